This design comes from an exercise in tuning for a short achievable clock period and few clock cycles on the open sky130 flow, not from production work. Only simulation tests tie the RTL to the original design; equivalence was not proved. The runs stand in the order in which they began. Some may have run side by side, so a run need not build on the results above it, and the first need not be the original design. Some runs may be left out. An edit can pass the tests and still lose a function that they never use. No activity file was given, so power comes from the tool's default toggle rates.

--- flow/run.sh ---
#!/bin/bash
# synth_recipe.tcl (not shown) runs the flow's synth.tcl, then flattens the netlist and writes it again
# the make line also repeats each setting of config.mk as NAME=value (left out here)
make -C /OpenROAD-flow-scripts/flow DESIGN_CONFIG=/design/flow/config.mk WORK_HOME=/design/flow/orfs CLKGATE_MAP_FILE= SYNTH_SCRIPT=/design/flow/synth_recipe.tcl finish
--- flow/config.mk ---
export PLATFORM = sky130hd
export DESIGN_NAME = dcache_top
export DESIGN_NICKNAME = dcache_top
export VERILOG_FILES = /design/flow/design.v
export SDC_FILE = /design/flow/constraint.sdc
export NUM_CORES = 4
export LEC_CHECK = 0
export CAP_MARGIN = 20
export CORE_MARGIN = 2
export CORE_UTILIZATION = 40
export PLACE_DENSITY = 0.6
export SLEW_MARGIN = 20
--- flow/constraint.sdc ---
create_clock -name core_clock -period 8.0 [get_ports {clk}]
set_input_delay 1.6000 -clock core_clock [delete_from_list [all_inputs] [get_ports {clk}]]
set_output_delay 1.6000 -clock core_clock [all_outputs]
set_load 0.01 [all_outputs]
--- flow/design.v ---
package dcache_pkg;
    typedef logic [16-1:0] addr_t;
    typedef logic [32-1:0] word_t;
    typedef logic [$clog2(2)-1:0] way_t;
    typedef enum logic [2:0] {
        IDLE,
        LOAD,
        STORE,
        WB_ACK,
        WB_DATA,
        RSP,
        FILL
    } ctrl_state_e;
    typedef enum logic [1:0] {
        MEM_READ,
        MEM_WRITE_BACK,
        MEM_EVICT
    } mem_req_e;
    typedef enum logic {
        RSP_REPLACE_OK,
        RSP_READ_OK
    } mem_rsp_e;
endpackage
`timescale 1ns/10ps
module dp_ram #(
    parameter int ADDR_W = 4,
    parameter int DATA_W = 32
) (
    input  logic              clk,
    input  logic              rd_en_i,
    input  logic [ADDR_W-1:0] rd_adr_i,
    output logic [DATA_W-1:0] rd_dat_o,
    input  logic              wr_en_i,
    input  logic [ADDR_W-1:0] wr_adr_i,
    input  logic [DATA_W-1:0] wr_dat_i
);
    logic [DATA_W-1:0] mem [2**ADDR_W];
    always @(posedge clk) begin
        if (wr_en_i) begin
            mem[wr_adr_i] <= wr_dat_i;
        end
    end
    always_ff @(posedge clk) begin
        if (rd_en_i) begin
            rd_dat_o <= mem[rd_adr_i];
        end
    end
endmodule
`timescale 1ns/10ps
module dcache_tag_store (
    input  logic                 clk,
    input  logic                 resetn,
    input  logic                 rd_en_i,
    input  logic [4-1:0] index_i,
    input  logic [8-1:0] lookup_tag_i,
    input  logic                 wr_en_i,
    input  dcache_pkg::way_t                 wr_way_i,
    input  logic                 wr_valid_i,
    input  logic                 wr_dirty_i,
    input  logic [8-1:0] wr_tag_i,
    input  logic                 ptr_advance_i,
    output logic                 hit_o,
    output dcache_pkg::way_t                 hit_way_o,
    output dcache_pkg::way_t                 victim_way_o,
    output logic                 victim_valid_o,
    output logic                 victim_dirty_o,
    output logic [8-1:0] victim_tag_o
);
    localparam int WAY_FIELD_W = 8 + 2;
    localparam int PTR_LSB = 2 * WAY_FIELD_W;
    localparam int SET_W = PTR_LSB + $clog2(2);
    logic [SET_W-1:0] set_rd;
    logic [SET_W-1:0] set_wr;
    logic [2-1:0][8-1:0] way_tag;
    logic [2-1:0] way_valid;
    logic [2-1:0] way_dirty;
    logic [2-1:0] way_hit;
    dcache_pkg::way_t ptr;
    logic [SET_W-1:0] tag_mem [16];
    always_ff @(posedge clk) begin
        if (!resetn) begin
            for (int i = 0; i < 16; i++) begin
                tag_mem[i] <= '0;
            end
        end else if (wr_en_i) begin
            tag_mem[index_i] <= set_wr;
        end
    end
    always_ff @(posedge clk) begin
        if (rd_en_i) begin
            set_rd <= tag_mem[index_i];
        end
    end
    always_comb begin
        for (int w = 0; w < 2; w++) begin
            way_tag[w]   = set_rd[w*WAY_FIELD_W +: 8];
            way_valid[w] = set_rd[w*WAY_FIELD_W + 8];
            way_dirty[w] = set_rd[w*WAY_FIELD_W + 8 + 1];
            way_hit[w]   = way_valid[w] && (way_tag[w] == lookup_tag_i);
        end
        ptr = set_rd[PTR_LSB +: $clog2(2)];
    end
    assign hit_o = |way_hit;
    always_comb begin
        hit_way_o = '0;
        for (int w = 0; w < 2; w++) begin
            if (way_hit[w]) begin
                hit_way_o = w;
            end
        end
    end
    assign victim_way_o   = ptr;
    assign victim_valid_o = way_valid[ptr];
    assign victim_dirty_o = way_dirty[ptr];
    assign victim_tag_o   = way_tag[ptr];
    always_comb begin
        set_wr = set_rd;
        set_wr[wr_way_i*WAY_FIELD_W +: WAY_FIELD_W] = {wr_dirty_i, wr_valid_i, wr_tag_i};
        set_wr[PTR_LSB +: $clog2(2)] = ptr + ptr_advance_i;
    end
endmodule
`timescale 1ns/10ps
module dcache_data_store (
    input  logic                                 clk,
    input  logic                                 rd_en_i,
    input  logic [4+2-1:0]   rd_adr_i,
    input  dcache_pkg::way_t                                 rd_way_i,
    output dcache_pkg::word_t                                rd_dat_o,
    input  logic                                 wr_en_i,
    input  dcache_pkg::way_t                                 wr_way_i,
    input  logic [4+2-1:0]   wr_adr_i,
    input  dcache_pkg::word_t                                wr_dat_i,
    input  logic [4-1:0]                 wr_sel_i
);
    dcache_pkg::word_t way_rd [2];
    dcache_pkg::word_t wr_merged;
    always_comb begin
        wr_merged = way_rd[wr_way_i];
        for (int b = 0; b < 4; b++) begin
            if (wr_sel_i[b]) begin
                wr_merged[b*8 +: 8] = wr_dat_i[b*8 +: 8];
            end
        end
    end
    for (genvar w = 0; w < 2; w++) begin : g_way
        dp_ram #(
            .ADDR_W (4 + 2),
            .DATA_W (32)
        ) u_way_ram (
            .clk      (clk),
            .rd_en_i  (rd_en_i),
            .rd_adr_i (rd_adr_i),
            .rd_dat_o (way_rd[w]),
            .wr_en_i  (wr_en_i && (wr_way_i == w)),
            .wr_adr_i (wr_adr_i),
            .wr_dat_i (wr_merged)
        );
    end
    assign rd_dat_o = way_rd[rd_way_i];
endmodule
`timescale 1ns/10ps
module dcache_ctrl (
    input  logic                                 clk,
    input  logic                                 resetn,
    input  logic                                 cpu_req_i,
    input  logic                                 cpu_we_i,
    input  dcache_pkg::addr_t                                cpu_adr_i,
    input  dcache_pkg::word_t                                cpu_dat_i,
    input  logic [4-1:0]                 cpu_sel_i,
    output logic                                 cpu_ack_o,
    output dcache_pkg::word_t                                cpu_dat_o,
    input  logic                                 mem_ready_i,
    input  logic                                 mem_wb_ack_i,
    input  logic                                 mem_rsp_valid_i,
    input  dcache_pkg::mem_rsp_e                             mem_rsp_type_i,
    input  dcache_pkg::word_t                                mem_rsp_data_i,
    output logic                                 mem_rsp_ack_o,
    output logic                                 mem_req_valid_o,
    output dcache_pkg::mem_req_e                             mem_req_type_o,
    output dcache_pkg::addr_t                                mem_req_adr_o,
    output dcache_pkg::word_t                                mem_req_data_o,
    output logic                                 tag_rd_en_o,
    output logic [4-1:0]               tag_index_o,
    output logic [8-1:0]                 lookup_tag_o,
    output logic                                 tag_wr_en_o,
    output dcache_pkg::way_t                                 tag_wr_way_o,
    output logic                                 tag_wr_valid_o,
    output logic                                 tag_wr_dirty_o,
    output logic [8-1:0]                 tag_wr_tag_o,
    output logic                                 ptr_advance_o,
    input  logic                                 hit_i,
    input  dcache_pkg::way_t                                 hit_way_i,
    input  dcache_pkg::way_t                                 victim_way_i,
    input  logic                                 victim_valid_i,
    input  logic                                 victim_dirty_i,
    input  logic [8-1:0]                 victim_tag_i,
    output logic                                 data_rd_en_o,
    output logic [4+2-1:0]   data_rd_adr_o,
    output dcache_pkg::way_t                                 data_rd_way_o,
    output logic                                 data_wr_en_o,
    output dcache_pkg::way_t                                 data_wr_way_o,
    output logic [4+2-1:0]   data_wr_adr_o,
    output dcache_pkg::word_t                                data_wr_dat_o,
    output logic [4-1:0]                 data_wr_sel_o,
    input  dcache_pkg::word_t                                data_rd_dat_i
);
    localparam int IDX_LSB = 2 + 2;
    dcache_pkg::ctrl_state_e state_q, state_d;
    logic [2-1:0] wb_ptr_q, wb_ptr_d;
    logic [2-1:0] fill_ptr_q, fill_ptr_d;
    dcache_pkg::addr_t adr_q;
    dcache_pkg::word_t dat_q;
    logic [4-1:0] sel_q;
    dcache_pkg::mem_rsp_e rsp_type_q;
    dcache_pkg::word_t rsp_data_q;
    logic rsp_take;
    logic cpu_take;
    logic [4-1:0] index_q;
    logic [2-1:0] block_q;
    dcache_pkg::addr_t victim_base;
    assign rsp_take = (state_q == dcache_pkg::IDLE) && mem_rsp_valid_i;
    assign cpu_take = (state_q == dcache_pkg::IDLE) && !mem_rsp_valid_i && cpu_req_i;
    assign mem_rsp_ack_o = rsp_take;
    assign index_q      = adr_q[IDX_LSB +: 4];
    assign block_q      = adr_q[2 +: 2];
    assign lookup_tag_o = adr_q[16-1 -: 8];
    assign victim_base  = {victim_tag_i, index_q, {IDX_LSB{1'b0}}};
    assign cpu_dat_o      = data_rd_dat_i;
    assign mem_req_data_o = data_rd_dat_i;
    always_ff @(posedge clk) begin
        if (!resetn) begin
            state_q    <= dcache_pkg::IDLE;
            wb_ptr_q   <= '0;
            fill_ptr_q <= '0;
        end else begin
            state_q    <= state_d;
            wb_ptr_q   <= wb_ptr_d;
            fill_ptr_q <= fill_ptr_d;
        end
    end
    always_ff @(posedge clk) begin
        if (cpu_take) begin
            adr_q <= cpu_adr_i;
            dat_q <= cpu_dat_i;
            sel_q <= cpu_sel_i;
        end
        if (rsp_take) begin
            rsp_type_q <= mem_rsp_type_i;
        end
        rsp_data_q <= mem_rsp_data_i;
    end
    always_comb begin
        state_d    = state_q;
        wb_ptr_d   = wb_ptr_q;
        fill_ptr_d = fill_ptr_q;
        cpu_ack_o       = 1'b0;
        mem_req_valid_o = 1'b0;
        mem_req_type_o  = dcache_pkg::MEM_READ;
        mem_req_adr_o   = victim_base;
        tag_rd_en_o    = 1'b0;
        tag_index_o    = index_q;
        tag_wr_en_o    = 1'b0;
        tag_wr_way_o   = victim_way_i;
        tag_wr_valid_o = 1'b0;
        tag_wr_dirty_o = 1'b0;
        tag_wr_tag_o   = lookup_tag_o;
        ptr_advance_o  = 1'b0;
        data_rd_en_o  = 1'b0;
        data_rd_adr_o = {index_q, block_q};
        data_rd_way_o = victim_way_i;
        data_wr_en_o  = 1'b0;
        data_wr_way_o = victim_way_i;
        data_wr_adr_o = {index_q, block_q};
        data_wr_dat_o = rsp_data_q;
        data_wr_sel_o = '1;
        case (state_q)
            dcache_pkg::IDLE: begin
                if (rsp_take) begin
                    tag_rd_en_o = 1'b1;
                    state_d     = dcache_pkg::RSP;
                end else if (cpu_take) begin
                    tag_rd_en_o   = 1'b1;
                    tag_index_o   = cpu_adr_i[IDX_LSB +: 4];
                    data_rd_en_o  = 1'b1;
                    data_rd_adr_o = cpu_adr_i[2 +: 4 + 2];
                    state_d       = cpu_we_i ? dcache_pkg::STORE : dcache_pkg::LOAD;
                end
            end
            dcache_pkg::LOAD, dcache_pkg::STORE: begin
                data_rd_way_o = hit_way_i;
                state_d       = dcache_pkg::IDLE;
                if (hit_i) begin
                    cpu_ack_o = 1'b1;
                    if (state_q == dcache_pkg::STORE) begin
                        data_wr_en_o   = 1'b1;
                        data_wr_way_o  = hit_way_i;
                        data_wr_dat_o  = dat_q;
                        data_wr_sel_o  = sel_q;
                        tag_wr_en_o    = 1'b1;
                        tag_wr_way_o   = hit_way_i;
                        tag_wr_valid_o = 1'b1;
                        tag_wr_dirty_o = 1'b1;
                    end
                end else if (mem_ready_i) begin
                    mem_req_valid_o = 1'b1;
                    if (!victim_valid_i) begin
                        mem_req_type_o = dcache_pkg::MEM_READ;
                        mem_req_adr_o  = adr_q;
                    end else if (victim_dirty_i) begin
                        mem_req_type_o = dcache_pkg::MEM_WRITE_BACK;
                        wb_ptr_d       = '0;
                        data_rd_en_o   = 1'b1;
                        data_rd_adr_o  = {index_q, wb_ptr_d};
                        state_d        = dcache_pkg::WB_ACK;
                    end else begin
                        mem_req_type_o = dcache_pkg::MEM_EVICT;
                    end
                end
            end
            dcache_pkg::WB_ACK, dcache_pkg::WB_DATA: begin
                if (state_q == dcache_pkg::WB_ACK && !mem_wb_ack_i) begin
                    state_d = dcache_pkg::IDLE;
                end else begin
                    mem_req_valid_o = 1'b1;
                    mem_req_type_o  = dcache_pkg::MEM_WRITE_BACK;
                    wb_ptr_d        = wb_ptr_q + 1'b1;
                    data_rd_en_o    = 1'b1;
                    data_rd_adr_o   = {index_q, wb_ptr_d};
                    state_d         = (wb_ptr_d == '0) ? dcache_pkg::IDLE : dcache_pkg::WB_DATA;
                end
            end
            dcache_pkg::RSP: begin
                if (rsp_type_q == dcache_pkg::RSP_REPLACE_OK) begin
                    tag_wr_en_o = 1'b1;
                    state_d     = dcache_pkg::IDLE;
                end else begin
                    fill_ptr_d    = '0;
                    data_wr_en_o  = 1'b1;
                    data_wr_adr_o = {index_q, fill_ptr_d};
                    state_d       = dcache_pkg::FILL;
                end
            end
            dcache_pkg::FILL: begin
                fill_ptr_d    = fill_ptr_q + 1'b1;
                data_wr_en_o  = 1'b1;
                data_wr_adr_o = {index_q, fill_ptr_d};
                if (fill_ptr_d == (4 - 1)) begin
                    tag_wr_en_o    = 1'b1;
                    tag_wr_valid_o = 1'b1;
                    ptr_advance_o  = 1'b1;
                    state_d        = dcache_pkg::IDLE;
                end
            end
            default: begin
                state_d = dcache_pkg::IDLE;
            end
        endcase
    end
endmodule
`timescale 1ns/10ps
module dcache_top (
    input  logic                 clk,
    input  logic                 resetn,
    input  logic                 cpu_req_i,
    input  logic                 cpu_we_i,
    input  logic [16-1:0]    cpu_adr_i,
    input  logic [32-1:0]    cpu_dat_i,
    input  logic [4-1:0] cpu_sel_i,
    output logic                 cpu_ack_o,
    output logic [32-1:0]    cpu_dat_o,
    input  logic                 mem_ready_i,
    input  logic                 mem_wb_ack_i,
    input  logic                 mem_rsp_valid_i,
    input  logic                 mem_rsp_type_i,
    input  logic [32-1:0]    mem_rsp_data_i,
    output logic                 mem_rsp_ack_o,
    output logic                 mem_req_valid_o,
    output logic [1:0]           mem_req_type_o,
    output logic [16-1:0]    mem_req_adr_o,
    output logic [32-1:0]    mem_req_data_o
);
    logic tag_rd_en;
    logic [4-1:0] tag_index;
    logic [8-1:0] lookup_tag;
    logic tag_wr_en;
    dcache_pkg::way_t tag_wr_way;
    logic tag_wr_valid;
    logic tag_wr_dirty;
    logic [8-1:0] tag_wr_tag;
    logic ptr_advance;
    logic hit;
    dcache_pkg::way_t hit_way;
    dcache_pkg::way_t victim_way;
    logic victim_valid;
    logic victim_dirty;
    logic [8-1:0] victim_tag;
    logic data_rd_en;
    logic [4+2-1:0] data_rd_adr;
    dcache_pkg::way_t data_rd_way;
    dcache_pkg::word_t data_rd_dat;
    logic data_wr_en;
    dcache_pkg::way_t data_wr_way;
    logic [4+2-1:0] data_wr_adr;
    dcache_pkg::word_t data_wr_dat;
    logic [4-1:0] data_wr_sel;
    dcache_ctrl u_ctrl (
        .tag_rd_en_o    (tag_rd_en),
        .tag_index_o    (tag_index),
        .lookup_tag_o   (lookup_tag),
        .tag_wr_en_o    (tag_wr_en),
        .tag_wr_way_o   (tag_wr_way),
        .tag_wr_valid_o (tag_wr_valid),
        .tag_wr_dirty_o (tag_wr_dirty),
        .tag_wr_tag_o   (tag_wr_tag),
        .ptr_advance_o  (ptr_advance),
        .hit_i          (hit),
        .hit_way_i      (hit_way),
        .victim_way_i   (victim_way),
        .victim_valid_i (victim_valid),
        .victim_dirty_i (victim_dirty),
        .victim_tag_i   (victim_tag),
        .data_rd_en_o   (data_rd_en),
        .data_rd_adr_o  (data_rd_adr),
        .data_rd_way_o  (data_rd_way),
        .data_wr_en_o   (data_wr_en),
        .data_wr_way_o  (data_wr_way),
        .data_wr_adr_o  (data_wr_adr),
        .data_wr_dat_o  (data_wr_dat),
        .data_wr_sel_o  (data_wr_sel),
        .data_rd_dat_i  (data_rd_dat),
        .*
    );
    dcache_tag_store u_tag_store (
        .clk            (clk),
        .resetn         (resetn),
        .rd_en_i        (tag_rd_en),
        .index_i        (tag_index),
        .lookup_tag_i   (lookup_tag),
        .wr_en_i        (tag_wr_en),
        .wr_way_i       (tag_wr_way),
        .wr_valid_i     (tag_wr_valid),
        .wr_dirty_i     (tag_wr_dirty),
        .wr_tag_i       (tag_wr_tag),
        .ptr_advance_i  (ptr_advance),
        .hit_o          (hit),
        .hit_way_o      (hit_way),
        .victim_way_o   (victim_way),
        .victim_valid_o (victim_valid),
        .victim_dirty_o (victim_dirty),
        .victim_tag_o   (victim_tag)
    );
    dcache_data_store u_data_store (
        .clk      (clk),
        .rd_en_i  (data_rd_en),
        .rd_adr_i (data_rd_adr),
        .rd_way_i (data_rd_way),
        .rd_dat_o (data_rd_dat),
        .wr_en_i  (data_wr_en),
        .wr_way_i (data_wr_way),
        .wr_adr_i (data_wr_adr),
        .wr_dat_i (data_wr_dat),
        .wr_sel_i (data_wr_sel)
    );
endmodule
==> results of run 1 <==
[routing by layer]
layer / vias up / track usage (%) / share of wire [%]
met5: - / 0 / 0.018
met4: 14 / 11.2 / 5.0
met3: 1018 / 4.18 / 10
met2: 6554 / 38.2 / 46
met1: 57971 / 34.2 / 39
li1: 48018 / - / -
[cells by family after synthesis]
kind of cell	count (synthesis)	synth area share, %
buffers and inverters	900	2.42
AO/OA/AOI/OAI	2209	7.26
AND/OR/NAND/NOR	4262	10.0
flip-flops	4609	76.4
multiplexers	599	3.79
adder cells (fa/ha/maj)	2	0.0139
XOR/XNOR	17	0.0824
[through the flow]
step	total power, mW	hold WS (ns)	utilization [%]	instance area [um^2]
after floorplan	34.9	0.477	-	181000
after global placement	39.8	0.497	42.7	192000
after detailed placement	39.9	0.520	42.7	192000
after CTS	60.4	0.536	45.9	206000
after global routing	62.1	0.565	45.9	206000
final	60.4	0.534	46.0	206000
[area by class of cell]
| class | instances | area share (%) |
|---|---|---|
| antenna | 18 | 0.0218 |
| clock buffer | 551 | 5.72 |
| clock inverter | 277 | 1.20 |
| inverter | 14 | 0.0254 |
| multi-input combinational | 7089 | 19.4 |
| sequential | 4609 | 66.8 |
| tap | 5952 | 3.61 |
| timing repair buffer | 675 | 3.25 |
[power groups by stage]
stage	clock network (mW)	registers, mW	logic, mW
4_1_cts	21.0	27.5	11.9
5_1_grt	22.0	27.5	12.6
6_report	20.9	27.5	12.0
3_3_place_gp	0	28.0	11.8
2_1_floorplan	0	27.6	7.34
3_5_place_dp	0	28.0	11.9
[flip-flops by register name, indices dropped and copies added (netlist names)]
register                               cells
u_ctrl.rsp_data_q                         32
u_ctrl.state_q                             3
u_ctrl.rsp_type_q                          1
u_tag_store.set_rd                        21
u_ctrl.adr_q                              16
u_tag_store.tag_mem                      336
u_ctrl.sel_q                               4
u_ctrl.dat_q                              32
u_data_store.g_way.u_way_ram.mem        4096
u_ctrl.fill_ptr_q                          2
u_data_store.g_way.u_way_ram.rd_dat_o     64
u_ctrl.wb_ptr_q                            2
[worst paths after layout]
kind                            slack, ns  cells past startpoint                                        end
worst max-delay path                 1.53                     13  u_data_store.g_way[0].u_way_ram.mem[5][1]
worst min-delay path                 0.53                      2                         u_ctrl.wb_ptr_q[1]
worst max register to register       1.53                     13  u_data_store.g_way[0].u_way_ram.mem[5][1]
worst min register to register       0.53                      2                         u_ctrl.wb_ptr_q[1]
[layout by cell type (no fill, tap or decap), types with 145 or more instances in the layout]
master / netlist / routed
mux2i_1: 500 / 491
clkdlybuf4s50_1: 0 / 176
nor2_1: 628 / 494
nor4_1: 257 / 254
buf_4: 118 / 408
o21ai_1: 137 / 145
nand3_1: 418 / 413
o22ai_1: 192 / 192
a31oi_1: 278 / 278
nand2_1: 2632 / 2621
a21oi_1: 1044 / 1042
clkbuf_16: 0 / 455
and3_1: 154 / 153
edfxtp_1: 4570 / 4570
[worst register-to-register path: cells and delay by family (launching register included)]
family,cells,cell delay [ns]
AO/OA/AOI/OAI,4,1.78
XOR/XNOR,1,0.39
buffers and inverters,4,2.15
flip-flops,1,0.53
AND/OR/NAND/NOR,4,1.23
==> run_results.csv, run 1 <==
group,metric,value,unit
outcome,run_status,"timing/DRC/antenna clean",
synthesis,syn_inst,12598,
timing,period_minus_slack,6.47,ns
critical_path,crit_type,"flip-flop to flip-flop",
layout,final-instance-count-excl-fill,19185,
floorplan,die-height,676,um
timing,worst_clock_skew,0.0413,ns
critical_path,cpMaxStageDelayCell,"o21ai_4",
timing,setup_tns,0,ns
layout,ff_latch_area,138000,um^2
place,dp_slack,0.961,ns
critical_path,crit_fanout,59,
power_and_ir_drop,power_per_cell_area,293,nW/um^2
synthesis,yosysTopAreaCellShare,76.0,%
timing,worstMarginPinSlew,1.34,ns
clock_network,cts-root-buf,"clkbuf_16",
drt,dr_total_vias,113575,
critical_path,crit_top_cell,"buf_4",
place,numPlacedInstances,18333,
drt,drtIter0Drc,16335,
drt,drtPass1Iterations,8,
timing,fmax,155,MHz
floorplan,design.die.area,457000,um^2
synthesis,prevailing_post_synth_register_cell,"edfxtp_1",
grt,grt_pass1_vias,105007,
critical_path,cp_slowest_stage_delay,0.89,ns
critical_path,crit_buf_inv,4,
power_and_ir_drop,switching_power,18.2,mW
timing,hold_violations,0,
critical_path,cpLargestDelayFamily,"buffers and inverters",
power_and_ir_drop,pwr-share-comb,19.9,%
critical_path,cp-startpoint,"u_ctrl.adr_q[13]",
floorplan,start_util,40.2,%
drt,via_per_inst,5.92,
layout,areaGrowthSynthToFinish,14.3,%
floorplan,fp.dieW,676,um
clock_network,buffer_count_from_post_cts_setup_fixing,0,
clock_network,cts.hold.buffers_added,0,
floorplan,std_cell_rows,246,
min_path,worstHoldStart,"u_ctrl.wb_ptr_q[1]",
power_and_ir_drop,internal_power,42.2,mW
floorplan,io_pins,177,
synthesis,share_of_the_yosys_chip_area_belonging_to_registers,76.4,%
clock_network,cts.repair.resized,0,
clock_network,cts-root-to-sink-buffers,4,
drt,drt-wirelength-per-cell,30.3,um
synthesis,postSynthAreaPerCell,14.3,um^2
layout,layout.filler_cells,39043,
power_and_ir_drop,power.ir.vdd_worst,0.216,mV
timing,setup_ws,1.53,ns
grt,grt_first_pass_wirelength,810000,um
timing,unrepaired_setup_endpoints_after_global_routing,"no",
min_path,class_of_the_worst_hold_path,"flip-flop to flip-flop",
place,numPortBuffers,176,
synthesis,netlist_area,181000,um^2
clock_network,h_tree_depth,5,
power_and_ir_drop,power.share.clock,34.6,%
grt,grt_overflow,0,
synthesis,top_cell_type_by_total_area_after_synthesis,"edfxtp_1",
clock_network,worstSkewPairLatency,1.01,ns
grt,grt_start_max_net_pins,148,
floorplan,design.core.area,449000,um^2
run,cap_viol_max_count,0,
clock_network,cts.sink_count,4609,
timing,setup_viol,0,
power_and_ir_drop,power.share.switching,30.2,%
layout,multi_input_comb_area,40000,um^2
synthesis,ys_ff_latch,4609,
synthesis,synth_commonest_cells,"4570 x edfxtp_1, 2632 x nand2_1, 1044 x a21oi_1",
grt,globalRouteTotalUtil,24.7,%
critical_path,required_time_of_the_critical_path,8.68,ns
layout,final_layout_size_suffix_gt1_share,11.4,%
critical_path,timing.critical_path.cells,"xnor2_1, nand3_1, nor3_1, nand2_1, a22o_2, clkinv_1, buf_4, nand2_1, a21oi_1, a21oi_1, o21ai_4, buf_4, buf_4",
critical_path,setup.worst_path.end_class,"flip-flop",
synthesis,asyncSetResetFlopFracSynth,0,%
drt,total_drc_errors_in_the_routed_layout,0,
synthesis,largest_cells_by_area_after_synthesis,"edfxtp_1 76%, nand2_1 5.5%, a21oi_1 2.9%",
drt,drtAntennaViolNets,0,
critical_path,startpoint_type,"flip-flop",
clock_network,cts.clk_slew.worst_paths,0.06,ns
timing,final_min_period_over_clock_period,80.8,%
power_and_ir_drop,power.share.sequential,45.5,%
clock_network,cts_tree,"done",
place,globalplace.congestion,0.858,
drt,wirelength,581000,um
synthesis,ys_types,67,
synthesis,synth-edff-count,4570,
place,dpl.hpwl,337000,um
synthesis,yosysWarningCount,5,
synthesis,post-synth-top-count-cell,"edfxtp_1",
timing,maxSlewViolCount,0,
critical_path,crit_arrival,7.14,ns
clock_network,cts_made_buffers,446,
timing,max_slew_margin,9.54,%
layout,final_nets,12929,
critical_path,regToRegStartpoint,"u_ctrl.adr_q[13]",
grt,initial_antenna_violation_count,37,
power_and_ir_drop,static-leakage-power,68.9,nW
Testbench counts, summed over its fixed seeds: cycles 96,406.
==> run 2, diff against run 1 <==
==> flow/design.v (replaced) <==
`timescale 1ns/10ps
module dcache_top (
    input  logic        clk,
    input  logic        resetn,
    input  logic        cpu_req_i,
    input  logic        cpu_we_i,
    input  logic [15:0] cpu_adr_i,
    input  logic [31:0] cpu_dat_i,
    input  logic [3:0]  cpu_sel_i,
    output logic        cpu_ack_o,
    output logic [31:0] cpu_dat_o,
    input  logic        mem_ready_i,
    input  logic        mem_wb_ack_i,
    input  logic        mem_rsp_valid_i,
    input  logic        mem_rsp_type_i,
    input  logic [31:0] mem_rsp_data_i,
    output logic        mem_rsp_ack_o,
    output logic        mem_req_valid_o,
    output logic [1:0]  mem_req_type_o,
    output logic [15:0] mem_req_adr_o,
    output logic [31:0] mem_req_data_o
);
    localparam logic [1:0] T_READ  = 2'd0;
    localparam logic [1:0] T_WB    = 2'd1;
    localparam logic [1:0] T_EVICT = 2'd2;
    localparam logic [2:0] J_IDLE  = 3'd0;
    localparam logic [2:0] J_WBREQ = 3'd1;
    localparam logic [2:0] J_BEAT  = 3'd2;
    localparam logic [2:0] J_EVREQ = 3'd3;
    localparam logic [2:0] J_RDREQ = 3'd4;
    localparam logic [2:0] J_RSP   = 3'd5;
    localparam logic [2:0] J_FILL  = 3'd6;
    logic [31:0][7:0]   tag_q;
    logic [31:0]        valid_q;
    logic [31:0]        dirty_q;
    logic [15:0]        ptr_q;
    logic [31:0][127:0] line_q;
    logic               ack_q;
    logic [31:0]        dat_q;
    logic               r_valid;
    logic               r_we;
    logic               r_lbm;       
    logic [15:0]        r_adr;
    logic [31:0]        r_dat;
    logic [3:0]         r_sel;
    logic [15:0]        r_soh;       
    logic [31:0]        r_match;     
    logic               lb_valid;
    logic [7:0]         lb_tag;
    logic [3:0]         lb_set;
    logic               lb_way;
    logic [3:0][31:0]   lb_dat;
    logic [3:0]         lb_arr;      
    logic [3:0][3:0]    lb_mask;     
    logic [3:0]         lb_cp;       
    logic [2:0]         js;
    logic [1:0]         jcnt;
    logic [11:0]        j_line;      
    logic [2:0][31:0]   wb_rest;     
    logic               m_valid;
    logic [1:0]         m_type;
    logic [11:0]        m_line;
    logic [31:0]        m_data;
    assign cpu_ack_o       = ack_q;
    assign cpu_dat_o       = dat_q;
    assign mem_rsp_ack_o   = 1'b1;
    assign mem_req_valid_o = m_valid;
    assign mem_req_type_o  = m_type;
    assign mem_req_adr_o   = {m_line, 4'b0000};
    assign mem_req_data_o  = m_data;
    logic        capture;
    logic        in_lbm;
    logic        fast_ld;
    logic [15:0] in_soh;
    logic [31:0] in_match;
    assign capture = cpu_req_i && !ack_q && !r_valid;
    assign in_lbm  = lb_valid && (cpu_adr_i[15:4] == {lb_tag, lb_set});
    assign fast_ld = capture && !cpu_we_i && in_lbm && lb_arr[cpu_adr_i[3:2]];
    always_comb begin
        for (int s = 0; s < 16; s++) begin
            in_soh[s] = (cpu_adr_i[7:4] == s);
        end
        for (int l = 0; l < 32; l++) begin
            in_match[l] = valid_q[l] && (tag_q[l] == cpu_adr_i[15:8]);
        end
    end
    logic [3:0]   r_set;
    logic [1:0]   r_word;
    logic [7:0]   r_tag;
    logic [1:0]   hitw;
    logic [127:0] set_line0, set_line1;
    logic [7:0]   set_tag0, set_tag1;
    logic [1:0]   set_valid, set_dirty;
    logic         set_ptr;
    assign r_set  = r_adr[7:4];
    assign r_word = r_adr[3:2];
    assign r_tag  = r_adr[15:8];
    always_comb begin
        hitw      = '0;
        set_line0 = '0;
        set_line1 = '0;
        set_tag0  = '0;
        set_tag1  = '0;
        set_valid = '0;
        set_dirty = '0;
        set_ptr   = 1'b0;
        for (int s = 0; s < 16; s++) begin
            hitw[0]   = hitw[0]   | (r_soh[s] & r_match[2*s]);
            hitw[1]   = hitw[1]   | (r_soh[s] & r_match[2*s+1]);
            set_line0 = set_line0 | ({128{r_soh[s]}} & line_q[2*s]);
            set_line1 = set_line1 | ({128{r_soh[s]}} & line_q[2*s+1]);
            set_tag0  = set_tag0  | ({8{r_soh[s]}} & tag_q[2*s]);
            set_tag1  = set_tag1  | ({8{r_soh[s]}} & tag_q[2*s+1]);
            set_valid = set_valid | ({2{r_soh[s]}} & valid_q[2*s +: 2]);
            set_dirty = set_dirty | ({2{r_soh[s]}} & dirty_q[2*s +: 2]);
            set_ptr   = set_ptr   | (r_soh[s] & ptr_q[s]);
        end
    end
    logic         hit;
    logic         hway;
    logic [127:0] hline;
    logic [31:0]  hword;
    logic         vway;
    logic         vvalid;
    logic         vdirty;
    logic [7:0]   vtag;
    logic         victim_lb;
    logic [127:0] vline;
    assign hit    = |hitw;
    assign hway   = hitw[1];
    assign hline  = hway ? set_line1 : set_line0;
    assign hword  = hline[32*r_word +: 32];
    assign vway      = set_ptr;
    assign vvalid    = set_valid[vway];
    assign vdirty    = set_dirty[vway];
    assign vtag      = vway ? set_tag1 : set_tag0;
    assign victim_lb = lb_valid && (lb_set == r_set) && (lb_way == vway);
    assign vline     = victim_lb ? lb_dat : (vway ? set_line1 : set_line0);
    logic       busy;
    logic       fill_now;
    logic [1:0] fill_word;
    assign busy      = (js != J_IDLE);
    assign fill_now  = (js == J_FILL) || ((js == J_RSP) && mem_rsp_valid_i);
    assign fill_word = (js == J_FILL) ? jcnt : 2'd0;
    logic s_lb_st, s_lb_ld, s_hit_ld, s_switch, s_miss, r_done;
    assign s_lb_st  = r_valid && r_lbm && r_we;
    assign s_lb_ld  = r_valid && r_lbm && !r_we &&
                      (lb_arr[r_word] || (fill_now && (fill_word == r_word)));
    assign s_hit_ld = r_valid && !r_lbm && hit && !r_we;
    assign s_switch = r_valid && !r_lbm && hit && !busy;
    assign s_miss   = r_valid && !r_lbm && !hit && !busy;
    assign r_done   = s_lb_st || s_lb_ld || s_hit_ld || s_switch || (s_miss && r_we);
    logic [31:0] lb_word_fwd;
    always_comb begin
        for (int b = 0; b < 4; b++) begin
            lb_word_fwd[8*b +: 8] = (lb_arr[r_word] || lb_mask[r_word][b]) ?
                                    lb_dat[r_word][8*b +: 8] : mem_rsp_data_i[8*b +: 8];
        end
    end
    always_ff @(posedge clk) begin
        if (!resetn) begin
            ack_q   <= 1'b0;
            r_valid <= 1'b0;
        end else begin
            ack_q   <= fast_ld || (capture && cpu_we_i) || s_lb_ld || s_hit_ld;
            r_valid <= (capture && !fast_ld) || (r_valid && !r_done);
        end
    end
    always_ff @(posedge clk) begin
        if (!r_valid) begin
            r_we    <= cpu_we_i;
            r_adr   <= cpu_adr_i;
            r_dat   <= cpu_dat_i;
            r_sel   <= cpu_sel_i;
            r_lbm   <= in_lbm;
            r_soh   <= in_soh;
            r_match <= in_match;
        end else if (s_miss) begin
            r_lbm   <= 1'b1;
        end
        if (!r_valid) begin
            dat_q <= lb_dat[cpu_adr_i[3:2]];
        end else if (r_lbm) begin
            dat_q <= lb_word_fwd;
        end else begin
            dat_q <= hword;
        end
    end
    logic [3:0][31:0] lb_load;
    always_comb begin
        for (int w = 0; w < 4; w++) begin
            for (int b = 0; b < 4; b++) begin
                lb_load[w][8*b +: 8] = (r_we && (r_word == w) && r_sel[b]) ?
                                       r_dat[8*b +: 8] : hline[32*w + 8*b +: 8];
            end
        end
    end
    always_ff @(posedge clk) begin
        for (int w = 0; w < 4; w++) begin
            for (int b = 0; b < 4; b++) begin
                if (s_switch || s_miss) begin
                    lb_dat[w][8*b +: 8] <= lb_load[w][8*b +: 8];
                end else if (s_lb_st && (r_word == w) && r_sel[b]) begin
                    lb_dat[w][8*b +: 8] <= r_dat[8*b +: 8];
                end else if (fill_now && (fill_word == w) && !lb_mask[w][b]) begin
                    lb_dat[w][8*b +: 8] <= mem_rsp_data_i[8*b +: 8];
                end
            end
        end
        if (s_switch || s_miss) begin
            lb_tag <= r_tag;
            lb_set <= r_set;
            lb_way <= s_miss ? vway : hway;
        end
    end
    always_ff @(posedge clk) begin
        if (!resetn) begin
            lb_valid <= 1'b0;
            lb_cp    <= '0;
            lb_arr   <= '0;
            lb_mask  <= '0;
        end else begin
            lb_cp <= '0;
            if (s_switch) begin
                lb_valid <= 1'b1;
                lb_arr   <= 4'b1111;
                lb_mask  <= '0;
                if (r_we) lb_cp[r_word] <= 1'b1;
            end else if (s_miss) begin
                lb_valid <= 1'b1;
                lb_arr   <= 4'b0000;
                lb_mask  <= '0;
                if (r_we) lb_mask[r_word] <= r_sel;
            end else begin
                if (s_lb_st) begin
                    lb_cp[r_word]   <= 1'b1;
                    lb_mask[r_word] <= lb_mask[r_word] | r_sel;
                end
                if (fill_now) begin
                    lb_cp[fill_word]  <= 1'b1;
                    lb_arr[fill_word] <= 1'b1;
                end
            end
        end
    end
    always_ff @(posedge clk) begin
        for (int l = 0; l < 32; l++) begin
            for (int w = 0; w < 4; w++) begin
                if (lb_cp[w] && ({lb_set, lb_way} == l)) begin
                    line_q[l][32*w +: 32] <= lb_dat[w];
                end
            end
        end
    end
    always_ff @(posedge clk) begin
        if (!resetn) begin
            tag_q   <= '0;
            valid_q <= '0;
            dirty_q <= '0;
            ptr_q   <= '0;
        end else begin
            if (s_miss) begin
                tag_q[{r_set, vway}]   <= r_tag;
                valid_q[{r_set, vway}] <= 1'b1;
                dirty_q[{r_set, vway}] <= r_we;
                ptr_q[r_set]           <= !vway;
            end
            if (s_switch && r_we) begin
                dirty_q[{r_set, hway}] <= 1'b1;
            end
            if (s_lb_st) begin
                dirty_q[{lb_set, lb_way}] <= 1'b1;
            end
        end
    end
    always_ff @(posedge clk) begin
        if (!resetn) begin
            js      <= J_IDLE;
            m_valid <= 1'b0;
        end else begin
            case (js)
                J_IDLE: begin
                    if (s_miss) begin
                        m_valid <= 1'b1;
                        if (vvalid && vdirty) begin
                            m_type <= T_WB;
                            m_line <= {vtag, r_set};
                            js     <= J_WBREQ;
                        end else if (vvalid) begin
                            m_type <= T_EVICT;
                            m_line <= {vtag, r_set};
                            js     <= J_EVREQ;
                        end else begin
                            m_type <= T_READ;
                            m_line <= r_adr[15:4];
                            js     <= J_RDREQ;
                        end
                    end
                end
                J_WBREQ: begin
                    if (mem_ready_i) begin
                        js   <= J_BEAT;
                        jcnt <= 2'd0;
                    end
                end
                J_BEAT: begin
                    jcnt <= jcnt + 2'd1;
                    if (jcnt == 2'd3) begin
                        m_type <= T_READ;
                        m_line <= j_line;
                        js     <= J_RDREQ;
                    end
                end
                J_EVREQ: begin
                    if (mem_ready_i) begin
                        m_type <= T_READ;
                        m_line <= j_line;
                        js     <= J_RDREQ;
                    end
                end
                J_RDREQ: begin
                    if (mem_ready_i) begin
                        m_valid <= 1'b0;
                        js      <= J_RSP;
                    end
                end
                J_RSP: begin
                    if (mem_rsp_valid_i) begin
                        js   <= J_FILL;
                        jcnt <= 2'd1;
                    end
                end
                J_FILL: begin
                    jcnt <= jcnt + 2'd1;
                    if (jcnt == 2'd3) begin
                        js <= J_IDLE;
                    end
                end
                default: begin
                    js <= J_IDLE;
                end
            endcase
        end
    end
    always_ff @(posedge clk) begin
        if (js == J_IDLE) begin
            j_line  <= r_adr[15:4];
            m_data  <= vline[31:0];
            wb_rest <= vline[127:32];
        end else if (js == J_BEAT) begin
            m_data  <= wb_rest[0];
            wb_rest <= {32'd0, wb_rest[2:1]};
        end
    end
endmodule
--- a/flow/config.mk
+++ b/flow/config.mk
@@ -6,7 +6,10 @@
 export NUM_CORES = 4
 export LEC_CHECK = 0
+export ABC_CLOCK_PERIOD_IN_PS = 2500
 export CAP_MARGIN = 20
 export CORE_MARGIN = 2
 export CORE_UTILIZATION = 40
 export PLACE_DENSITY = 0.6
+export SETUP_SLACK_MARGIN = 5
 export SLEW_MARGIN = 20
+export TNS_END_PERCENT = 100
==> run_results.csv, run 2 <==
group,metric,value,unit
outcome,run_status,"timing/DRC/antenna clean",
critical_path,crit_fanout,1,
floorplan,start_util,40.1,%
synthesis,asyncSetResetFlopFracSynth,0,%
synthesis,ys_ff_latch,4892,
synthesis,yosysWarningCount,1,
layout,final_layout_size_suffix_gt1_share,24.3,%
timing,setup_viol,0,
timing,final_min_period_over_clock_period,46.8,%
critical_path,cp-startpoint,"m_data[31]",
floorplan,design.core.area,474000,um^2
clock_network,h_tree_depth,6,
power_and_ir_drop,power_per_cell_area,290,nW/um^2
synthesis,synth-edff-count,4493,
synthesis,netlist_area,190000,um^2
critical_path,crit_type,"flip-flop to primary output",
layout,areaGrowthSynthToFinish,24.1,%
critical_path,cp_slowest_stage_delay,0.79,ns
clock_network,cts-root-buf,"clkbuf_16",
run,cap_viol_max_count,0,
drt,total_drc_errors_in_the_routed_layout,0,
layout,register_containing_the_most_flip_flops_in_the_final_layout,"line_q",
place,globalplace.congestion,0.994,
drt,dr_total_vias,133562,
timing,fmax,267,MHz
critical_path,timing.critical_path.cells,"buf_2",
synthesis,synth_commonest_cells,"4493 x edfxtp_1, 1250 x a22oi_1, 928 x nand2_1",
synthesis,ys_types,88,
clock_network,worstSkewPairLatency,1.13,ns
layout,final_core_util,49.7,%
timing,max_slew_margin,25.6,%
critical_path,regToRegStartpoint,"r_soh[12]",
critical_path,crit_arrival,2.15,ns
synthesis,postSynthAreaPerCell,15.8,um^2
timing,worst_clock_skew,0.0736,ns
clock_network,cts.hold.buffers_added,0,
timing,unrepaired_setup_endpoints_after_global_routing,"yes",
clock_network,cts.sink_count,4892,
timing,hold_violations,0,
floorplan,design.die.area,480000,um^2
timing,period_minus_slack,3.75,ns
critical_path,worst-r2r-setup-slack,4.32,ns
clock_network,cts.clk_slew.worst_paths,0.06,ns
grt,grt_first_pass_wirelength,1050000,um
place,numPortBuffers,167,
critical_path,critical_register_to_register_path_endpoint,"dat_q[31]",
floorplan,fp.dieW,693,um
drt,drt-wirelength-per-cell,40.0,um
layout,largest_reg_flops,4096,
critical_path,number_of_logic_stages_on_the_critical_path_including_buffering,1,
critical_path,setup.worst_path.end_class,"primary output",
synthesis,syn_inst,12032,
min_path,class_of_the_worst_hold_path,"flip-flop to flip-flop",
drt,drtPass1Iterations,14,
grt,grt_start_max_net_pins,129,
synthesis,top_cell_type_by_total_area_after_synthesis,"edfxtp_1",
layout,final_nets,13126,
floorplan,std_cell_rows,253,
grt,globalRouteTotalUtil,31.4,%
critical_path,crit_buf_inv,1,
timing,setup_tns,0,ns
synthesis,prevailing_post_synth_register_cell,"edfxtp_1",
drt,drtAntennaViolNets,0,
synthesis,share_of_the_yosys_chip_area_belonging_to_registers,75.2,%
timing,timing.hold.ws,0.491,ns
place,numPlacedInstances,18073,
critical_path,setup.worst_path.end,"mem_req_data_o[31]",
layout,final-instance-count-excl-fill,19736,
synthesis,largest_cells_by_area_after_synthesis,"edfxtp_1 71%, a22oi_1 4.9%, dfxtp_1 4.2%",
layout,top_regs,"line_q x4096, tag_q x256, lb_dat x128",
grt,grt_overflow,0,
critical_path,required_time_of_the_critical_path,6.40,ns
drt,drtIter0Drc,24448,
power_and_ir_drop,power.ir.vdd_worst,0.324,mV
floorplan,die-height,693,um
timing,worstMarginPinSlew,1.12,ns
drt,via_per_inst,6.77,
synthesis,yosysTopAreaCellShare,71.0,%
clock_network,cts-root-to-sink-buffers,4,
layout,layout_common_cells,"4493 x edfxtp_1, 1217 x a22oi_1, 875 x nand2_1",
clock_network,cts_tree,"done",
drt,wirelength,789000,um
grt,initial_antenna_violation_count,99,
floorplan,io_pins,177,
critical_path,startpoint_type,"flip-flop",
critical_path,cpMaxStageDelayCell,"edfxtp_1",
critical_path,cpLargestDelayFamily,"flip-flops",
synthesis,post-synth-top-count-cell,"edfxtp_1",
layout,final_common_cell,"edfxtp_1",
critical_path,r2r_cells,14,
grt,grt_pass1_vias,122092,
place,dpl.hpwl,404000,um
timing,maxSlewViolCount,0,
power_and_ir_drop,static-leakage-power,77.6,nW
clock_network,cts_made_buffers,522,
==> run 2: cell count changes after synthesis, sizes merged, moves of 284 or more <==
cell	before	now
nand2	2637	930
a22oi	65	1252
a21oi	1044	160
a22o	1	580
a221oi	12	508
dfxtp	39	399
mux2i	500	216
==> run 2: worst min-delay path by stage <==
stage,slack [ns],cells after the start,endpoint,startpoint
2_1_floorplan,0.44,0,j_line[3],r_adr[7]
3_3_place_gp,0.47,2,valid_q[13],valid_q[13]
3_5_place_dp,0.48,2,valid_q[7],valid_q[7]
4_1_cts,0.49,2,valid_q[7],valid_q[7]
5_1_grt,0.50,2,dirty_q[3],dirty_q[3]
6_report,0.49,2,tag_q[79],tag_q[79]
==> run 2: where the power goes <==
part           internal, mW  leakage [nW]  switching, mW
clock                  12.9          7.81           10.4
sequential             29.6          43.9          0.668
combinational          4.76          25.9           9.90
==> run 2: what timing repair did <==
| action | 4_1_cts | 5_1_grt |
|---|---|---|
| gates cloned | 109 | 10 |
| setup buffers | 368 | 154 |
| setup endpoints to repair | 3150 | 2239 |
| resized for setup | 1967 | 606 |
| pin swaps | 361 | 325 |
==> run 2: cell families after synthesis <==
kind of cell             after synthesis  synth area share, %
flip-flops                          4892                 75.2
AO/OA/AOI/OAI                       3123                 12.9
AND/OR/NAND/NOR                     2402                 6.17
buffers and inverters                985                 2.03
multiplexers                         320                 2.17
XOR/XNOR                             283                 1.31
adder cells (fa/ha/maj)               25                0.165
other                                  2              0.00395
==> run 2: area by class of cell <==
type | count | area [um^2]
tap | 6247 | 7820
clock inverter | 239 | 2090
inverter | 128 | 564
fill | 38523 | 238000
sequential | 4892 | 143000
clock buffer | 691 | 14000
timing repair inverter | 5 | 55.1
multi-input combinational | 6166 | 51800
antenna | 74 | 185
timing repair buffer | 1294 | 16100
==> run 2: layer usage <==
metal,vias up,part of all wire (%),track usage (%)
met5,-,0.092,0
met3,2581,15,11.3
met4,50,7.8,20.3
met1,68074,35,40.0
li1,51169,-,-
met2,11688,42,45.4
==> run 2: stage by stage <==
step	total power, mW	setup WS (ns)	instance area (um^2)
2_1_floorplan	35.4	4.35	191000
3_3_place_gp	40.6	2.75	201000
3_5_place_dp	40.7	2.62	201000
4_1_cts	66.5	4.27	231000
5_1_grt	69.2	4.19	236000
6_report	68.3	4.25	236000
Testbench counts for the RTL of run 2, summed over its fixed seeds: cycles 79,204.
==> run 3, diff against run 2 <==
==> flow/design.v (replaced) <==
`timescale 1ns/10ps
module dcache_top (
    input  logic        clk,
    input  logic        resetn,
    input  logic        cpu_req_i,
    input  logic        cpu_we_i,
    input  logic [15:0] cpu_adr_i,
    input  logic [31:0] cpu_dat_i,
    input  logic [3:0]  cpu_sel_i,
    output logic        cpu_ack_o,
    output logic [31:0] cpu_dat_o,
    input  logic        mem_ready_i,
    input  logic        mem_wb_ack_i,
    input  logic        mem_rsp_valid_i,
    input  logic        mem_rsp_type_i,
    input  logic [31:0] mem_rsp_data_i,
    output logic        mem_rsp_ack_o,
    output logic        mem_req_valid_o,
    output logic [1:0]  mem_req_type_o,
    output logic [15:0] mem_req_adr_o,
    output logic [31:0] mem_req_data_o
);
    localparam logic [1:0] T_READ  = 2'd0;
    localparam logic [1:0] T_WB    = 2'd1;
    localparam logic [1:0] T_EVICT = 2'd2;
    localparam logic [2:0] J_IDLE  = 3'd0;
    localparam logic [2:0] J_WBREQ = 3'd1;
    localparam logic [2:0] J_BEAT  = 3'd2;
    localparam logic [2:0] J_EVREQ = 3'd3;
    localparam logic [2:0] J_RDREQ = 3'd4;
    localparam logic [2:0] J_RSP   = 3'd5;
    localparam logic [2:0] J_FILL  = 3'd6;
    logic [31:0][7:0]   tag_q;
    logic [31:0]        valid_q;
    logic [31:0]        dirty_q;
    logic [15:0]        ptr_q;
    logic [15:0][1:0]   vi_type_q;
    logic [15:0][7:0]   vi_tag_q;
    logic [31:0][127:0] line_q;
    logic               ack_q;
    logic [31:0]        dat_q;
    logic               r_valid;
    logic               r_we;
    logic               r_lbm;       
    logic               r_emiss;     
    logic [15:0]        r_adr;
    logic [31:0]        r_dat;
    logic [3:0]         r_sel;
    logic [15:0]        r_soh;       
    logic [1:0]         r_hitw;      
    logic               r_vway;      
    logic [1:0]         r_vtype;     
    logic [7:0]         r_vtag;      
    logic [1:0]         r_otype;     
    logic [7:0]         r_otag;
    logic [3:0][31:0]   r_vdat;      
    logic               lb_valid;
    logic [7:0]         lb_tag;
    logic [3:0]         lb_set;
    logic [31:0]        lb_loc;      
    logic [3:0][31:0]   lb_dat;
    logic [3:0]         lb_arr;      
    logic [3:0][3:0]    lb_mask;     
    logic [31:0][3:0]   lb_wen;      
    logic [3:0]         lb_cpw;      
    logic [31:0][3:0][3:0] st_en;    
    logic [2:0]         js;
    logic [1:0]         jcnt;
    logic [11:0]        j_line;      
    logic [11:0]        v_line;      
    logic [3:0][31:0]   wb_buf;      
    logic               m_valid;
    logic [1:0]         m_type;
    logic [11:0]        m_line;
    logic [31:0]        m_data;
    assign cpu_ack_o       = ack_q;
    assign cpu_dat_o       = dat_q;
    assign mem_rsp_ack_o   = 1'b1;
    assign mem_req_valid_o = m_valid;
    assign mem_req_type_o  = m_type;
    assign mem_req_adr_o   = {m_line, 4'b0000};
    assign mem_req_data_o  = m_data;
    logic        capture;
    logic        fill_now;
    logic [1:0]  fill_word;
    logic        in_lbm;
    logic        in_hit;
    logic        fast_ld;
    logic [15:0] in_soh;
    logic [31:0] in_match;
    logic [1:0]  in_hitw;
    logic        in_ptr;
    logic [1:0]  in_valid, in_dirty;
    logic [7:0]  in_tag0, in_tag1;
    logic [1:0]  in_vtype;
    logic [7:0]  in_vtag;
    logic [1:0]  in_otype;
    logic [7:0]  in_otag;
    logic [31:0] in_aword0, in_aword1;
    logic [127:0] in_vline0, in_vline1;
    assign capture = cpu_req_i && !ack_q && !r_valid &&
                     !(cpu_we_i && fill_now && (cpu_adr_i[3:2] == fill_word));
    assign in_lbm  = lb_valid && (cpu_adr_i[15:4] == {lb_tag, lb_set});
    assign in_hit  = |in_hitw;
    assign fast_ld = capture && !cpu_we_i && (in_lbm ? lb_arr[cpu_adr_i[3:2]] : in_hit);
    always_comb begin
        for (int s = 0; s < 16; s++) begin
            in_soh[s] = (cpu_adr_i[7:4] == s);
        end
        for (int l = 0; l < 32; l++) begin
            in_match[l] = valid_q[l] && (tag_q[l] == cpu_adr_i[15:8]);
        end
        in_hitw   = '0;
        in_ptr    = 1'b0;
        in_valid  = '0;
        in_dirty  = '0;
        in_tag0   = '0;
        in_tag1   = '0;
        in_vtype  = '0;
        in_vtag   = '0;
        in_vline0 = '0;
        in_vline1 = '0;
        for (int s = 0; s < 16; s++) begin
            in_hitw   = in_hitw   | ({2{in_soh[s]}} & in_match[2*s +: 2]);
            in_ptr    = in_ptr    | (in_soh[s] & ptr_q[s]);
            in_valid  = in_valid  | ({2{in_soh[s]}} & valid_q[2*s +: 2]);
            in_dirty  = in_dirty  | ({2{in_soh[s]}} & dirty_q[2*s +: 2]);
            in_tag0   = in_tag0   | ({8{in_soh[s]}} & tag_q[2*s]);
            in_tag1   = in_tag1   | ({8{in_soh[s]}} & tag_q[2*s+1]);
            in_vtype  = in_vtype  | ({2{in_soh[s]}} & vi_type_q[s]);
            in_vtag   = in_vtag   | ({8{in_soh[s]}} & vi_tag_q[s]);
            in_vline0 = in_vline0 | ({128{in_soh[s]}} & line_q[2*s]);
            in_vline1 = in_vline1 | ({128{in_soh[s]}} & line_q[2*s+1]);
        end
        in_aword0 = in_vline0[32*cpu_adr_i[3:2] +: 32];
        in_aword1 = in_vline1[32*cpu_adr_i[3:2] +: 32];
        in_otype = !in_valid[!in_ptr] ? T_READ : in_dirty[!in_ptr] ? T_WB : T_EVICT;
        in_otag  = in_ptr ? in_tag0 : in_tag1;
    end
    logic [3:0]   r_set;
    logic [1:0]   r_word;
    logic [7:0]   r_tag;
    logic         r_hit;
    logic         r_hway;
    logic [127:0] vline;
    assign r_set  = r_adr[7:4];
    assign r_word = r_adr[3:2];
    assign r_tag  = r_adr[15:8];
    assign r_hit  = |r_hitw;
    assign r_hway = r_hitw[1];
    assign vline = r_vdat;
    logic       busy;
    logic       eng_avail;
    assign busy      = (js != J_IDLE);
    assign eng_avail = (js == J_IDLE) || ((js == J_FILL) && (jcnt == 2'd3));
    assign fill_now  = (js == J_FILL) || ((js == J_RSP) && mem_rsp_valid_i);
    assign fill_word = (js == J_FILL) ? jcnt : 2'd0;
    logic s_lb_st, s_lb_ld, s_arr_st, s_miss, r_done;
    logic launch_cap, launch_stall, launch;
    assign launch_cap   = capture && !in_lbm && !in_hit && eng_avail;
    assign launch_stall = r_valid && !r_lbm && !r_hit && !r_emiss && eng_avail;
    assign launch       = launch_cap || launch_stall;
    assign s_lb_st  = r_valid && r_lbm && r_we;
    assign s_lb_ld  = r_valid && r_lbm && !r_we &&
                      (lb_arr[r_word] || (fill_now && (fill_word == r_word)));
    assign s_arr_st = r_valid && !r_lbm && r_hit && r_we;
    assign s_miss   = r_valid && r_emiss;
    assign r_done   = s_lb_st || s_lb_ld || s_arr_st || (s_miss && r_we);
    logic [31:0] lb_word_fwd;
    always_comb begin
        for (int b = 0; b < 4; b++) begin
            lb_word_fwd[8*b +: 8] = (lb_arr[r_word] || lb_mask[r_word][b]) ?
                                    lb_dat[r_word][8*b +: 8] : mem_rsp_data_i[8*b +: 8];
        end
    end
    always_ff @(posedge clk) begin
        if (!resetn) begin
            ack_q   <= 1'b0;
            r_valid <= 1'b0;
        end else begin
            ack_q   <= fast_ld || (capture && cpu_we_i) || s_lb_ld;
            r_valid <= (capture && !fast_ld) || (r_valid && !r_done);
        end
    end
    always_ff @(posedge clk) begin
        if (!r_valid) begin
            r_we    <= cpu_we_i;
            r_adr   <= cpu_adr_i;
            r_dat   <= cpu_dat_i;
            r_sel   <= cpu_sel_i;
            r_lbm   <= in_lbm;
            r_soh   <= in_soh;
            r_hitw  <= in_hitw;
            r_vway  <= in_ptr;
            r_vtype <= in_vtype;
            r_vtag  <= in_vtag;
            r_otype <= in_otype;
            r_otag  <= in_otag;
            r_vdat  <= in_ptr ? in_vline1 : in_vline0;
        end else if (s_miss) begin
            r_lbm   <= 1'b1;
        end
        r_emiss <= launch;
        if (r_valid) begin
            dat_q <= lb_word_fwd;
        end else begin
            dat_q <= in_lbm ? lb_dat[cpu_adr_i[3:2]] : in_hitw[1] ? in_aword1 : in_aword0;
        end
    end
    always_ff @(posedge clk) begin
        for (int w = 0; w < 4; w++) begin
            for (int b = 0; b < 4; b++) begin
                if ((s_miss || s_lb_st) && r_we && (r_word == w) && r_sel[b]) begin
                    lb_dat[w][8*b +: 8] <= r_dat[8*b +: 8];
                end else if (fill_now && (fill_word == w) && !lb_mask[w][b]) begin
                    lb_dat[w][8*b +: 8] <= mem_rsp_data_i[8*b +: 8];
                end
            end
        end
        if (s_miss) begin
            lb_tag    <= r_tag;
            lb_set    <= r_set;
            for (int l = 0; l < 32; l++) begin
                lb_loc[l] <= r_soh[l/2] && ((l % 2) == r_vway);
            end
        end
    end
    always_ff @(posedge clk) begin
        if (!resetn) begin
            lb_valid <= 1'b0;
            lb_wen   <= '0;
            lb_cpw   <= '0;
            lb_arr   <= '0;
            lb_mask  <= '0;
        end else begin
            for (int l = 0; l < 32; l++) begin
                for (int w = 0; w < 4; w++) begin
                    lb_wen[l][w] <= lb_loc[l] && !s_miss &&
                                    ((s_lb_st && (r_word == w)) || (fill_now && (fill_word == w)));
                end
            end
            for (int w = 0; w < 4; w++) begin
                lb_cpw[w] <= !s_miss &&
                             ((s_lb_st && (r_word == w)) || (fill_now && (fill_word == w)));
            end
            if (s_miss) begin
                lb_valid <= 1'b1;
                lb_arr   <= 4'b0000;
                lb_mask  <= '0;
                if (r_we) lb_mask[r_word] <= r_sel;
            end else begin
                if (s_lb_st) begin
                    lb_mask[r_word] <= lb_mask[r_word] | r_sel;
                end
                if (fill_now) begin
                    lb_arr[fill_word] <= 1'b1;
                end
            end
        end
    end
    always_ff @(posedge clk) begin
        for (int l = 0; l < 32; l++) begin
            for (int w = 0; w < 4; w++) begin
                for (int b = 0; b < 4; b++) begin
                    st_en[l][w][b] <= capture && cpu_we_i && !in_lbm && in_soh[l/2] &&
                                      in_hitw[l % 2] && (cpu_adr_i[3:2] == w) && cpu_sel_i[b];
                end
            end
        end
    end
    logic [3:0][31:0] arr_wdat;
    always_comb begin
        for (int w = 0; w < 4; w++) begin
            arr_wdat[w] = lb_cpw[w] ? lb_dat[w] : r_dat;
        end
    end
    always_ff @(posedge clk) begin
        for (int l = 0; l < 32; l++) begin
            for (int w = 0; w < 4; w++) begin
                for (int b = 0; b < 4; b++) begin
                    if (lb_wen[l][w] || st_en[l][w][b]) begin
                        line_q[l][32*w + 8*b +: 8] <= arr_wdat[w][8*b +: 8];
                    end
                end
            end
        end
    end
    always_ff @(posedge clk) begin
        if (!resetn) begin
            tag_q   <= '0;
            valid_q <= '0;
            dirty_q <= '0;
            ptr_q   <= '0;
        end else begin
            for (int l = 0; l < 32; l++) begin
                if (s_miss && r_soh[l/2] && (r_vway == (l % 2))) begin
                    tag_q[l]   <= r_tag;
                    valid_q[l] <= 1'b1;
                    dirty_q[l] <= r_we;
                end
                if ((s_arr_st && r_soh[l/2] && r_hitw[l % 2]) || (s_lb_st && lb_loc[l])) begin
                    dirty_q[l] <= 1'b1;
                end
            end
            for (int s = 0; s < 16; s++) begin
                if (s_miss && r_soh[s]) begin
                    ptr_q[s] <= !r_vway;
                end
            end
        end
    end
    always_ff @(posedge clk) begin
        if (!resetn) begin
            vi_type_q <= '0;
            vi_tag_q  <= '0;
        end else begin
            for (int s = 0; s < 16; s++) begin
                if (s_miss && r_soh[s]) begin
                    vi_type_q[s] <= r_otype;
                    vi_tag_q[s]  <= r_otag;
                end
                if (s_arr_st && (r_hway == r_vway) && r_soh[s]) begin
                    vi_type_q[s] <= T_WB;
                end
            end
        end
    end
    logic [1:0]  l_type;
    logic [11:0] l_vline;
    logic [11:0] l_rdline;
    logic [2:0]  js_n;
    logic [1:0]  jcnt_n;
    always_comb begin
        if (!r_valid) begin
            l_type   = in_vtype;
            l_vline  = {in_vtag, cpu_adr_i[7:4]};
            l_rdline = cpu_adr_i[15:4];
        end else begin
            l_type   = r_vtype;
            l_vline  = {r_vtag, r_set};
            l_rdline = r_adr[15:4];
        end
    end
    always_comb begin
        js_n   = js;
        jcnt_n = jcnt;
        if (launch) begin
            js_n = (l_type == T_WB) ? J_WBREQ : (l_type == T_EVICT) ? J_EVREQ : J_RDREQ;
        end else begin
            case (js)
                J_WBREQ: if (mem_ready_i) begin
                    js_n   = J_BEAT;
                    jcnt_n = 2'd0;
                end
                J_BEAT: begin
                    jcnt_n = jcnt + 2'd1;
                    if (jcnt == 2'd3) js_n = J_RDREQ;
                end
                J_EVREQ: if (mem_ready_i) js_n = J_RDREQ;
                J_RDREQ: if (mem_ready_i) js_n = J_RSP;
                J_RSP: if (mem_rsp_valid_i) begin
                    js_n   = J_FILL;
                    jcnt_n = 2'd1;
                end
                J_FILL: begin
                    jcnt_n = jcnt + 2'd1;
                    if (jcnt == 2'd3) js_n = J_IDLE;
                end
                default: js_n = J_IDLE;
            endcase
        end
    end
    always_ff @(posedge clk) begin
        if (!resetn) begin
            js      <= J_IDLE;
            m_valid <= 1'b0;
        end else begin
            js      <= js_n;
            m_valid <= (js_n == J_WBREQ) || (js_n == J_BEAT) || (js_n == J_EVREQ) ||
                       (js_n == J_RDREQ);
        end
    end
    always_ff @(posedge clk) begin
        jcnt <= jcnt_n;
        if (eng_avail) begin
            j_line <= l_rdline;
            v_line <= l_vline;
            m_type <= l_type;
            m_line <= (l_type == T_READ) ? l_rdline : l_vline;
        end else begin
            m_type <= ((js_n == J_WBREQ) || (js_n == J_BEAT)) ? T_WB :
                      (js_n == J_EVREQ) ? T_EVICT : T_READ;
            m_line <= (js_n == J_RDREQ) ? j_line : v_line;
        end
        if (s_miss) begin
            wb_buf <= vline;
            m_data <= vline[31:0];
        end else begin
            m_data <= wb_buf[(js == J_BEAT) ? jcnt + 2'd1 : 2'd0];
        end
    end
endmodule
--- a/flow/config.mk
+++ b/flow/config.mk
@@ -9,6 +9,6 @@
 export CAP_MARGIN = 20
 export CORE_MARGIN = 2
-export CORE_UTILIZATION = 40
-export PLACE_DENSITY = 0.6
+export CORE_UTILIZATION = 30
+export PLACE_DENSITY = 0.5
 export SETUP_SLACK_MARGIN = 5
 export SLEW_MARGIN = 20
==> run_results.csv, run 3 <==
group,metric,value,unit
min_path,worst_hold_path.endpoint,"wb_buf[64]",
synthesis,ys_types,80,
outcome,run_status,"timing/DRC/antenna clean",
critical_path,critical_register_to_register_path_endpoint,"m_line[7]",
power_and_ir_drop,power_per_cell_area,253,nW/um^2
critical_path,r2r_cells,12,
grt,grt_first_pass_wirelength,1310000,um
timing,worst_clock_skew,0.0573,ns
floorplan,io_pins,177,
synthesis,synth-edff-count,4635,
drt,drtPass1Iterations,7,
min_path,class_of_the_worst_hold_path,"flip-flop to flip-flop",
drt,total_drc_errors_in_the_routed_layout,0,
clock_network,cts_made_buffers,620,
timing,fmax,277,MHz
clock_network,cts-root-to-sink-buffers,4,
critical_path,cpMaxStageDelayCell,"nor2b_4",
critical_path,regToRegStartpoint,"jcnt[1]",
layout,largest_reg_flops,4096,
critical_path,crit_arrival,4.68,ns
synthesis,netlist_area,222000,um^2
drt,via_per_inst,5.86,
clock_network,cts_tree,"done",
critical_path,required_time_of_the_critical_path,9.07,ns
synthesis,post-synth-top-count-cell,"edfxtp_1",
clock_network,cts.clk_slew.worst_paths,0.06,ns
min_path,worstHoldStart,"r_vdat[64]",
synthesis,yosysTopAreaCellShare,62.8,%
layout,final_common_cell,"edfxtp_1",
clock_network,cts-root-buf,"clkbuf_16",
place,dpl.hpwl,589000,um
power_and_ir_drop,power.ir.vdd_worst,0.251,mV
clock_network,worstSkewPairLatency,1.16,ns
synthesis,postSynthAreaPerCell,14.8,um^2
layout,final_nets,15934,
grt,grt_pass1_vias,137310,
timing,max_slew_margin,12.6,%
synthesis,syn_inst,14969,
timing,setup_viol,0,
drt,drtIter0Drc,25988,
drt,drtAntennaViolNets,0,
power_and_ir_drop,p_total,70.0,mW
synthesis,top_cell_type_by_total_area_after_synthesis,"edfxtp_1",
timing,final_min_period_over_clock_period,45.1,%
critical_path,cp_slowest_stage_delay,0.51,ns
synthesis,largest_cells_by_area_after_synthesis,"edfxtp_1 63%, dfxtp_1 11%, a22oi_1 4.5%",
floorplan,design.core.area,736000,um^2
floorplan,die-height,863,um
layout,areaGrowthSynthToFinish,24.8,%
layout,final_layout_size_suffix_gt1_share,24.3,%
synthesis,ys_ff_latch,5883,
synthesis,prevailing_post_synth_register_cell,"edfxtp_1",
critical_path,startpoint_type,"primary input",
clock_network,cts.sink_count,5883,
floorplan,design.die.area,746000,um^2
synthesis,synth_commonest_cells,"4635 x edfxtp_1, 1465 x nand2_1, 1314 x a22oi_1",
layout,layout_common_cells,"4635 x edfxtp_1, 1399 x nand2_1, 1286 x a22oi_1",
layout,top_regs,"line_q x4096, st_en x512, tag_q x256",
timing,worstMarginPinSlew,1.31,ns
power_and_ir_drop,static-leakage-power,92.3,nW
place,numPortBuffers,167,
drt,dr_total_vias,153842,
run,cap_viol_max_count,0,
timing,hold_violations,0,
layout,final_core_util,37.6,%
critical_path,worst-r2r-setup-slack,4.64,ns
critical_path,timing.critical_path.cells,"buf_16, buf_4, buf_12, buf_16, buf_12, nor2b_4, buf_4, a32oi_1, nor2_2, nor3_1, buf_4, mux2i_4, o211ai_1, a31oi_1",
timing,unrepaired_setup_endpoints_after_global_routing,"yes",
synthesis,share_of_the_yosys_chip_area_belonging_to_registers,74.1,%
drt,drt-wirelength-per-cell,39.3,um
synthesis,asyncSetResetFlopFracSynth,0,%
critical_path,setup.worst_path.end_class,"flip-flop",
critical_path,crit_top_cell,"buf_4",
clock_network,cts.hold.buffers_added,0,
floorplan,start_util,30.1,%
synthesis,yosysWarningCount,1,
min_path,hold_depth,0,
critical_path,cp-startpoint,"cpu_adr_i[5]",
floorplan,fp.dieW,863,um
place,globalplace.congestion,0.909,
drt,wirelength,1030000,um
grt,grt_start_max_net_pins,188,
critical_path,crit_type,"primary input to flip-flop",
clock_network,h_tree_depth,6,
layout,register_containing_the_most_flip_flops_in_the_final_layout,"line_q",
critical_path,crit_fanout,9,
grt,globalRouteTotalUtil,25.8,%
grt,grt_overflow,0,
floorplan,std_cell_rows,315,
grt,initial_antenna_violation_count,138,
timing,maxSlewViolCount,0,
timing,period_minus_slack,3.61,ns
timing,setup_tns,0,ns
run 3: layer usage:
| metal | part of all wire (%) | vias up | GRT usage (%) | routed length, um |
|---|---|---|---|---|
| li1 | - | 60104 | - | - |
| met1 | 38 | 80551 | 35.1 | 392000 |
| met2 | 43 | 11173 | 38.4 | 444000 |
| met3 | 13 | 1974 | 6.41 | 132000 |
| met4 | 6.3 | 40 | 12.7 | 64600 |
| met5 | 0.025 | - | 0 | 257 |
run 3: repair_timing:
item                       in CTS  in global routing
setup buffers                 360                208
resized for setup            1811                876
setup endpoints to repair    1347               1031
cloned                        170                 60
pin swaps                     211                447
run 3: critical path: cells and delay by family:
kind | cells | cell delay (ns)
simple gates | 3 | 0.86
compound gates | 3 | 0.63
buf+inv | 7 | 1.19
mux | 1 | 0.33
run 3: layout make-up:
cell class | count | area (um^2)
multi-input combinational | 8006 | 59700
timing repair buffer | 1268 | 20000
tap | 9827 | 12300
clock inverter | 254 | 2140
timing repair inverter | 4 | 77.6
sequential | 5883 | 164000
inverter | 49 | 279
fill | 68524 | 459000
antenna | 90 | 225
clock buffer | 881 | 17400
run 3: how the worst max path moves through the flow:
stage                       endpoint  slack [ns]  cells after the start
final                      dat_q[10]        4.39                     14
after global routing      m_line[11]        4.44                     16
after CTS                 m_line[11]        4.56                     16
after detailed placement   dat_q[10]        1.34                     11
after global placement     dat_q[10]        1.35                     11
after floorplan           m_line[10]        3.60                     17
run 3: cell families (layout without fill, tap and decap cells):
kind of cell / count (synthesis) / count (layout) / share of synthesized area [%]
AOI/OAI and AO/OA: 3126 / 3127 / 10.6
adders and majority gates: 10 / 10 / 0.0565
muxes: 612 / 612 / 3.36
xor gates and xnor gates: 274 / 274 / 1.08
and+or+nand+nor: 3967 / 3978 / 8.77
buffers and inverters: 1095 / 2456 / 2.06
DFF: 5883 / 5883 / 74.1
other: 2 / 95 / 0.00339
run 3: stage by stage:
stage	setup slack, ns	hold WS (ns)	area (um^2)	instances
2_1_floorplan	3.60	0.400	222000	14972
3_5_place_dp	1.34	0.405	235000	24238
4_1_cts	4.56	0.380	269000	25903
5_1_grt	4.44	0.401	276000	26193
6_report	4.39	0.385	276000	26262
3_3_place_gp	1.35	0.401	235000	24236
run 3: report_power, final:
group | leakage [nW] | internal [mW] | switching [mW]
registers | 52.2 | 34.3 | 0.725
clock network | 9.53 | 16.0 | 12.6
logic | 30.7 | 1.90 | 4.57
total | 92.3 | 52.2 | 17.9
Testbench counts for the RTL of run 3, summed over its fixed seeds: cycles 71,603.
==> run 4, diff against run 3 <==
--- a/flow/design.v
+++ b/flow/design.v
@@ -43,5 +43,4 @@
     logic               r_we;
     logic               r_lbm;       
-    logic               r_emiss;     
     logic [15:0]        r_adr;
     logic [31:0]        r_dat;
@@ -49,4 +48,5 @@
     logic [15:0]        r_soh;       
     logic [1:0]         r_hitw;      
+    logic               r_emiss;     
     logic               r_vway;      
     logic [1:0]         r_vtype;     
@@ -54,15 +54,14 @@
     logic [1:0]         r_otype;     
     logic [7:0]         r_otag;
-    logic [3:0][31:0]   r_vdat;      
     logic               lb_valid;
     logic [7:0]         lb_tag;
     logic [3:0]         lb_set;
+    logic               lb_way;
+    logic               lb_isvict;   
     logic [31:0]        lb_loc;      
     logic [3:0][31:0]   lb_dat;
     logic [3:0]         lb_arr;      
     logic [3:0][3:0]    lb_mask;     
-    logic [31:0][3:0]   lb_wen;      
-    logic [3:0]         lb_cpw;      
-    logic [31:0][3:0][3:0] st_en;    
+    logic [3:0]         lb_cp;       
     logic [2:0]         js;
     logic [1:0]         jcnt;
@@ -82,8 +81,5 @@
     assign mem_req_data_o  = m_data;
     logic        capture;
-    logic        fill_now;
-    logic [1:0]  fill_word;
     logic        in_lbm;
-    logic        in_hit;
     logic        fast_ld;
     logic [15:0] in_soh;
@@ -97,11 +93,7 @@
     logic [1:0]  in_otype;
     logic [7:0]  in_otag;
-    logic [31:0] in_aword0, in_aword1;
-    logic [127:0] in_vline0, in_vline1;
-    assign capture = cpu_req_i && !ack_q && !r_valid &&
-                     !(cpu_we_i && fill_now && (cpu_adr_i[3:2] == fill_word));
+    assign capture = cpu_req_i && !ack_q && !r_valid;
     assign in_lbm  = lb_valid && (cpu_adr_i[15:4] == {lb_tag, lb_set});
-    assign in_hit  = |in_hitw;
-    assign fast_ld = capture && !cpu_we_i && (in_lbm ? lb_arr[cpu_adr_i[3:2]] : in_hit);
+    assign fast_ld = capture && !cpu_we_i && in_lbm && lb_arr[cpu_adr_i[3:2]];
     always_comb begin
         for (int s = 0; s < 16; s++) begin
@@ -111,28 +103,24 @@
             in_match[l] = valid_q[l] && (tag_q[l] == cpu_adr_i[15:8]);
         end
-        in_hitw   = '0;
-        in_ptr    = 1'b0;
-        in_valid  = '0;
-        in_dirty  = '0;
-        in_tag0   = '0;
-        in_tag1   = '0;
-        in_vtype  = '0;
-        in_vtag   = '0;
-        in_vline0 = '0;
-        in_vline1 = '0;
+        in_hitw  = '0;
+        in_ptr   = 1'b0;
+        in_valid = '0;
+        in_dirty = '0;
+        in_tag0  = '0;
+        in_tag1  = '0;
         for (int s = 0; s < 16; s++) begin
-            in_hitw   = in_hitw   | ({2{in_soh[s]}} & in_match[2*s +: 2]);
-            in_ptr    = in_ptr    | (in_soh[s] & ptr_q[s]);
-            in_valid  = in_valid  | ({2{in_soh[s]}} & valid_q[2*s +: 2]);
-            in_dirty  = in_dirty  | ({2{in_soh[s]}} & dirty_q[2*s +: 2]);
-            in_tag0   = in_tag0   | ({8{in_soh[s]}} & tag_q[2*s]);
-            in_tag1   = in_tag1   | ({8{in_soh[s]}} & tag_q[2*s+1]);
-            in_vtype  = in_vtype  | ({2{in_soh[s]}} & vi_type_q[s]);
-            in_vtag   = in_vtag   | ({8{in_soh[s]}} & vi_tag_q[s]);
-            in_vline0 = in_vline0 | ({128{in_soh[s]}} & line_q[2*s]);
-            in_vline1 = in_vline1 | ({128{in_soh[s]}} & line_q[2*s+1]);
+            in_hitw  = in_hitw  | ({2{in_soh[s]}} & in_match[2*s +: 2]);
+            in_ptr   = in_ptr   | (in_soh[s] & ptr_q[s]);
+            in_valid = in_valid | ({2{in_soh[s]}} & valid_q[2*s +: 2]);
+            in_dirty = in_dirty | ({2{in_soh[s]}} & dirty_q[2*s +: 2]);
+            in_tag0  = in_tag0  | ({8{in_soh[s]}} & tag_q[2*s]);
+            in_tag1  = in_tag1  | ({8{in_soh[s]}} & tag_q[2*s+1]);
+        end
+        in_vtype = '0;
+        in_vtag  = '0;
+        for (int s = 0; s < 16; s++) begin
+            in_vtype = in_vtype | ({2{in_soh[s]}} & vi_type_q[s]);
+            in_vtag  = in_vtag  | ({8{in_soh[s]}} & vi_tag_q[s]);
         end
-        in_aword0 = in_vline0[32*cpu_adr_i[3:2] +: 32];
-        in_aword1 = in_vline1[32*cpu_adr_i[3:2] +: 32];
         in_otype = !in_valid[!in_ptr] ? T_READ : in_dirty[!in_ptr] ? T_WB : T_EVICT;
         in_otag  = in_ptr ? in_tag0 : in_tag1;
@@ -141,30 +129,52 @@
     logic [1:0]   r_word;
     logic [7:0]   r_tag;
-    logic         r_hit;
-    logic         r_hway;
-    logic [127:0] vline;
+    logic [1:0]   hitw;
+    logic [127:0] set_line0, set_line1;
     assign r_set  = r_adr[7:4];
     assign r_word = r_adr[3:2];
     assign r_tag  = r_adr[15:8];
-    assign r_hit  = |r_hitw;
-    assign r_hway = r_hitw[1];
-    assign vline = r_vdat;
+    always_comb begin
+        set_line0 = '0;
+        set_line1 = '0;
+        for (int s = 0; s < 16; s++) begin
+            set_line0 = set_line0 | ({128{r_soh[s]}} & line_q[2*s]);
+            set_line1 = set_line1 | ({128{r_soh[s]}} & line_q[2*s+1]);
+        end
+    end
+    logic         hit;
+    logic         hway;
+    logic [127:0] hline;
+    logic [31:0]  hword;
+    logic         vway;
+    logic         victim_lb;
+    logic [127:0] vline;
+    assign hitw   = r_hitw;
+    assign hit    = |hitw;
+    assign hway   = hitw[1];
+    assign hline  = hway ? set_line1 : set_line0;
+    assign hword  = hline[32*r_word +: 32];
+    assign vway      = r_vway;
+    assign victim_lb = lb_valid && (lb_set == r_set) && (lb_way == vway);
+    assign vline     = victim_lb ? lb_dat : (vway ? set_line1 : set_line0);
     logic       busy;
     logic       eng_avail;
+    logic       fill_now;
+    logic [1:0] fill_word;
     assign busy      = (js != J_IDLE);
     assign eng_avail = (js == J_IDLE) || ((js == J_FILL) && (jcnt == 2'd3));
     assign fill_now  = (js == J_FILL) || ((js == J_RSP) && mem_rsp_valid_i);
     assign fill_word = (js == J_FILL) ? jcnt : 2'd0;
-    logic s_lb_st, s_lb_ld, s_arr_st, s_miss, r_done;
+    logic s_lb_st, s_lb_ld, s_hit_ld, s_switch, s_miss, r_done;
     logic launch_cap, launch_stall, launch;
-    assign launch_cap   = capture && !in_lbm && !in_hit && eng_avail;
-    assign launch_stall = r_valid && !r_lbm && !r_hit && !r_emiss && eng_avail;
+    assign launch_cap   = capture && !in_lbm && !(|in_hitw) && eng_avail;
+    assign launch_stall = r_valid && !r_lbm && !hit && !r_emiss && eng_avail;
     assign launch       = launch_cap || launch_stall;
     assign s_lb_st  = r_valid && r_lbm && r_we;
     assign s_lb_ld  = r_valid && r_lbm && !r_we &&
                       (lb_arr[r_word] || (fill_now && (fill_word == r_word)));
-    assign s_arr_st = r_valid && !r_lbm && r_hit && r_we;
+    assign s_hit_ld = r_valid && !r_lbm && hit && !r_we;
+    assign s_switch = r_valid && !r_lbm && hit && !busy;
     assign s_miss   = r_valid && r_emiss;
-    assign r_done   = s_lb_st || s_lb_ld || s_arr_st || (s_miss && r_we);
+    assign r_done   = s_lb_st || s_lb_ld || s_hit_ld || s_switch || (s_miss && r_we);
     logic [31:0] lb_word_fwd;
     always_comb begin
@@ -179,5 +189,5 @@
             r_valid <= 1'b0;
         end else begin
-            ack_q   <= fast_ld || (capture && cpu_we_i) || s_lb_ld;
+            ack_q   <= fast_ld || (capture && cpu_we_i) || s_lb_ld || s_hit_ld;
             r_valid <= (capture && !fast_ld) || (r_valid && !r_done);
         end
@@ -197,13 +207,23 @@
             r_otype <= in_otype;
             r_otag  <= in_otag;
-            r_vdat  <= in_ptr ? in_vline1 : in_vline0;
         end else if (s_miss) begin
             r_lbm   <= 1'b1;
         end
         r_emiss <= launch;
-        if (r_valid) begin
+        if (!r_valid) begin
+            dat_q <= lb_dat[cpu_adr_i[3:2]];
+        end else if (r_lbm) begin
             dat_q <= lb_word_fwd;
         end else begin
-            dat_q <= in_lbm ? lb_dat[cpu_adr_i[3:2]] : in_hitw[1] ? in_aword1 : in_aword0;
+            dat_q <= hword;
+        end
+    end
+    logic [3:0][31:0] lb_load;
+    always_comb begin
+        for (int w = 0; w < 4; w++) begin
+            for (int b = 0; b < 4; b++) begin
+                lb_load[w][8*b +: 8] = (r_we && (r_word == w) && r_sel[b]) ?
+                                       r_dat[8*b +: 8] : hline[32*w + 8*b +: 8];
+            end
         end
     end
@@ -211,5 +231,7 @@
         for (int w = 0; w < 4; w++) begin
             for (int b = 0; b < 4; b++) begin
-                if ((s_miss || s_lb_st) && r_we && (r_word == w) && r_sel[b]) begin
+                if (s_switch || s_miss) begin
+                    lb_dat[w][8*b +: 8] <= lb_load[w][8*b +: 8];
+                end else if (s_lb_st && (r_word == w) && r_sel[b]) begin
                     lb_dat[w][8*b +: 8] <= r_dat[8*b +: 8];
                 end else if (fill_now && (fill_word == w) && !lb_mask[w][b]) begin
@@ -218,10 +240,12 @@
             end
         end
-        if (s_miss) begin
-            lb_tag    <= r_tag;
-            lb_set    <= r_set;
+        if (s_switch || s_miss) begin
+            lb_tag <= r_tag;
+            lb_set <= r_set;
+            lb_way <= s_miss ? vway : hway;
             for (int l = 0; l < 32; l++) begin
-                lb_loc[l] <= r_soh[l/2] && ((l % 2) == r_vway);
+                lb_loc[l] <= r_soh[l/2] && ((l % 2) == (s_miss ? vway : hway));
             end
+            lb_isvict <= s_switch && (hway == r_vway);
         end
     end
@@ -229,20 +253,15 @@
         if (!resetn) begin
             lb_valid <= 1'b0;
-            lb_wen   <= '0;
-            lb_cpw   <= '0;
+            lb_cp    <= '0;
             lb_arr   <= '0;
             lb_mask  <= '0;
         end else begin
-            for (int l = 0; l < 32; l++) begin
-                for (int w = 0; w < 4; w++) begin
-                    lb_wen[l][w] <= lb_loc[l] && !s_miss &&
-                                    ((s_lb_st && (r_word == w)) || (fill_now && (fill_word == w)));
-                end
-            end
-            for (int w = 0; w < 4; w++) begin
-                lb_cpw[w] <= !s_miss &&
-                             ((s_lb_st && (r_word == w)) || (fill_now && (fill_word == w)));
-            end
-            if (s_miss) begin
+            lb_cp <= '0;
+            if (s_switch) begin
+                lb_valid <= 1'b1;
+                lb_arr   <= 4'b1111;
+                lb_mask  <= '0;
+                if (r_we) lb_cp[r_word] <= 1'b1;
+            end else if (s_miss) begin
                 lb_valid <= 1'b1;
                 lb_arr   <= 4'b0000;
@@ -251,7 +270,9 @@
             end else begin
                 if (s_lb_st) begin
+                    lb_cp[r_word]   <= 1'b1;
                     lb_mask[r_word] <= lb_mask[r_word] | r_sel;
                 end
                 if (fill_now) begin
+                    lb_cp[fill_word]  <= 1'b1;
                     lb_arr[fill_word] <= 1'b1;
                 end
@@ -262,24 +283,6 @@
         for (int l = 0; l < 32; l++) begin
             for (int w = 0; w < 4; w++) begin
-                for (int b = 0; b < 4; b++) begin
-                    st_en[l][w][b] <= capture && cpu_we_i && !in_lbm && in_soh[l/2] &&
-                                      in_hitw[l % 2] && (cpu_adr_i[3:2] == w) && cpu_sel_i[b];
-                end
-            end
-        end
-    end
-    logic [3:0][31:0] arr_wdat;
-    always_comb begin
-        for (int w = 0; w < 4; w++) begin
-            arr_wdat[w] = lb_cpw[w] ? lb_dat[w] : r_dat;
-        end
-    end
-    always_ff @(posedge clk) begin
-        for (int l = 0; l < 32; l++) begin
-            for (int w = 0; w < 4; w++) begin
-                for (int b = 0; b < 4; b++) begin
-                    if (lb_wen[l][w] || st_en[l][w][b]) begin
-                        line_q[l][32*w + 8*b +: 8] <= arr_wdat[w][8*b +: 8];
-                    end
+                if (lb_cp[w] && lb_loc[l]) begin
+                    line_q[l][32*w +: 32] <= lb_dat[w];
                 end
             end
@@ -294,10 +297,10 @@
         end else begin
             for (int l = 0; l < 32; l++) begin
-                if (s_miss && r_soh[l/2] && (r_vway == (l % 2))) begin
+                if (s_miss && r_soh[l/2] && (vway == (l % 2))) begin
                     tag_q[l]   <= r_tag;
                     valid_q[l] <= 1'b1;
                     dirty_q[l] <= r_we;
                 end
-                if ((s_arr_st && r_soh[l/2] && r_hitw[l % 2]) || (s_lb_st && lb_loc[l])) begin
+                if ((s_switch && r_we && r_soh[l/2] && hitw[l % 2]) || (s_lb_st && lb_loc[l])) begin
                     dirty_q[l] <= 1'b1;
                 end
@@ -305,5 +308,5 @@
             for (int s = 0; s < 16; s++) begin
                 if (s_miss && r_soh[s]) begin
-                    ptr_q[s] <= !r_vway;
+                    ptr_q[s] <= !vway;
                 end
             end
@@ -320,5 +323,6 @@
                     vi_tag_q[s]  <= r_otag;
                 end
-                if (s_arr_st && (r_hway == r_vway) && r_soh[s]) begin
+                if ((s_switch && r_we && (hway == r_vway) && r_soh[s]) ||
+                    (s_lb_st && lb_isvict && (lb_loc[2*s] || lb_loc[2*s+1]))) begin
                     vi_type_q[s] <= T_WB;
                 end
==> run_results.csv, run 4 <==
group,metric,value,unit
outcome,run_status,"timing/DRC/antenna clean",
critical_path,critical_register_to_register_path_endpoint,"dat_q[6]",
timing,setup_tns,0,ns
drt,total_drc_errors_in_the_routed_layout,0,
timing,hold_violations,0,
synthesis,asyncSetResetFlopFracSynth,0,%
place,dpl_cell_area,211000,um^2
synthesis,synth_commonest_cells,"4509 x edfxtp_1, 1495 x a22oi_1, 1192 x nand2_1",
grt,grt_pass1_vias,125275,
power_and_ir_drop,power_per_cell_area,304,nW/um^2
synthesis,top_cell_type_by_total_area_after_synthesis,"edfxtp_1",
synthesis,ys_ff_latch,5117,
floorplan,design.die.area,665000,um^2
synthesis,syn_inst,13016,
drt,drtIter0Drc,24496,
grt,grt_overflow,0,
synthesis,synth-edff-count,4509,
clock_network,cts-root-buf,"clkbuf_16",
critical_path,regToRegStartpoint,"r_hitw[1]",
layout,register_containing_the_most_flip_flops_in_the_final_layout,"line_q",
grt,grt_start_max_net_pins,188,
synthesis,ys_types,71,
synthesis,yosysTopAreaCellShare,68.5,%
drt,wirelength,876000,um
timing,setup_ws,4.48,ns
place,numPortBuffers,167,
place,dpl.hpwl,458000,um
drt,drtAntennaViolNets,0,
power_and_ir_drop,p_total,73.0,mW
timing,worst_clock_skew,0.0925,ns
timing,unrepaired_setup_endpoints_after_global_routing,"yes",
grt,globalRouteTotalUtil,25.0,%
critical_path,required_time_of_the_critical_path,8.94,ns
layout,final_common_cell,"edfxtp_1",
drt,drt-wirelength-per-cell,38.2,um
critical_path,r2r_cells,7,
place,dp_slack,1.95,ns
layout,largest_reg_flops,4096,
min_path,class_of_the_worst_hold_path,"flip-flop to flip-flop",
floorplan,std_cell_rows,298,
synthesis,post-synth-top-count-cell,"edfxtp_1",
min_path,hold_depth,2,
critical_path,crit_arrival,4.47,ns
power_and_ir_drop,static-leakage-power,75.7,nW
synthesis,prevailing_post_synth_register_cell,"edfxtp_1",
timing,period_minus_slack,3.52,ns
layout,final_area,240000,um^2
timing,fmax,284,MHz
min_path,worst_hold_path.endpoint,"vi_tag_q[77]",
layout,top_regs,"line_q x4096, tag_q x256",
timing,setup_viol,0,
critical_path,crit_type,"flip-flop to flip-flop",
timing,final_min_period_over_clock_period,44.0,%
timing,worstMarginPinSlew,1.29,ns
drt,drtPass1Iterations,15,
layout,layout_common_cells,"4509 x edfxtp_1, 1482 x a22oi_1, 1180 x nand2_1",
clock_network,cts.clk_slew.worst_paths,0.06,ns
clock_network,cts_made_buffers,541,
clock_network,worstSkewPairLatency,1.15,ns
critical_path,startpoint_type,"flip-flop",
clock_network,cts_tree,"done",
floorplan,io_pins,177,
floorplan,die-height,815,um
grt,initial_antenna_violation_count,107,
power_and_ir_drop,power.ir.vdd_worst,0.258,mV
critical_path,setup.worst_path.end_class,"flip-flop",
floorplan,design.core.area,657000,um^2
timing,maxSlewViolCount,0,
min_path,worstHoldStart,"vi_tag_q[77]",
clock_network,h_tree_depth,6,
floorplan,start_util,30.1,%
synthesis,share_of_the_yosys_chip_area_belonging_to_registers,74.7,%
place,globalplace.congestion,0.920,
critical_path,crit_fanout,17,
layout,final_nets,13795,
drt,dr_total_vias,136773,
synthesis,netlist_area,198000,um^2
synthesis,yosysWarningCount,1,
floorplan,fp.dieW,815,um
layout,final_layout_size_suffix_gt1_share,20.4,%
drt,via_per_inst,5.95,
clock_network,cts.sink_count,5117,
synthesis,postSynthAreaPerCell,15.2,um^2
synthesis,largest_cells_by_area_after_synthesis,"edfxtp_1 69%, dfxtp_1 6.2%, a22oi_1 5.7%",
run,cap_viol_max_count,0,
critical_path,worst-r2r-setup-slack,4.48,ns
grt,grt_first_pass_wirelength,1150000,um
clock_network,cts-root-to-sink-buffers,4,
timing,max_slew_margin,13.4,%
layout,areaGrowthSynthToFinish,21.6,%
==> run 4: per-stage QoR <==
stage / std cells / hold WS, ns / utilization (%)
2_1_floorplan: 13019 / 0.415 / -
3_3_place_gp: 21436 / 0.441 / 32.1
3_5_place_dp: 21442 / 0.446 / 32.2
4_1_cts: 22690 / 0.454 / 36.0
5_1_grt: 22865 / 0.472 / 36.5
6_report: 22971 / 0.452 / 36.6
==> run 4: cells by family after synthesis <==
family                   synth area share [%]
AO/OA/AOI/OAI                            12.3
flip-flops                               74.7
buffers and inverters                    2.18
other                                 0.00380
AND/OR/NAND/NOR                          6.48
adder cells (fa/ha/maj)                0.0697
XOR/XNOR                                 1.22
multiplexers                             3.08
==> run 4: layout make-up <==
cell class	count	area (um^2)
Inverter	154	639
Clock buffer	714	14500
Antenna cell	156	390
Timing Repair Buffer	1075	13500
Fill cell	61967	417000
Tap cell	8700	10900
Clock inverter	252	2200
Sequential cell	5117	148000
Multi-Input combinational cell	6803	50500
==> run 4: worst max path at each step <==
stage	from	endpoint	slack [ns]	cells after the start
floorplan	cpu_adr_i[6]	m_line[11]	4.13	14
global placement	cpu_adr_i[5]	m_valid	1.94	11
detailed placement	cpu_adr_i[5]	m_valid	1.95	11
CTS	dat_q[0]	cpu_dat_o[0]	4.61	1
global route	r_hitw[1]	dat_q[6]	4.62	7
finish	r_hitw[1]	dat_q[6]	4.48	7
==> run 4: repair_timing <==
item	CTS	global route
setup buffers	202	90
endpoints found under the setup margin	961	684
pin swaps	212	196
gates cloned	80	12
resized for setup	1530	357
hold buffers	0	0
==> run 4: per-layer routing <==
metal  routed length (um)  global-route usage, %  vias to the layer above
li1                     -                      -                    53337
met1               340000                   34.4                    71944
met2               379000                   37.2                     9719
met3               109000                   6.29                     1741
met4                47300                   11.4                       32
met5                  531                      0                        -
==> run 4: report_power, final <==
part           internal [mW]  switching (mW)
logic                   4.90            11.1
clock network           13.5            11.1
registers               31.4           0.981
total                   49.8            23.2
==> run 4: critical path, stage by stage (launching register included) <==
cell and delay, ns:
edfxtp_1 0.49, buf_12 0.18, buf_4 0.37, buf_6 0.47, mux2i_4 0.75, mux4_2 0.43
o21ai_4 0.06, o21ai_4 0.51
Testbench counts for the RTL of run 4, summed over its fixed seeds: cycles 75,400.

==> static timing again, ports no longer ideal <==
The flow's constraints put no driver on any port. The routed layouts listed below were extracted and timed again, unchanged, in two steps. Step 1, drivers: a clkbuf_16 drives clk and a buf_2 each remaining input, both assumed. Step 2 also shifts input and output timing later by t, the mid clock arrival at the registers, as if the neighbouring blocks saw the same clock. Slacks: ideal / step 1 / step 2; pairs: ideal / step 1.
| run | t, ns | slack for setup (ns) | worst slew at a driven data input, ns |
|---|---|---|---|
| run 1 | 1.108 | 1.533 / 1.533 / 0.905 | 0.09 |
| run 2 | 1.212 | 4.253 / 4.139 / 3.777 | 0.37 |
| run 3 | 1.265 | 4.389 / 4.076 / 2.811 | 0.60 |
| run 4 | 1.228 | 4.478 / 4.466 / 3.628 | 0.52 |
After both steps every run listed still meets setup and hold. For run 3, which loses most, drivers alone change the setup slack by -0.313 ns; drivers and shift together by -1.578 ns.
